From an optimization exercise on the open Yosys and OpenROAD flow, aimed at small area and few clock cycles; shortcuts taken in it are not production practice.
At most, simulation tests tie the RTL to the original design; equivalence was not proved.
The runs stand in the order in which they began. Some may have run side by side, so a run need not build on the results above it, and the first need not be the original design.
Not every run is shown, and edits may drop behaviour that the tests do not exercise.
Only the layout flow was run in runs 3 to 12; the RTL was not checked for function there.
Power figures rest on the tool's default switching activity, not on a simulated workload.

[flow/config.mk]
export PLATFORM = sky130hd
export DESIGN_NAME = window_mismatch_histogram
export DESIGN_NICKNAME = window_mismatch_histogram
export VERILOG_FILES = /design/flow/design.v
export SDC_FILE = /design/flow/constraint.sdc
export NUM_CORES = 4
export LEC_CHECK = 0
export CAP_MARGIN = 20
export CORE_MARGIN = 2
export CORE_UTILIZATION = 40
export SLEW_MARGIN = 20
[flow/constraint.sdc]
create_clock -name core_clock -period 7.0 [get_ports {i_clk}]
set_input_delay 1.4000 -clock core_clock [delete_from_list [all_inputs] [get_ports {i_clk}]]
set_output_delay 1.4000 -clock core_clock [all_outputs]
set_load 0.01 [all_outputs]
[flow/design.v]
package wmh_pkg;
    localparam int DEF_WINDOW_MAX  = 32;
    localparam int DEF_COUNT_WIDTH = 16;
    localparam int BYTE_W      = 8;
    localparam int LEN_W       = 6;
    localparam int OUT_W       = 32;
    localparam int CFG_IDX_W   = 3;
    localparam int CFG_DATA_W  = 64;
    localparam int GUIDE_WORDS = 4;
    localparam int WORD_CHARS  = CFG_DATA_W / BYTE_W;
    localparam int GUIDE_CHARS = GUIDE_WORDS * WORD_CHARS;
    localparam int GIDX_W      = $clog2(GUIDE_CHARS);
    localparam int BINS        = 6;
    localparam logic [LEN_W-1:0] WIN_LEN_RST = LEN_W'(32);
    localparam logic [CFG_IDX_W-1:0] CFG_WIN_LEN   = CFG_IDX_W'(0);
    localparam logic [CFG_IDX_W-1:0] CFG_GUIDE_0   = CFG_IDX_W'(1);
    localparam logic [CFG_IDX_W-1:0] CFG_GUIDE_1   = CFG_IDX_W'(2);
    localparam logic [CFG_IDX_W-1:0] CFG_GUIDE_2   = CFG_IDX_W'(3);
    localparam logic [CFG_IDX_W-1:0] CFG_GUIDE_3   = CFG_IDX_W'(4);
    typedef logic [GUIDE_CHARS-1:0][BYTE_W-1:0] t_guide;
    typedef struct packed {
        logic            go;
        logic            last;
        logic [BINS-1:0] hit;
    } t_hist_upd;
endpackage
import wmh_pkg::*;
module wmh_match #(
    parameter int WINDOW_MAX = DEF_WINDOW_MAX
) (
    input  logic [WINDOW_MAX-1:0][BYTE_W-1:0] i_window,
    input  logic [GUIDE_CHARS-1:0][BYTE_W-1:0] i_guide,
    input  logic [LEN_W-1:0]                  i_len,
    output logic [WINDOW_MAX-1:0]             o_mm
);
    always_comb begin
        logic [LEN_W-1:0] v_idx;
        v_idx = '0;
        for (int j = 0; j < WINDOW_MAX; j++) begin
            v_idx   = i_len - LEN_W'(j) - LEN_W'(1);
            o_mm[j] = (LEN_W'(j) < i_len) &&
                      (i_window[j] != i_guide[v_idx[GIDX_W-1:0]]);
        end
    end
endmodule
import wmh_pkg::*;
module wmh_hist #(
    parameter int COUNT_WIDTH = DEF_COUNT_WIDTH
) (
    input  logic                             i_clk,
    input  logic                             i_rst_n,
    input  wmh_pkg::t_hist_upd                   i_upd,
    output logic [BINS-1:0][COUNT_WIDTH-1:0] o_next
);
    logic [BINS-1:0][COUNT_WIDTH-1:0] r_cnt;
    always_comb begin
        for (int k = 0; k < BINS; k++) begin
            if (i_upd.hit[k] && (r_cnt[k] != '1)) begin
                o_next[k] = r_cnt[k] + COUNT_WIDTH'(1);
            end else begin
                o_next[k] = r_cnt[k];
            end
        end
    end
    always_ff @(posedge i_clk) begin
        if (!i_rst_n) begin
            for (int k = 0; k < BINS; k++) r_cnt[k] <= '0;
        end else if (i_upd.go) begin
            for (int k = 0; k < BINS; k++) begin
                r_cnt[k] <= i_upd.last ? '0 : o_next[k];
            end
        end
    end
endmodule
import wmh_pkg::*;
module window_mismatch_histogram #(
    parameter int WINDOW_MAX  = DEF_WINDOW_MAX,
    parameter int COUNT_WIDTH = DEF_COUNT_WIDTH
) (
    input  logic                  i_clk,
    input  logic                  i_rst_n,
    input  logic                  i_cfg_valid,
    output logic                  o_cfg_ready,
    input  logic [CFG_IDX_W-1:0]  i_cfg_index,
    input  logic [CFG_DATA_W-1:0] i_cfg_data,
    input  logic                  i_in_valid,
    output logic                  o_in_ready,
    input  logic [BYTE_W-1:0]     i_in_base,
    input  logic                  i_in_last,
    output logic                  o_out_valid,
    input  logic                  i_out_ready,
    output logic [OUT_W-1:0]      o_out_exact_hits,
    output logic [OUT_W-1:0]      o_out_one_mismatch_hits,
    output logic [OUT_W-1:0]      o_out_two_mismatch_hits,
    output logic [OUT_W-1:0]      o_out_three_mismatch_hits,
    output logic [OUT_W-1:0]      o_out_four_mismatch_hits,
    output logic [OUT_W-1:0]      o_out_five_mismatch_hits
);
    logic [LEN_W-1:0] r_win_len;
    logic [GUIDE_CHARS-1:0][BYTE_W-1:0] r_guide;
    logic [LEN_W-1:0] len_eff;
    logic [WINDOW_MAX-1:0][BYTE_W-1:0] r_window;
    logic [LEN_W-1:0]                  r_fill;
    logic [LEN_W-1:0]                  n_fill;
    logic r_a_valid, r_a_en, r_a_last;
    logic                  r_b_valid, r_b_en, r_b_last;
    logic [WINDOW_MAX-1:0] r_b_mm;
    logic [WINDOW_MAX-1:0] mm;
    logic            r_c_valid, r_c_last;
    logic [BINS-1:0] r_c_hit;
    logic [BINS-1:0] n_c_hit;
    logic             r_out_valid;
    logic [BINS-1:0][OUT_W-1:0] r_out;
    logic                   accept, out_free, c_go, c_ready, b_ready, a_ready;
    logic                   win_en;
    logic [BINS-1:0][COUNT_WIDTH-1:0] cnt_next;
    logic [BINS-1:0][OUT_W-1:0]       cnt_cap;
    wmh_pkg::t_hist_upd     hist_upd;
    assign o_cfg_ready = 1'b1;
    always_ff @(posedge i_clk) begin
        if (!i_rst_n) begin
            r_win_len <= WIN_LEN_RST;
            r_guide   <= '0;
        end else if (i_cfg_valid) begin
            case (i_cfg_index)
                CFG_WIN_LEN: r_win_len <= i_cfg_data[LEN_W-1:0];
                CFG_GUIDE_0: for (int c = 0; c < WORD_CHARS; c++)
                                 r_guide[0*WORD_CHARS + c] <= i_cfg_data[c*BYTE_W +: BYTE_W];
                CFG_GUIDE_1: for (int c = 0; c < WORD_CHARS; c++)
                                 r_guide[1*WORD_CHARS + c] <= i_cfg_data[c*BYTE_W +: BYTE_W];
                CFG_GUIDE_2: for (int c = 0; c < WORD_CHARS; c++)
                                 r_guide[2*WORD_CHARS + c] <= i_cfg_data[c*BYTE_W +: BYTE_W];
                CFG_GUIDE_3: for (int c = 0; c < WORD_CHARS; c++)
                                 r_guide[3*WORD_CHARS + c] <= i_cfg_data[c*BYTE_W +: BYTE_W];
                default: ;
            endcase
        end
    end
    always_comb begin
        if (r_win_len == '0) begin
            len_eff = LEN_W'(1);
        end else if (r_win_len > LEN_W'(WINDOW_MAX)) begin
            len_eff = LEN_W'(WINDOW_MAX);
        end else begin
            len_eff = r_win_len;
        end
    end
    assign out_free = !r_out_valid || i_out_ready;
    assign c_go     = r_c_valid && (!r_c_last || out_free);
    assign c_ready  = !r_c_valid || c_go;
    assign b_ready  = !r_b_valid || c_ready;
    assign a_ready  = !r_a_valid || b_ready;
    assign o_in_ready = a_ready;
    assign accept     = i_in_valid && a_ready;
    always_comb begin
        n_fill = (r_fill < LEN_W'(WINDOW_MAX)) ? r_fill + LEN_W'(1) : r_fill;
    end
    assign win_en = (n_fill >= len_eff);
    always_ff @(posedge i_clk) begin
        if (accept) begin
            r_window[0] <= i_in_base;
            for (int j = 1; j < WINDOW_MAX; j++) r_window[j] <= r_window[j-1];
        end
    end
    always_ff @(posedge i_clk) begin
        if (!i_rst_n) begin
            r_fill <= '0;
        end else if (accept) begin
            r_fill <= i_in_last ? '0 : n_fill;
        end
    end
    always_ff @(posedge i_clk) begin
        if (!i_rst_n) begin
            r_a_valid <= 1'b0;
        end else if (a_ready) begin
            r_a_valid <= accept;
        end
    end
    always_ff @(posedge i_clk) begin
        if (accept) begin
            r_a_en   <= win_en;
            r_a_last <= i_in_last;
        end
    end
    wmh_match #(
        .WINDOW_MAX (WINDOW_MAX)
    ) u_match (
        .i_window (r_window),
        .i_guide  (r_guide),
        .i_len    (len_eff),
        .o_mm     (mm)
    );
    always_ff @(posedge i_clk) begin
        if (!i_rst_n) begin
            r_b_valid <= 1'b0;
        end else if (b_ready) begin
            r_b_valid <= r_a_valid;
        end
    end
    always_ff @(posedge i_clk) begin
        if (r_a_valid && b_ready) begin
            r_b_mm   <= mm;
            r_b_en   <= r_a_en;
            r_b_last <= r_a_last;
        end
    end
    always_comb begin
        for (int k = 0; k < BINS; k++) begin
            n_c_hit[k] = r_b_en && ($countones(r_b_mm) == k);
        end
    end
    always_ff @(posedge i_clk) begin
        if (!i_rst_n) begin
            r_c_valid <= 1'b0;
        end else if (c_ready) begin
            r_c_valid <= r_b_valid;
        end
    end
    always_ff @(posedge i_clk) begin
        if (r_b_valid && c_ready) begin
            r_c_hit  <= n_c_hit;
            r_c_last <= r_b_last;
        end
    end
    assign hist_upd.go   = c_go;
    assign hist_upd.last = r_c_last;
    assign hist_upd.hit  = r_c_hit;
    wmh_hist #(
        .COUNT_WIDTH (COUNT_WIDTH)
    ) u_hist (
        .i_clk   (i_clk),
        .i_rst_n (i_rst_n),
        .i_upd   (hist_upd),
        .o_next  (cnt_next)
    );
    generate
        if (COUNT_WIDTH > OUT_W) begin : g_cap
            always_comb begin
                for (int k = 0; k < BINS; k++) begin
                    cnt_cap[k] = (|cnt_next[k][COUNT_WIDTH-1:OUT_W]) ? '1
                                 : cnt_next[k][OUT_W-1:0];
                end
            end
        end else begin : g_ext
            always_comb begin
                for (int k = 0; k < BINS; k++) cnt_cap[k] = OUT_W'(cnt_next[k]);
            end
        end
    endgenerate
    always_ff @(posedge i_clk) begin
        if (!i_rst_n) begin
            r_out_valid <= 1'b0;
        end else if (c_go && r_c_last) begin
            r_out_valid <= 1'b1;
        end else if (i_out_ready) begin
            r_out_valid <= 1'b0;
        end
    end
    always_ff @(posedge i_clk) begin
        if (c_go && r_c_last) begin
            for (int k = 0; k < BINS; k++) r_out[k] <= cnt_cap[k];
        end
    end
    assign o_out_valid               = r_out_valid;
    assign o_out_exact_hits          = r_out[0];
    assign o_out_one_mismatch_hits   = r_out[1];
    assign o_out_two_mismatch_hits   = r_out[2];
    assign o_out_three_mismatch_hits = r_out[3];
    assign o_out_four_mismatch_hits  = r_out[4];
    assign o_out_five_mismatch_hits  = r_out[5];
endmodule
[flow/run.sh]
#!/bin/bash
# synth_recipe.tcl (not shown) runs the flow's synth.tcl, then flattens the netlist and writes it again
# the make line also repeats each setting of config.mk as NAME=value (left out here)
make -C /OpenROAD-flow-scripts/flow DESIGN_CONFIG=/design/flow/config.mk WORK_HOME=/design/flow/orfs CLKGATE_MAP_FILE= SYNTH_SCRIPT=/design/flow/synth_recipe.tcl finish
==> results_dict.tcl, run 1 <==
set metrics [dict create \
    grt_pass1_wl_um 317900 \
    drive_gt1_frac 0.1234 \
    vdd_drop_max_mv 0.1995 \
    cts-htree-levels 3 \
    syn_avg_cell_area_um2 10.18 \
    wl_per_cell_um 33.45 \
    synth-edff-count 395 \
    synthArstFlopShare 0 \
    p_total_uw 11470 \
    yosysWarnings 3 \
    port_buffers 178 \
    grt_setup_unrepaired "no" \
    cts_inserted_buffers 88 \
    drc 0 \
    ios 276 \
    start_kind "flop" \
    post-synth-top-count-cell "nand2_1" \
    slew_viol_final 0 \
    finalWorstPathRequiredPeriod_ns 6.109 \
    final_antenna_net_count 0 \
    ys_seq_elements 763 \
    tritoncts "done" \
    clk_path_buf_depth 3 \
    worstPathRequired_ns 7.55 \
    cts_root_buf "clkbuf_16" \
    core_area_um2 127800 \
    gr-total-overflow 0 \
    path_clk_slew_ns 0.06 \
    synth.top_cell.area_share 0.2296 \
    startpoint "r_b_mm[27]" \
    slew_headroom 0.1426 \
    dpl.hpwl_um 174200 \
    post_cts_resized 0 \
    cp_max_fo 4 \
    netlist_area_um2 51670 \
    regArea_um2 19240 \
    gp_congestion 1.105 \
    rows 131 \
    fill_cells 12040 \
    timing.final.crit_share 0.8728 \
    final.setup.tns_ns 0 \
    synthTopCellsByArea "edfxtp_1, dfxtp_1, mux4_2" \
    grt_pass1_vias 40760 \
    crit_arrival_ns 6.66 \
    grt_max_degree 170 \
    synth_ff_type "edfxtp_1" \
    die-area_um2 132100 \
    vias 44200 \
    cts_setup_buffers 0 \
    power.density_nw_per_um2 197.3 \
    syn_inst 5074 \
    routed_wl_um 228500 \
    initial_utilization 0.4042 \
    finClkSkew_ns 0.07736 \
    yosysSeqAreaShare 0.3721 \
    rr_startpoint "r_b_mm[27]" \
    area_growth_pct 12.54 \
    cp-end-kind "flop" \
    outcome "no timing/DRC/antenna violations" \
    synthDistinctLibCells 84 \
    hold_viol 0 \
    clock_latency_ns 0.77 \
    cts.sinks 763 \
    die_h_um 363.4 \
    cts_hold_buf 0 \
    drtPass1Iterations 6 \
    tightest_slew_ns 1.250 \
    hold_path_class "flop to flop" \
    max_cap_violations 0 \
    synth_largest_area_cell "edfxtp_1" \
    final_net_count 5234 \
    die_w_um 363.4 \
    fmax_mhz 163.7 \
    setup_viol 0 \
    viasPerCell 6.469 \
    crit_type "flop to flop" \
    grtUsageTotal 0.3399 \
    antenna_found_initial 6 \
    multi_input_area_um2 30410 \
    drtIter0Drc 6347 \
    leakagePower_uw 0.01967 \
    synth_common_cells "nand2_1, edfxtp_1, dfxtp_1, xnor2_1, clkbuf_1" \
    min_from "r_a_last" \
]
## layer usage
layer | GRT usage | vias to the layer above | share of wire
li1 | - | 18820 | -
met5 | 0 | - | 0.000074
met1 | 0.4190 | 21970 | 0.37
met4 | 0.2394 | 2 | 0.085
met3 | 0.1007 | 695 | 0.11
met2 | 0.5090 | 2711 | 0.43
## layout by cell type (no fill, tap or decap), types with 169 or more instances in the layout
cell type,netlist,layout
a22oi_1,190,190
dfxtp_1,368,364
a21boi_0,276,275
nand2_1,708,707
mux2i_1,285,285
xor2_1,169,169
clkdlybuf4s50_1,0,177
edfxtp_1,395,395
nor2_1,220,214
xnor2_1,311,304
mux4_2,292,292
## where the power goes
part	internal, uW	switching [uW]
Combinational	527	868
Sequential	4840	198
Clock	2940	2090
Total	8310	3160
## layout make-up
cell class | instances | area share
antenna | 6 | 0.0002582
multi-input combinational | 3838 | 0.5229
inverter | 86 | 0.005767
tap | 1662 | 0.03576
clock inverter | 56 | 0.01448
clock buffer | 108 | 0.04019
timing repair buffer | 313 | 0.04977
sequential | 763 | 0.3309
## worst paths after layout
check                    end  cells after the start  slack [ns]
hold reg to reg     r_b_last                      0        0.42
hold / removal      r_b_last                      0        0.42
setup reg to reg  r_c_hit[5]                     21        0.89
setup / recovery  r_c_hit[5]                     21        0.89
## through the flow
stage | area (um^2) | hold WS (ns) | std cells | setup WS (ns) | utilization
3_3_place_gp | 54930 | 0.4051 | 6661 | 0.8836 | 0.4296
6_report | 58150 | 0.4223 | 6832 | 0.8906 | 0.4548
4_1_cts | 58130 | 0.4256 | 6826 | 0.8035 | 0.4547
5_1_grt | 58140 | 0.4451 | 6830 | 0.5310 | 0.4548
3_5_place_dp | 54960 | 0.4106 | 6662 | 0.7800 | 0.4298
2_1_floorplan | 52030 | 0.4003 | 5169 | 0.2639 | -
## registers in the layout, summed over array words and instances (netlist names), 6 cells and up
signal and flops:
o_out_three_mismatch_hits 16, r_guide 256, o_out_two_mismatch_hits 16, o_out_five_mismatch_hits 16
r_fill 6, u_hist.r_cnt 96, r_win_len 6, r_b_mm 32
o_out_four_mismatch_hits 16, o_out_exact_hits 16, o_out_one_mismatch_hits 16, r_window 256
r_c_hit 6
## kinds of logic after synthesis
logic type                 Yosys count  synth area share
AOI/OAI and AO/OA                 1018            0.1405
xor gates and xnor gates           480           0.08136
adders and majority gates           63           0.01889
buffers and inverters              568           0.04969
DFF                                763            0.3721
muxes                              590            0.1853
other                                2         0.0001453
and+or+nand+nor                   1590            0.1520
## critical path: stages, from the launching register on
cell	delay [ns]
edfxtp_1	0.40
fa_1	0.54
inv_1	0.05
fa_1	0.47
fa_1	0.50
inv_1	0.05
fa_1	0.47
inv_1	0.05
fa_1	0.48
inv_1	0.05
fa_1	0.48
inv_1	0.05
fa_1	0.45
fa_1	0.50
inv_1	0.04
ha_1	0.20
fa_1	0.43
nand3b_1	0.17
o21ai_0	0.06
and3_1	0.18
nand2b_1	0.11
nor3b_1	0.20
Testbench counts, summed over its fixed seeds: cycles 13,702.
==> run 2, diff against run 1 <==
==> flow/design.v (replaced) <==
package wmh_pkg;
    localparam int DEF_WINDOW_MAX  = 32;
    localparam int DEF_COUNT_WIDTH = 16;
    localparam int BYTE_W      = 8;
    localparam int LEN_W       = 6;
    localparam int OUT_W       = 32;
    localparam int CFG_IDX_W   = 3;
    localparam int CFG_DATA_W  = 64;
    localparam int GUIDE_WORDS = 4;
    localparam int WORD_CHARS  = CFG_DATA_W / BYTE_W;
    localparam int GUIDE_CHARS = GUIDE_WORDS * WORD_CHARS;
    localparam int GIDX_W      = $clog2(GUIDE_CHARS);
    localparam int BINS        = 6;
    localparam int ACC_W       = 3;
    localparam logic [CFG_IDX_W-1:0] CFG_WIN_LEN   = CFG_IDX_W'(0);
endpackage
import wmh_pkg::*;
module wmh_match #(
    parameter int WINDOW_MAX = DEF_WINDOW_MAX
) (
    input  logic                              i_clk,
    input  logic                              i_en,
    input  logic [BYTE_W-1:0]                 i_base,
    input  logic [GUIDE_CHARS-1:0][BYTE_W-1:0] i_guide,
    input  logic [GIDX_W-1:0]                 i_last_idx,   
    output logic [ACC_W-1:0]                  o_mm_cnt
);
    logic [WINDOW_MAX-1:0]            mm;
    logic [WINDOW_MAX-1:0][ACC_W-1:0] n_acc;    
    logic [WINDOW_MAX-2:0][ACC_W-1:0] r_acc;
    always_comb begin
        for (int k = 0; k < WINDOW_MAX; k++) mm[k] = (i_base != i_guide[k]);
        n_acc[0] = ACC_W'(mm[0]);
        for (int k = 1; k < WINDOW_MAX; k++) begin
            n_acc[k] = (&r_acc[k-1]) ? r_acc[k-1] : r_acc[k-1] + ACC_W'(mm[k]);
        end
    end
    always_ff @(posedge i_clk) begin
        if (i_en) begin
            r_acc[0] <= {2'b00, n_acc[0][0]};
            r_acc[1] <= {1'b0, n_acc[1][1:0]};
            r_acc[2] <= {1'b0, n_acc[2][1:0]};
            for (int k = 3; k < WINDOW_MAX - 1; k++) r_acc[k] <= n_acc[k];
        end
    end
    assign o_mm_cnt = n_acc[i_last_idx];
endmodule
import wmh_pkg::*;
module wmh_hist #(
    parameter int COUNT_WIDTH = DEF_COUNT_WIDTH
) (
    input  logic                             i_clk,
    input  logic                             i_clear,   
    input  logic [BINS-1:0]                  i_hit,     
    output logic [BINS-1:0][COUNT_WIDTH-1:0] o_cnt
);
    logic [BINS-1:0][COUNT_WIDTH-1:0] r_cnt;
    always_ff @(posedge i_clk) begin
        for (int k = 0; k < BINS; k++) begin
            if (i_clear) begin
                r_cnt[k] <= COUNT_WIDTH'(i_hit[k]);
            end else if (i_hit[k] && (r_cnt[k] != '1)) begin
                r_cnt[k] <= r_cnt[k] + COUNT_WIDTH'(1);
            end
        end
    end
    assign o_cnt = r_cnt;
endmodule
import wmh_pkg::*;
module window_mismatch_histogram #(
    parameter int WINDOW_MAX  = DEF_WINDOW_MAX,
    parameter int COUNT_WIDTH = DEF_COUNT_WIDTH
) (
    input  logic                  i_clk,
    input  logic                  i_rst_n,
    input  logic                  i_cfg_valid,
    output logic                  o_cfg_ready,
    input  logic [CFG_IDX_W-1:0]  i_cfg_index,
    input  logic [CFG_DATA_W-1:0] i_cfg_data,
    input  logic                  i_in_valid,
    output logic                  o_in_ready,
    input  logic [BYTE_W-1:0]     i_in_base,
    input  logic                  i_in_last,
    output logic                  o_out_valid,
    input  logic                  i_out_ready,
    output logic [OUT_W-1:0]      o_out_exact_hits,
    output logic [OUT_W-1:0]      o_out_one_mismatch_hits,
    output logic [OUT_W-1:0]      o_out_two_mismatch_hits,
    output logic [OUT_W-1:0]      o_out_three_mismatch_hits,
    output logic [OUT_W-1:0]      o_out_four_mismatch_hits,
    output logic [OUT_W-1:0]      o_out_five_mismatch_hits
);
    logic [GIDX_W-1:0]                  r_last_idx;
    logic [GUIDE_CHARS-1:0][BYTE_W-1:0] r_guide;
    logic [LEN_W-1:0]                   cfg_len;
    logic [CFG_DATA_W-1:0]              guide_d;
    logic [GIDX_W-1:0] r_fill;
    logic                 r_out_valid;
    logic                 accept, take, win_en;
    logic [ACC_W-1:0]     mm_cnt;
    logic [BINS-1:0]      hit;
    logic [BINS-1:0][COUNT_WIDTH-1:0] cnt;
    assign o_cfg_ready = 1'b1;
    assign cfg_len     = i_cfg_data[LEN_W-1:0];
    assign guide_d     = i_cfg_data & {CFG_DATA_W{i_rst_n}};
    always_ff @(posedge i_clk) begin
        if (!i_rst_n) begin
            r_last_idx <= GIDX_W'(WINDOW_MAX - 1);
        end else if (i_cfg_valid && i_cfg_index == CFG_WIN_LEN) begin
            if (cfg_len == '0)       r_last_idx <= '0;
            else if (cfg_len[LEN_W-1]) r_last_idx <= GIDX_W'(WINDOW_MAX - 1);
            else                     r_last_idx <= GIDX_W'(cfg_len - LEN_W'(1));
        end
    end
    always_ff @(posedge i_clk) begin
        for (int w = 0; w < GUIDE_WORDS; w++) begin
            if (!i_rst_n || (i_cfg_valid && i_cfg_index == CFG_IDX_W'(w + 1))) begin
                for (int c = 0; c < WORD_CHARS; c++)
                    r_guide[w*WORD_CHARS + c] <= guide_d[c*BYTE_W +: BYTE_W];
            end
        end
    end
    assign take       = r_out_valid && i_out_ready;
    assign o_in_ready = !r_out_valid || i_out_ready;
    assign accept     = i_in_valid && o_in_ready && i_rst_n;
    always_ff @(posedge i_clk) begin
        if (!i_rst_n) begin
            r_fill <= '0;
        end else if (accept) begin
            r_fill <= i_in_last ? '0 : (&r_fill) ? r_fill : r_fill + GIDX_W'(1);
        end
    end
    assign win_en = (r_fill >= r_last_idx);
    wmh_match #(
        .WINDOW_MAX (WINDOW_MAX)
    ) u_match (
        .i_clk      (i_clk),
        .i_en       (accept),
        .i_base     (i_in_base),
        .i_guide    (r_guide),
        .i_last_idx (r_last_idx),
        .o_mm_cnt   (mm_cnt)
    );
    always_comb begin
        for (int k = 0; k < BINS; k++)
            hit[k] = accept && win_en && (mm_cnt == ACC_W'(k));
    end
    wmh_hist #(
        .COUNT_WIDTH (COUNT_WIDTH)
    ) u_hist (
        .i_clk   (i_clk),
        .i_clear (take || !i_rst_n),
        .i_hit   (hit),
        .o_cnt   (cnt)
    );
    always_ff @(posedge i_clk) begin
        if (!i_rst_n) begin
            r_out_valid <= 1'b0;
        end else if (accept && i_in_last) begin
            r_out_valid <= 1'b1;
        end else if (i_out_ready) begin
            r_out_valid <= 1'b0;
        end
    end
    assign o_out_valid               = r_out_valid;
    assign o_out_exact_hits          = OUT_W'(cnt[0]);
    assign o_out_one_mismatch_hits   = OUT_W'(cnt[1]);
    assign o_out_two_mismatch_hits   = OUT_W'(cnt[2]);
    assign o_out_three_mismatch_hits = OUT_W'(cnt[3]);
    assign o_out_four_mismatch_hits  = OUT_W'(cnt[4]);
    assign o_out_five_mismatch_hits  = OUT_W'(cnt[5]);
endmodule
==> results_dict.tcl, run 2 <==
set metrics [dict create \
    cts_root_buf "clkbuf_16" \
    critPathMostFrequentCell "buf_4" \
    power.density_nw_per_um2 238.8 \
    setup_viol 0 \
    netlist_area_um2 23010 \
    cts_setup_buffers 0 \
    worstPathRequired_ns 7.51 \
    syn_avg_cell_area_um2 11.60 \
    drtIter0Drc 1059 \
    cts_hold_buf 0 \
    start_kind "input pin" \
    synth_ff_type "edfxtp_1" \
    drc 0 \
    syn_inst 1984 \
    fmax_mhz 176.0 \
    dp_cells 2857 \
    cts_inserted_buffers 50 \
    die-area_um2 59470 \
    timing.final.crit_share 0.8118 \
    synthTopCellsByArea "edfxtp_1, xor2_1, dfxtp_1" \
    grtUsageTotal 0.1916 \
    port_buffers 178 \
    synth_xor_xnor_area_share 0.09933 \
    gp_congestion 0.8489 \
    crit_slowest_cell "o2bb2ai_1" \
    synth.top_cell.area_share 0.4580 \
    hold_viol 0 \
    routed_wl_um 57750 \
    leakagePower_uw 0.009700 \
    finClkSkew_ns 0.03622 \
    synth_fa_ha_area_frac 0.04078 \
    drtPass1Iterations 5 \
    slew_headroom 0.2915 \
    top_regs "r_guide x256, u_hist.r_cnt x96, u_match.r_acc x89" \
    vias 15800 \
    fill_cells 5136 \
    viasPerCell 5.354 \
    antenna_found_initial 0 \
    slowest_delay_ns 0.75 \
    largest_reg_flops 256 \
    outcome "no timing/DRC/antenna violations" \
    final.setup.tns_ns 0 \
    synthDistinctLibCells 76 \
    crit_type "input pin to flop" \
    yosysWarnings 3 \
    synth_simple_gate_area_frac 0.1486 \
    rr_worst_depth 14 \
    synth_compound_area_frac 0.09101 \
    cp_max_fo 26 \
    multi_input_area_um2 9615 \
    clk_path_buf_depth 3 \
    wl_per_cell_um 19.56 \
    synth-edff-count 351 \
    hold_end "u_hist.r_cnt[58]" \
    met2_usage 0.3095 \
    core_area_um2 56600 \
    slew_viol_final 0 \
    yosysSeqAreaShare 0.5459 \
    antenna_cells 0 \
    final_net_count 2310 \
    fin_cells 2952 \
    synth_comb_area_leader "simple AND/OR/NAND/NOR gates" \
    cts-htree-levels 2 \
    vdd_drop_max_mv 0.1779 \
    gr-usage-met1 0.2595 \
    drive_gt1_frac 0.08971 \
    hold_path_class "flop to flop" \
    gr-total-overflow 0 \
    cp-end-kind "flop" \
    regToRegSetupSlack_ns 2.39 \
    layout_commonest_cell "edfxtp_1" \
    path_cells "buf_2 -> buf_4 -> xor2_1 -> nor4_1 -> nand2_1 -> ha_1 -> ha_1 -> nand2b_1 -> a22o_1 -> o311a_1 -> o2bb2ai_1 -> buf_4 -> nand4_1 -> buf_4 -> or4_1 -> a21oi_1" \
    layout_common_cells "edfxtp_1, xor2_1, clkdlybuf4s50_1, nand2_1, dfxtp_1" \
    rows 87 \
    die_w_um 243.9 \
    muxShareOfSynthArea 0.02033 \
    post-synth-top-count-cell "edfxtp_1" \
    grt_pass1_wl_um 89290 \
    area_growth_pct 16.71 \
    finalWorstPathRequiredPeriod_ns 5.683 \
    min_from "u_hist.r_cnt[58]" \
    rr_endpoint "u_hist.r_cnt[88]" \
    synth_largest_area_cell "edfxtp_1" \
    path_clk_slew_ns 0.06 \
    tritoncts "done" \
    synth_common_cells "edfxtp_1, xor2_1, nand2_1, dfxtp_1, buf_4" \
    rr_startpoint "r_guide[71]" \
    met3_usage 0.04021 \
    ys_seq_elements 452 \
    final_antenna_net_count 0 \
    largest-register "r_guide" \
    initial_utilization 0.4066 \
    max_cap_violations 0 \
    grt_setup_unrepaired "no" \
    regArea_um2 12560 \
    hold-path-cell-count 2 \
    clock_latency_ns 0.61 \
    synthArstFlopShare 0 \
    cts.sinks 452 \
    tightest_slew_ns 1.049 \
    top_usage_layer "met2" \
    dpl.hpwl_um 40300 \
    post_cts_resized 0 \
    ios 276 \
    die_h_um 243.9 \
    grt_max_degree 81 \
    crit_arrival_ns 6.19 \
    grt_pass1_vias 15570 \
]
-- run 2: cell count changes in the layout (fill, tap and decap cells not counted), moves of 96 or more --
cell      change
a22oi_1     -188
nor2b_1     -104
mux2i_1     -254
dfxtp_1     -263
nand2_1     -556
mux4_2      -286
a21boi_0    -271
buf_4        -96
xnor2_1     -303
nor2_1      -146
-- run 2: worst max-delay path: cells and delay by family --
family	cells	cell delay, ns
AO/OA/AOI/OAI	4	1.44
XOR/XNOR	1	0.11
adder cells (fa/ha/maj)	2	0.48
buffers and inverters	4	1.47
AND/OR/NAND/NOR	5	1.24
-- run 2: worst max path at each step --
stage | start | to | slack (ns) | cells past startpoint
floorplan | i_cfg_valid | r_guide[0] | 0.21 | 3
global placement | i_in_base[1] | u_hist.r_cnt[88] | 0.95 | 16
detailed placement | i_in_base[2] | u_hist.r_cnt[32] | 0.81 | 14
CTS | i_in_base[2] | u_hist.r_cnt[32] | 1.43 | 15
global route | i_in_base[2] | u_hist.r_cnt[85] | 1.07 | 16
finish | i_in_base[2] | u_hist.r_cnt[88] | 1.32 | 16
-- run 2: final cells by class --
cell class,instances,share of cell area
inverter,30,0.004239
clock inverter,28,0.01053
multi-input combinational,1408,0.3580
tap,756,0.03522
sequential,452,0.4677
clock buffer,66,0.04919
timing repair buffer,212,0.07510
-- run 2: cell families after synthesis --
kind of cell | after synthesis
xor gates and xnor gates | 261
adders and majority gates | 75
buffers and inverters | 219
DFF | 452
muxes | 39
AOI/OAI and AO/OA | 291
other | 2
and+or+nand+nor | 645
-- run 2: where the power goes --
| part | switching [uW] | total [uW] | internal [uW] | leakage (uW) |
|---|---|---|---|---|
| Combinational | 408 | 651 | 242 | 0.00472 |
| Clock | 1090 | 2570 | 1490 | 0.000780 |
| Sequential | 98.4 | 3190 | 3090 | 0.00420 |
-- run 2: metal layers --
| layer | part of all wire | wire length (um) | vias up |
|---|---|---|---|
| met2 | 0.46 | 26620 | 470 |
| li1 | - | - | 7515 |
| met4 | 0.024 | 1372 | 0 |
| met1 | 0.45 | 26070 | 7746 |
| met5 | 0 | 0 | - |
| met3 | 0.064 | 3694 | 73 |
-- run 2: stage by stage --
stage / util / power [uW] / hold slack, ns / worst slack [ns] / area [um^2]
after detailed placement: 0.4457 / 3890 / 0.4771 / 0.8102 / 25230
after global routing: 0.4745 / 6663 / 0.5055 / 1.069 / 26860
after floorplan: - / 3694 / 0.4757 / 0.2109 / 23370
after global placement: 0.4457 / 3876 / 0.4677 / 0.9487 / 25230
final: 0.4745 / 6414 / 0.4866 / 1.317 / 26860
after CTS: 0.4740 / 6471 / 0.4876 / 1.427 / 26830
Testbench counts for the RTL of run 2, summed over its fixed seeds: cycles 13,558.
==> run 3, diff against run 2 <==
--- a/flow/design.v
+++ b/flow/design.v
@@ -30,8 +30,12 @@
     logic [WINDOW_MAX-2:0][ACC_W-1:0] r_acc;
     always_comb begin
+        logic inc;
         for (int k = 0; k < WINDOW_MAX; k++) mm[k] = (i_base != i_guide[k]);
         n_acc[0] = ACC_W'(mm[0]);
         for (int k = 1; k < WINDOW_MAX; k++) begin
-            n_acc[k] = (&r_acc[k-1]) ? r_acc[k-1] : r_acc[k-1] + ACC_W'(mm[k]);
+            inc      = mm[k] & ~(&r_acc[k-1]);
+            n_acc[k] = {r_acc[k-1][2] | (inc & r_acc[k-1][1] & r_acc[k-1][0]),
+                        r_acc[k-1][1] ^ (inc & r_acc[k-1][0]),
+                        r_acc[k-1][0] ^ inc};
         end
     end
@@ -56,11 +60,18 @@
 );
     logic [BINS-1:0][COUNT_WIDTH-1:0] r_cnt;
+    logic [BINS-1:0][COUNT_WIDTH:0]   carry;    
+    logic [BINS-1:0][COUNT_WIDTH-1:0] n_cnt;
+    always_comb begin
+        for (int k = 0; k < BINS; k++) begin
+            carry[k][0] = i_hit[k] & ~(&r_cnt[k]);
+            for (int i = 0; i < COUNT_WIDTH; i++) carry[k][i+1] = carry[k][i] & r_cnt[k][i];
+            for (int i = 0; i < COUNT_WIDTH; i++)
+                n_cnt[k][i] = r_cnt[k][i] ^ carry[k][i];
+        end
+    end
     always_ff @(posedge i_clk) begin
         for (int k = 0; k < BINS; k++) begin
-            if (i_clear) begin
-                r_cnt[k] <= COUNT_WIDTH'(i_hit[k]);
-            end else if (i_hit[k] && (r_cnt[k] != '1)) begin
-                r_cnt[k] <= r_cnt[k] + COUNT_WIDTH'(1);
-            end
+            if (i_clear) r_cnt[k] <= COUNT_WIDTH'(i_hit[k]);
+            else         r_cnt[k] <= n_cnt[k];
         end
     end
@@ -92,5 +103,6 @@
 );
     logic [GIDX_W-1:0]                  r_last_idx;
-    logic [GUIDE_CHARS-1:0][BYTE_W-1:0] r_guide;
+    logic [GUIDE_CHARS-1:0][BYTE_W-1:0] r_guide_n;    
+    logic [GUIDE_CHARS-1:0][BYTE_W-1:0] guide;
     logic [LEN_W-1:0]                   cfg_len;
     logic [CFG_DATA_W-1:0]              guide_d;
@@ -103,5 +115,6 @@
     assign o_cfg_ready = 1'b1;
     assign cfg_len     = i_cfg_data[LEN_W-1:0];
-    assign guide_d     = i_cfg_data & {CFG_DATA_W{i_rst_n}};
+    assign guide_d     = ~(i_cfg_data & {CFG_DATA_W{i_rst_n}});
+    assign guide       = ~r_guide_n;
     always_ff @(posedge i_clk) begin
         if (!i_rst_n) begin
@@ -117,5 +130,5 @@
             if (!i_rst_n || (i_cfg_valid && i_cfg_index == CFG_IDX_W'(w + 1))) begin
                 for (int c = 0; c < WORD_CHARS; c++)
-                    r_guide[w*WORD_CHARS + c] <= guide_d[c*BYTE_W +: BYTE_W];
+                    r_guide_n[w*WORD_CHARS + c] <= guide_d[c*BYTE_W +: BYTE_W];
             end
         end
@@ -138,5 +151,5 @@
         .i_en       (accept),
         .i_base     (i_in_base),
-        .i_guide    (r_guide),
+        .i_guide    (guide),
         .i_last_idx (r_last_idx),
         .o_mm_cnt   (mm_cnt)
--- a/flow/config.mk
+++ b/flow/config.mk
@@ -9,3 +9,4 @@
 export CORE_MARGIN = 2
 export CORE_UTILIZATION = 40
+export CTS_BUF_LIST = sky130_fd_sc_hd__clkbuf_4 sky130_fd_sc_hd__clkbuf_8
 export SLEW_MARGIN = 20
==> results_dict.tcl, run 3 <==
set metrics [dict create \
    outcome "no timing/DRC/antenna violations" \
    wl_met2_um 24540 \
    synth_ff_type "edfxtp_1" \
    gp_congestion 0.8559 \
    start_kind "input pin" \
    clk_path_buf_depth 3 \
    cts_inserted_buffers 80 \
    finClkSkew_ns 0.04567 \
    top_layer_used "met4" \
    drtPass1Iterations 5 \
    cts.sinks 452 \
    largest-register "r_guide_n" \
    antenna_cells 0 \
    rows 84 \
    dpl.hpwl_um 36480 \
    clock_latency_ns 0.68 \
    finalWorstPathRequiredPeriod_ns 6.738 \
    yosysWarnings 3 \
    max_cap_violations 0 \
    tritoncts "done" \
    crit_arrival_ns 7.28 \
    grtUsageTotal 0.1845 \
    path_clk_slew_ns 0.06 \
    cts_root_buf "clkbuf_8" \
    drive_gt1_frac 0.1890 \
    synthDistinctLibCells 65 \
    grt_max_degree 88 \
    syn_avg_cell_area_um2 13.42 \
    drtIter0Drc 924 \
    cts_hold_buf 0 \
    synthArstFlopShare 0 \
    routed_wl_um 51650 \
    synth.top_cell.area_share 0.4823 \
    grt_pass1_vias 13210 \
    top_regs "r_guide_n x256, u_hist.r_cnt x96, u_match.r_acc x89" \
    final_antenna_net_count 0 \
    post-synth-top-count-cell "edfxtp_1" \
    final_net_count 2152 \
    gr-total-overflow 0 \
    slew_viol_final 0 \
    core_area_um2 52870 \
    port_buffers 178 \
    cts-htree-levels 3 \
    die_w_um 235.7 \
    worstPathRequired_ns 7.54 \
    hold_viol 0 \
    timing.final.crit_share 0.9626 \
    crit_type "input pin to flop" \
    ys_seq_elements 452 \
    wl_per_cell_um 19.18 \
    cp-end-kind "flop" \
    initial_utilization 0.4063 \
    largest_reg_flops 256 \
    antenna_found_initial 0 \
    slew_headroom 0.3472 \
    fmax_mhz 148.4 \
    grt_pass1_wl_um 79000 \
    power.density_nw_per_um2 241.6 \
    die-area_um2 55560 \
    tightest_slew_ns 0.9792 \
    synthTopCellsByArea "edfxtp_1, dfxtp_1, ha_1" \
    leakagePower_uw 0.01049 \
    netlist_area_um2 21480 \
    syn_inst 1600 \
    wl_met1_um 22930 \
    layout_common_cells "edfxtp_1, xnor2_1, clkdlybuf4s50_1, buf_4, nand2_1" \
    setup_viol 0 \
    vias 13420 \
    fill_cells 4665 \
    ios 276 \
    hold_path_class "flop to flop" \
    synth_common_cells "edfxtp_1, xnor2_1, nand2_1, ha_1, xor2_1" \
    layout_commonest_cell "edfxtp_1" \
    vdd_drop_max_mv 0.1372 \
    synth-edff-count 345 \
    viasPerCell 4.982 \
    yosysSeqAreaShare 0.5821 \
    die_h_um 235.7 \
    routed-wl-met3_um 2792 \
    p_total_uw 6348 \
    cp_max_fo 26 \
    drc 0 \
    area_growth_pct 22.31 \
    postLayoutCoreUtil 0.4969 \
    synth_largest_area_cell "edfxtp_1" \
]
## run 3: worst paths after layout
path	end	slack, ns	start	cells past startpoint
hold / removal	r_fill[3]	0.54	r_fill[3]	2
setup / recovery	u_hist.r_cnt[62]	0.26	i_in_base[3]	28
setup reg to reg	u_hist.r_cnt[62]	0.94	r_guide_n[39]	28
hold reg to reg	r_fill[3]	0.54	r_fill[3]	2
## run 3: worst max-delay path, stage by stage
cell and delay, ns:
buf_2 0.12, buf_12 0.22, xnor2_1 0.10, nor4_1 0.38, buf_4 0.18, a32oi_1 0.06
ha_1 0.32, mux4_2 0.51, mux4_2 0.50, a22oi_2 0.26, buf_4 0.18, nor4_2 0.04
ha_1 0.20, ha_1 0.18, ha_1 0.19, ha_1 0.19, ha_1 0.18, ha_1 0.18
ha_1 0.18, ha_1 0.18, ha_1 0.18, ha_1 0.19, ha_1 0.18, ha_1 0.18
ha_1 0.18, ha_1 0.19, ha_1 0.27, and3_1 0.16
## run 3: report_power, final
part | switching, uW | internal [uW]
logic | 378 | 315
registers | 86.3 | 3090
clock network | 1110 | 1370
## run 3: kinds of logic after synthesis
group / count (synthesis) / synth area share
and+or+nand+nor: 409 / 0.1010
adders and majority gates: 129 / 0.07515
xor gates and xnor gates: 294 / 0.1199
muxes: 19 / 0.01759
other: 2 / 0.0003497
AOI/OAI and AO/OA: 114 / 0.04095
DFF: 452 / 0.5821
buffers and inverters: 181 / 0.06297
## run 3: stage by stage
stage          worst slack, ns  setup TNS, ns  instances  area [um^2]  hold slack, ns
3_3_place_gp           -0.7067         -12.45       2544        24460          0.5135
4_1_cts                 0.1310              0       2689        26100          0.5429
2_1_floorplan        0.0001781              0       1695        21840          0.4759
5_1_grt               -0.01470       -0.04737       2693        26270          0.5739
3_5_place_dp           -0.7251         -13.18       2544        24460          0.5278
6_report                0.2620              0       2693        26270          0.5446
## run 3: area by class of cell
cell class | instances | area [um^2] | share of cell area
clock buffer | 118 | 1443 | 0.05492
sequential | 452 | 12500 | 0.4759
clock inverter | 27 | 188.9 | 0.007192
multi-input combinational | 1062 | 8155 | 0.3105
inverter | 13 | 50.05 | 0.001905
timing repair buffer | 333 | 3069 | 0.1168
tap | 688 | 860.8 | 0.03277
## run 3: timing repair
action                                  in CTS  in global routing
endpoints found under the setup margin       2                 15
pin swaps                                    0                  4
endpoints found under the hold margin        0                  0
setup buffers                                0                  4
resized for setup                            1                 25
## run 3: routing by layer
layer  vias to the layer above  GRT usage
met2                       405     0.3001
met5                         -          0
met3                        96    0.03530
met4                         0    0.06408
li1                       6363          -
met1                      6552     0.2470
==> run 4, diff against run 3 <==
--- a/flow/config.mk
+++ b/flow/config.mk
@@ -9,4 +9,6 @@
 export CORE_MARGIN = 2
 export CORE_UTILIZATION = 40
-export CTS_BUF_LIST = sky130_fd_sc_hd__clkbuf_4 sky130_fd_sc_hd__clkbuf_8
+export CTS_BUF_LIST = sky130_fd_sc_hd__clkbuf_8
+export CTS_CLUSTER_DIAMETER = 60
+export CTS_CLUSTER_SIZE = 40
 export SLEW_MARGIN = 20
==> results_dict.tcl, run 4 <==
set metrics [dict create \
    leakagePower_uw 0.01005 \
    power.density_nw_per_um2 219.9 \
    initial_utilization 0.4063 \
    path_clk_slew_ns 0.10 \
    worstPathRequired_ns 7.56 \
    clk_path_buf_depth 3 \
    drc 0 \
    yosysWarnings 3 \
    cts-htree-levels 2 \
    swShare 0.2662 \
    die_h_um 235.7 \
    cts_root_buf "clkbuf_8" \
    slowest_delay_ns 0.44 \
    hold_viol 0 \
    largest-register "r_guide_n" \
    finClkSkew_ns 0.06227 \
    clock_latency_ns 0.66 \
    synth_largest_area_cell "edfxtp_1" \
    vias 13160 \
    grt_pass1_wl_um 77870 \
    hold_end "r_fill[3]" \
    drive_gt1_frac 0.1623 \
    worst_hold_slack_ns 0.5490 \
    die-area_um2 55560 \
    syn_avg_cell_area_um2 13.42 \
    tightest_slew_ns 0.9761 \
    dp_slack_ns -0.7251 \
    hold_path_class "flop to flop" \
    cts.sinks 452 \
    grtUsageTotal 0.1814 \
    drtPass1Iterations 5 \
    synthArstFlopShare 0 \
    fill_cells 4688 \
    yosysSeqAreaShare 0.5821 \
    internal_power_uw 4119 \
    fmax_mhz 148.6 \
    die_w_um 235.7 \
    dpl.hpwl_um 36480 \
    slew_viol_final 0 \
    ios 276 \
    final_antenna_net_count 0 \
    largest_reg_flops 256 \
    layout_common_cells "edfxtp_1, xnor2_1, clkdlybuf4s50_1, buf_4, nand2_1" \
    synthTopCellsByArea "edfxtp_1, dfxtp_1, ha_1" \
    grt_pass1_vias 12830 \
    wl_per_cell_um 19.40 \
    port_buffers 178 \
    crit_slowest_cell "nor4_1" \
    slew_headroom 0.3492 \
    power.net_switching_uw 1495 \
    vdd_drop_max_mv 0.1788 \
    fin_cells 2617 \
    area_growth_pct 18.83 \
    rows 84 \
    synth.top_cell.area_share 0.4823 \
    seqPwrFrac 0.564 \
    ys_seq_elements 452 \
    antenna_cells 0 \
    synth_ff_type "edfxtp_1" \
    synth_common_cells "edfxtp_1, xnor2_1, nand2_1, ha_1, xor2_1" \
    timing.final.crit_share 0.9616 \
    drtIter0Drc 917 \
    cts_inserted_buffers 39 \
    synthDistinctLibCells 65 \
    post-route-cell-area_um2 25520 \
    outcome "no timing/DRC/antenna violations" \
    cp_max_fo 18 \
    core_area_um2 52870 \
    combPwrFrac 0.123 \
    top_regs "r_guide_n x256, u_hist.r_cnt x96, u_match.r_acc x89" \
    cp-end-kind "flop" \
    fin_ws_ns 0.2691 \
    postLayoutCoreUtil 0.4828 \
    critPathMostFrequentCell "ha_1" \
    routed_wl_um 50770 \
    regToRegSetupSlack_ns 0.97 \
    viasPerCell 5.029 \
    final_net_count 2108 \
    startpoint "i_in_base[7]" \
    gp_congestion 0.8559 \
    antenna_found_initial 0 \
    synth-edff-count 345 \
    placed_area_um2 24460 \
    syn_inst 1600 \
    dp_cells 2544 \
    layout_commonest_cell "edfxtp_1" \
    rr_endpoint "u_hist.r_cnt[62]" \
    cts_hold_buf 0 \
    gr-total-overflow 0 \
    hold-path-cell-count 2 \
    clkPwrFrac 0.313 \
    min_from "r_fill[3]" \
    start_kind "input pin" \
    finalWorstPathRequiredPeriod_ns 6.731 \
    crit_type "input pin to flop" \
    post-synth-top-count-cell "edfxtp_1" \
    setup_viol 0 \
    tritoncts "done" \
    netlist_area_um2 21480 \
    rr_worst_depth 28 \
    crit_arrival_ns 7.29 \
    rr_startpoint "r_guide_n[39]" \
    grt_max_degree 88 \
    max_cap_violations 0 \
]
==> run 4: cell types whose count changed in the layout (fill, tap and decap cells not counted), moves of 2 or more <==
| cell | before | now |
|---|---|---|
| clkbuf_4 | 29 | 0 |
| clkinv_4 | 0 | 4 |
| clkinv_1 | 12 | 1 |
| bufinv_16 | 1 | 3 |
| inv_6 | 2 | 6 |
| buf_4 | 142 | 139 |
| clkinv_2 | 9 | 3 |
| clkbuf_8 | 89 | 42 |
| inv_8 | 0 | 3 |
| clkinvlp_4 | 1 | 7 |
==> run 4: layer usage <==
layer / GRT usage / wire (um) / part of all wire
met1: 0.2465 / 22910 / 0.45
met2: 0.2986 / 23980 / 0.47
met3: 0.02521 / 2352 / 0.046
met4: 0.06119 / 1530 / 0.030
met5: 0 / 0 / 0
==> run 4: stage by stage <==
stage	power (uW)	setup TNS, ns
final	5614	0
after global routing	5836	-0.01135
after global placement	3896	-12.45
after CTS	5659	0
after floorplan	3671	0
after detailed placement	3906	-13.18
==> run 4: critical path: cells and delay by family <==
kind | cells | cell delay [ns]
multiplexers | 2 | 0.37
adder cells (fa/ha/maj) | 16 | 3.11
AND/OR/NAND/NOR | 5 | 0.88
buffers and inverters | 5 | 0.81
AO/OA/AOI/OAI | 2 | 0.31
XOR/XNOR | 2 | 0.37
==> run 4: power groups by stage <==
stage | Clock, uW | Combinational (uW) | Sequential (uW)
floorplan | 0 | 458 | 3210
global placement | 0 | 674 | 3220
detailed placement | 0 | 679 | 3230
CTS | 1810 | 683 | 3170
global route | 1900 | 750 | 3180
finish | 1760 | 690 | 3170
==> run 4: worst max-delay path by stage <==
stage / to / slack, ns
4_1_cts: u_hist.r_cnt[78] / 0.13
6_report: u_hist.r_cnt[78] / 0.27
3_3_place_gp: u_hist.r_cnt[30] / -0.71
5_1_grt: u_hist.r_cnt[94] / -0.007
2_1_floorplan: u_hist.r_cnt[94] / 0.0002
3_5_place_dp: u_hist.r_cnt[30] / -0.73
==> run 4: cell type report <==
class	count	area (um^2)	share of cell area
clock buffers	42	578.1	0.02265
clock inverters	30	330.3	0.01294
inverters	13	50.05	0.001961
multi-input cells	1062	8155	0.3195
flip-flops and latches	452	12500	0.4898
well taps	688	860.8	0.03373
repair buffers	330	3047	0.1194
==> run 4: logic make-up after synthesis <==
family          after synthesis  share of synthesized area
flops                       452                     0.5821
simple gates                409                     0.1010
compound gates              114                    0.04095
xor+xnor                    294                     0.1199
mux                          19                    0.01759
other cells                   2                  0.0003497
buf+inv                     181                    0.06297
fa+ha+maj                   129                    0.07515
==> run 4: what timing repair did <==
action | CTS | global route
resized for setup | 1 | 25
gates cloned | 0 | 0
setup buffers | 0 | 1
setup endpoints to repair | 4 | 13
pin swaps | 0 | 5
hold endpoints to repair | 0 | 0
==> run 5, diff against run 4 <==
--- a/flow/design.v
+++ b/flow/design.v
@@ -52,5 +52,6 @@
 import wmh_pkg::*;
 module wmh_hist #(
-    parameter int COUNT_WIDTH = DEF_COUNT_WIDTH
+    parameter int COUNT_WIDTH = DEF_COUNT_WIDTH,
+    parameter int GROUP_W     = 4      
 ) (
     input  logic                             i_clk,
@@ -59,13 +60,21 @@
     output logic [BINS-1:0][COUNT_WIDTH-1:0] o_cnt
 );
+    localparam int NGROUPS = COUNT_WIDTH / GROUP_W;
     logic [BINS-1:0][COUNT_WIDTH-1:0] r_cnt;
-    logic [BINS-1:0][COUNT_WIDTH:0]   carry;    
+    logic [BINS-1:0][COUNT_WIDTH-1:0] carry;
+    logic [BINS-1:0][NGROUPS:0]       ones;     
+    logic [BINS-1:0]                  inc;
     logic [BINS-1:0][COUNT_WIDTH-1:0] n_cnt;
     always_comb begin
         for (int k = 0; k < BINS; k++) begin
-            carry[k][0] = i_hit[k] & ~(&r_cnt[k]);
-            for (int i = 0; i < COUNT_WIDTH; i++) carry[k][i+1] = carry[k][i] & r_cnt[k][i];
-            for (int i = 0; i < COUNT_WIDTH; i++)
+            ones[k][0] = 1'b1;
+            for (int g = 0; g < NGROUPS; g++)
+                ones[k][g+1] = ones[k][g] & (&r_cnt[k][g*GROUP_W +: GROUP_W]);
+            inc[k] = i_hit[k] & ~ones[k][NGROUPS];
+            for (int i = 0; i < COUNT_WIDTH; i++) begin
+                if (i % GROUP_W == 0) carry[k][i] = inc[k] & ones[k][i / GROUP_W];
+                else                  carry[k][i] = carry[k][i-1] & r_cnt[k][i-1];
                 n_cnt[k][i] = r_cnt[k][i] ^ carry[k][i];
+            end
         end
     end
==> results_dict.tcl, run 5 <==
set metrics [dict create \
    min_from "u_hist.r_cnt[3]" \
    synthTopCellsByArea "edfxtp_1, dfxtp_1, xnor2_1" \
    synth.top_cell.area_share 0.4835 \
    gr-total-overflow 0 \
    multi_input_area_um2 8082 \
    path_clk_slew_ns 0.10 \
    regToRegSetupSlack_ns 2.22 \
    max_cap_violations 0 \
    routed_wl_um 53100 \
    yosysSeqAreaShare 0.5835 \
    clock_latency_ns 0.65 \
    netlist_area_um2 21430 \
    timing.final.crit_share 0.8224 \
    viasPerCell 5.194 \
    final.setup.tns_ns 0 \
    synth-edff-count 345 \
    finalWorstPathRequiredPeriod_ns 5.757 \
    synth_ff_type "edfxtp_1" \
    cts_root_buf "clkbuf_8" \
    drtPass1Iterations 6 \
    grtUsageTotal 0.1885 \
    gr-usage-met1 0.2462 \
    slew_headroom 0.3143 \
    grt_max_degree 78 \
    drive_gt1_frac 0.1001 \
    clk_path_buf_depth 3 \
    power.density_nw_per_um2 226.7 \
    area_growth_pct 14.98 \
    synth_common_cells "edfxtp_1, xnor2_1, nand2_1, buf_4, ha_1" \
    syn_avg_cell_area_um2 13.10 \
    layout_commonest_cell "edfxtp_1" \
    fill_cells 4770 \
    top_regs "r_guide_n x256, u_hist.r_cnt x96, u_match.r_acc x89" \
    synthDistinctLibCells 70 \
    crit_type "input pin to flop" \
    rr_startpoint "r_guide_n[145]" \
    cts_hold_buf 0 \
    cts-htree-levels 2 \
    ys_seq_elements 452 \
    hold-path-cell-count 2 \
    vdd_drop_max_mv 0.1788 \
    ios 276 \
    largest-register "r_guide_n" \
    regArea_um2 12500 \
    dp_cells 2485 \
    worst_hold_slack_ns 0.5580 \
    post_cts_resized 0 \
    top_usage_layer "met2" \
    rows 84 \
    dpl.hpwl_um 37480 \
    synth_largest_area_cell "edfxtp_1" \
    tritoncts "done" \
    setup_viol 0 \
    core_area_um2 52760 \
    die_w_um 235.4 \
    crit_arrival_ns 6.29 \
    cts_inserted_buffers 39 \
    grt_pass1_vias 12940 \
    fmax_mhz 173.7 \
    vias 13290 \
    post-synth-top-count-cell "edfxtp_1" \
    tightest_slew_ns 1.029 \
    syn_inst 1636 \
    die-area_um2 55430 \
    rr_endpoint "u_hist.r_cnt[78]" \
    met2_usage 0.3096 \
    slew_viol_final 0 \
    leakagePower_uw 0.009198 \
    final_net_count 2030 \
    hold_end "u_hist.r_cnt[3]" \
    drc 0 \
    largest_reg_flops 256 \
    synthArstFlopShare 0 \
    initial_utilization 0.4061 \
    grt_setup_unrepaired "no" \
    fin_cells 2559 \
    hold_viol 0 \
    finClkSkew_ns 0.08956 \
    antenna_found_initial 2 \
    hold_path_class "flop to flop" \
    wl_per_cell_um 20.75 \
    layout_common_cells "edfxtp_1, xnor2_1, clkdlybuf4s50_1, nand2_1, ha_1" \
    port_buffers 178 \
    yosysWarnings 3 \
    cts_setup_buffers 0 \
    startpoint "i_in_base[1]" \
    gp_congestion 0.8633 \
    worstPathRequired_ns 7.54 \
    cts.sinks 452 \
    cp_max_fo 15 \
    met3_usage 0.03471 \
    die_h_um 235.4 \
    grt_pass1_wl_um 79580 \
    outcome "no timing/DRC/antenna violations" \
    rr_worst_depth 14 \
    start_kind "input pin" \
    drtIter0Drc 1052 \
    cp-end-kind "flop" \
    final_antenna_net_count 0 \
]
## run 5: through the flow
stage | total power, uW | cell area (um^2) | worst slack (ns) | util
after detailed placement | 3859 | 23700 | 0.5923 | 0.4493
after floorplan | 3669 | 21780 | 0.2105 | -
after CTS | 5646 | 24630 | 1.310 | 0.4669
after global placement | 3853 | 23700 | 0.6578 | 0.4492
final | 5584 | 24640 | 1.243 | 0.4670
after global routing | 5800 | 24640 | 0.9331 | 0.4670
## run 5: final cells by class
type	instances	share of cell area
Sequential cell	452	0.5074
Multi-Input combinational cell	1097	0.3280
Clock buffer	42	0.02346
Clock inverter	30	0.01427
Antenna cell	2	0.0002031
Tap cell	688	0.03494
Timing Repair Buffer	236	0.08979
Inverter	12	0.001879
## run 5: worst max path at each step
stage / end / slack [ns] / cells past startpoint
2_1_floorplan: r_guide_n[0] / 0.21 / 3
3_3_place_gp: u_hist.r_cnt[14] / 0.66 / 17
3_5_place_dp: u_hist.r_cnt[62] / 0.59 / 18
4_1_cts: u_hist.r_cnt[62] / 1.31 / 18
5_1_grt: u_hist.r_cnt[39] / 0.93 / 18
6_report: u_hist.r_cnt[78] / 1.24 / 17
## run 5: cell families (layout without fill, tap and decap cells)
| kind of cell | Yosys count | in the layout | synth area share |
|---|---|---|---|
| mux | 17 | 17 | 0.01501 |
| xor+xnor | 312 | 312 | 0.1275 |
| simple gates | 430 | 430 | 0.1060 |
| other cells | 2 | 99 | 0.0003505 |
| compound gates | 130 | 130 | 0.04543 |
| fa+ha+maj | 111 | 111 | 0.06482 |
| buf+inv | 182 | 320 | 0.05740 |
| flops | 452 | 452 | 0.5835 |
## run 5: metal layers
| layer | share of wire | vias to the layer above | wire length, um |
|---|---|---|---|
| li1 | - | 6183 | - |
| met4 | 0.037 | 0 | 1948 |
| met3 | 0.058 | 106 | 3062 |
| met2 | 0.47 | 416 | 25180 |
| met5 | 0 | - | 0 |
| met1 | 0.43 | 6586 | 22910 |
## run 5: critical path, cell delays in order
cell and delay [ns]:
buf_2 0.45, buf_4 0.28, xor2_1 0.22, nand4_1 0.11
nor2_1 0.40, a31oi_1 0.09, ha_1 0.34, mux4_1 0.49
mux4_2 0.49, nand2_1 0.10, o311ai_1 0.21, or3_1 0.61
nor3_1 0.34, ha_1 0.22, ha_1 0.14, ha_1 0.22
and3_1 0.16
## run 5: power by group
group          leakage (uW)  switching [uW]  internal [uW]
Sequential          0.00422            86.3           3080
Clock              0.000475            1020            765
Combinational       0.00450             370            259
Total               0.00920            1480           4100
==> run 6, diff against run 5 <==
--- a/flow/config.mk
+++ b/flow/config.mk
@@ -9,6 +9,4 @@
 export CORE_MARGIN = 2
 export CORE_UTILIZATION = 40
-export CTS_BUF_LIST = sky130_fd_sc_hd__clkbuf_8
-export CTS_CLUSTER_DIAMETER = 60
-export CTS_CLUSTER_SIZE = 40
+export CTS_BUF_LIST = sky130_fd_sc_hd__clkbuf_4 sky130_fd_sc_hd__clkbuf_8
 export SLEW_MARGIN = 20
==> results_dict.tcl, run 6 <==
set metrics [dict create \
    outcome "no timing/DRC/antenna violations" \
    gr-total-overflow 0 \
    largest-register "r_guide_n" \
    grt_setup_unrepaired "no" \
    hold_path_class "flop to flop" \
    cts_setup_buffers 0 \
    ios 276 \
    yosysWarnings 3 \
    crit_type "input pin to flop" \
    start_kind "input pin" \
    initial_utilization 0.4061 \
    vias 13530 \
    cts_inserted_buffers 81 \
    crit_arrival_ns 6.27 \
    drc 0 \
    synth-edff-count 345 \
    post-synth-top-count-cell "edfxtp_1" \
    port_buffers 178 \
    area_growth_pct 18.32 \
    final_net_count 2072 \
    grtUsageTotal 0.1931 \
    slew_viol_final 0 \
    synthArstFlopShare 0 \
    die_w_um 235.4 \
    viasPerCell 5.140 \
    synth_common_cells "edfxtp_1, xnor2_1, nand2_1, buf_4, ha_1" \
    top_regs "r_guide_n x256, u_hist.r_cnt x96, u_match.r_acc x89" \
    synth_ff_type "edfxtp_1" \
    layout_common_cells "edfxtp_1, xnor2_1, clkdlybuf4s50_1, nand2_1, ha_1" \
    core_area_um2 52760 \
    yosysSeqAreaShare 0.5835 \
    syn_inst 1636 \
    tritoncts "done" \
    drtIter0Drc 929 \
    clk_path_buf_depth 3 \
    cts.sinks 452 \
    rows 84 \
    post_cts_resized 0 \
    power.density_nw_per_um2 249.4 \
    synthDistinctLibCells 70 \
    path_clk_slew_ns 0.06 \
    cts-htree-levels 3 \
    cts_hold_buf 0 \
    syn_avg_cell_area_um2 13.10 \
    gp_congestion 0.8633 \
    layout_commonest_cell "edfxtp_1" \
    drtPass1Iterations 6 \
    slew_headroom 0.3102 \
    die-area_um2 55430 \
    drive_gt1_frac 0.1282 \
    cp_max_fo 15 \
    synth_largest_area_cell "edfxtp_1" \
    grt_pass1_wl_um 81350 \
    netlist_area_um2 21430 \
    cp-end-kind "flop" \
    cts_root_buf "clkbuf_8" \
    ys_seq_elements 452 \
    tightest_slew_ns 1.035 \
    max_cap_violations 0 \
    grt_pass1_vias 13440 \
    final.setup.tns_ns 0 \
    fill_cells 4752 \
    die_h_um 235.4 \
    finalWorstPathRequiredPeriod_ns 5.709 \
    timing.final.crit_share 0.8156 \
    fmax_mhz 175.2 \
    finClkSkew_ns 0.04194 \
    synthTopCellsByArea "edfxtp_1, dfxtp_1, xnor2_1" \
    final_antenna_net_count 0 \
    setup_viol 0 \
    dpl.hpwl_um 37480 \
    worstPathRequired_ns 7.56 \
    wl_per_cell_um 20.51 \
    p_total_uw 6324 \
    leakagePower_uw 0.009588 \
    largest_reg_flops 256 \
    grt_max_degree 78 \
    clock_latency_ns 0.68 \
    hold_viol 0 \
    antenna_found_initial 3 \
    routed_wl_um 54000 \
    synth.top_cell.area_share 0.4835 \
    vdd_drop_max_mv 0.1503 \
]
[run 6: critical path, stage by stage]
cell and delay [ns]:
buf_2 0.42, buf_4 0.30, xnor2_1 0.09, nor4_1 0.84, a32oi_1 0.12, ha_1 0.27
xor2_1 0.28, o22ai_1 0.14, nor4_1 0.19, a31oi_1 0.11, a31oi_1 0.46, nand3b_1 0.30
or4b_1 0.54, nor2_1 0.11, ha_1 0.17, ha_1 0.15, ha_1 0.22, and3_1 0.15
[run 6: kinds of logic (layout without fill, tap and decap cells)]
group,after synthesis,after routing,share of synthesized area
fa+ha+maj,111,111,0.06482
other cells,2,100,0.0003505
buf+inv,182,393,0.05740
mux,17,17,0.01501
xor+xnor,312,312,0.1275
simple gates,430,430,0.1060
flops,452,452,0.5835
compound gates,130,130,0.04543
[run 6: path summary, 6_finish.rpt]
check,from,to,slack (ns),cells past startpoint
max,i_in_base[3],u_hist.r_cnt[62],1.29,18
min,u_hist.r_cnt[3],u_hist.r_cnt[3],0.55,2
max reg2reg,r_guide_n[185],u_hist.r_cnt[78],2.21,14
min reg2reg,u_hist.r_cnt[3],u_hist.r_cnt[3],0.55,2
[run 6: final cells by class]
cell class,instances,area [um^2],share of cell area
Multi-Input combinational cell,1097,8082,0.3188
Antenna cell,3,7.507,0.0002961
Inverter,12,46.29,0.001826
Tap cell,688,860.8,0.03396
Sequential cell,452,12500,0.4931
Clock inverter,31,247.7,0.009772
Timing Repair Buffer,236,2212,0.08726
Clock buffer,114,1394,0.05498
[run 6: layer usage]
metal,track usage,routed length (um),vias to the layer above
met2,0.3135,25470,469
met4,0.08589,1801,0
met3,0.04432,3738,100
met5,0,0,-
li1,-,-,6303
met1,0.2470,22990,6661
[run 6: per-stage QoR]
step             util  instances  hold WS, ns  cell area (um^2)  setup WS [ns]
2_1_floorplan       -       1731       0.5077             21780         0.2105
6_report       0.4805       2633       0.5483             25350          1.291
4_1_cts        0.4804       2630       0.5490             25340          1.325
5_1_grt        0.4805       2633       0.5751             25350         0.9389
3_3_place_gp   0.4492       2485       0.5211             23700         0.6578
3_5_place_dp   0.4493       2485       0.5313             23700         0.5923
[run 6: power by group]
part | total (uW) | switching, uW | internal [uW]
Combinational | 630 | 370 | 259
Clock | 2520 | 1150 | 1380
Sequential | 3170 | 86.7 | 3090
Total | 6320 | 1600 | 4720
==> run 7, diff against run 6 <==
==> flow/flow/run.sh (new file) <==
#!/bin/bash
# Standard layout, except that the port buffers are the smallest buffer
# (buf_1) instead of the one buffer_ports picks by default.
cp standard.sh standard_sh.log
echo 'export BUFFER_PORTS_ARGS = -buffer_cell sky130_fd_sc_hd__buf_1' >> config.mk
bash standard.sh > standard.log 2>&1
==> flow/standard.sh (new file) <==
#!/bin/bash
# synth_recipe.tcl (not shown) runs the flow's synth.tcl, then flattens the netlist and writes it again
# the make line also repeats each setting of config.mk as NAME=value (left out here)
make -C /OpenROAD-flow-scripts/flow DESIGN_CONFIG=/design/flow/config.mk WORK_HOME=/design/flow/orfs CLKGATE_MAP_FILE= SYNTH_SCRIPT=/design/flow/synth_recipe.tcl "${@:-finish}"
--- a/flow/config.mk
+++ b/flow/config.mk
@@ -11,2 +11,3 @@
 export CTS_BUF_LIST = sky130_fd_sc_hd__clkbuf_4 sky130_fd_sc_hd__clkbuf_8
 export SLEW_MARGIN = 20
+export BUFFER_PORTS_ARGS = -buffer_cell sky130_fd_sc_hd__buf_1
removed: flow/run.sh
==> results_dict.tcl, run 7 <==
set metrics [dict create \
    outcome "no timing/DRC/antenna violations" \
    drive_gt1_frac 0.1201 \
    drc 0 \
    cts-htree-levels 3 \
    fmax_mhz 168.9 \
    cts_inserted_buffers 78 \
    layout_commonest_cell "edfxtp_1" \
    cts_setup_buffers 0 \
    grtUsageTotal 0.1834 \
    vdd_drop_max_mv 0.1789 \
    rows 84 \
    crit_slowest_cell "or3b_1" \
    synthTopCellsByArea "edfxtp_1, dfxtp_1, xnor2_1" \
    finalWorstPathRequiredPeriod_ns 5.922 \
    synthDistinctLibCells 70 \
    largest-register "r_guide_n" \
    synth-edff-count 345 \
    hold_end "u_hist.r_cnt[31]" \
    rr_startpoint "r_guide_n[206]" \
    cts_root_buf "clkbuf_8" \
    hold_path_class "flop to flop" \
    timing.final.crit_share 0.8459 \
    layout_common_cells "edfxtp_1, xnor2_1, buf_1, nand2_1, ha_1" \
    antenna_found_initial 1 \
    hold-path-cell-count 2 \
    final_net_count 2059 \
    yosysWarnings 3 \
    core_area_um2 52760 \
    synth.top_cell.area_share 0.4835 \
    viasPerCell 5.120 \
    synth_ff_type "edfxtp_1" \
    critPathMostFrequentCell "ha_1" \
    initial_utilization 0.4061 \
    drtIter0Drc 931 \
    worstPathRequired_ns 7.53 \
    path_delay_family "simple AND/OR/NAND/NOR gates" \
    gp_congestion 0.8186 \
    yosysSeqAreaShare 0.5835 \
    min_from "u_hist.r_cnt[31]" \
    cp-end-kind "flop" \
    crit_arrival_ns 6.45 \
    final_antenna_net_count 0 \
    slowest_delay_ns 0.62 \
    die-area_um2 55430 \
    setup_viol 0 \
    grt_setup_unrepaired "no" \
    cts.sinks 452 \
    post_cts_resized 0 \
    cts_hold_buf 0 \
    syn_inst 1636 \
    rr_endpoint "u_hist.r_cnt[74]" \
    synthArstFlopShare 0 \
    largest_reg_flops 256 \
    syn_avg_cell_area_um2 13.10 \
    slew_headroom 0.3156 \
    clk_path_buf_depth 3 \
    post-synth-top-count-cell "edfxtp_1" \
    path_buf_inv 3 \
    crit_type "input pin to flop" \
    grt_pass1_vias 13140 \
    tightest_slew_ns 1.027 \
    drtPass1Iterations 5 \
    rr_worst_depth 15 \
    ys_seq_elements 452 \
    die_w_um 235.4 \
    leakagePower_uw 0.009110 \
    ios 276 \
    area_growth_pct 12.89 \
    synth_common_cells "edfxtp_1, xnor2_1, nand2_1, buf_4, ha_1" \
    finClkSkew_ns 0.04250 \
    fill_cells 4768 \
    port_buffers 178 \
    gr-total-overflow 0 \
    grt_pass1_wl_um 78160 \
    die_h_um 235.4 \
    synth_largest_area_cell "edfxtp_1" \
    path_clk_slew_ns 0.06 \
    dpl.hpwl_um 35540 \
    regToRegSetupSlack_ns 2.22 \
    path_cells "clkbuf_2 -> buf_4 -> buf_4 -> xnor2_1 -> nor4_1 -> a32oi_1 -> ha_1 -> xor2_1 -> mux4_2 -> and2_1 -> o32ai_1 -> a31oi_1 -> or3b_1 -> nor4_1 -> ha_1 -> ha_1 -> ha_1 -> and3_1" \
    routed_wl_um 51250 \
    power.density_nw_per_um2 256.8 \
    max_cap_violations 0 \
    top_regs "r_guide_n x256, u_hist.r_cnt x96, u_match.r_acc x89" \
    dp_cells 2475 \
    start_kind "input pin" \
    hold_viol 0 \
    vias 13370 \
    tritoncts "done" \
    cp_max_fo 13 \
    slew_viol_final 0 \
    netlist_area_um2 21430 \
    final.setup.tns_ns 0 \
    wl_per_cell_um 19.62 \
    clock_latency_ns 0.67 \
    fin_cells 2612 \
    grt_max_degree 81 \
]
==> run 7: logic make-up (layout without fill, tap and decap cells) <==
kind of cell	after synthesis	in the layout	synth area share
buffers and inverters	182	374	0.05740
AND/OR/NAND/NOR	430	430	0.1060
AO/OA/AOI/OAI	130	130	0.04543
adder cells (fa/ha/maj)	111	111	0.06482
XOR/XNOR	312	312	0.1275
multiplexers	17	17	0.01501
other	2	98	0.0003505
flip-flops	452	452	0.5835
==> run 7: worst max path at each step <==
stage / from / to / slack (ns) / cells after the start
3_3_place_gp: i_in_base[2] / u_hist.r_cnt[87] / 0.45 / 19
2_1_floorplan: i_cfg_valid / r_guide_n[0] / 0.21 / 3
4_1_cts: i_in_base[2] / u_hist.r_cnt[86] / 1.12 / 18
5_1_grt: i_in_base[2] / u_hist.r_cnt[86] / 0.85 / 18
6_report: i_in_base[2] / u_hist.r_cnt[86] / 1.08 / 18
3_5_place_dp: i_in_base[2] / u_hist.r_cnt[86] / 0.45 / 18
==> run 7: power breakdown <==
group	total, uW	internal (uW)	switching (uW)
Sequential	3170	3090	85.1
Clock	2450	1350	1100
Combinational	592	232	360
Total	6210	4660	1550
==> run 7: metal layers <==
layer / up-vias / part of all wire / track usage
li1: 6265 / - / -
met1: 6607 / 0.44 / 0.2424
met2: 407 / 0.48 / 0.2978
met3: 94 / 0.052 / 0.03670
met4: 0 / 0.033 / 0.07006
met5: - / 0 / 0
==> run 7: cell type report <==
class | count | area (um^2) | share of cell area
timing repair buffer | 226 | 1125 | 0.04650
sequential | 452 | 12500 | 0.5169
multi-input combinational | 1097 | 8079 | 0.3340
tap | 688 | 860.8 | 0.03559
clock inverter | 29 | 250.2 | 0.01035
antenna | 1 | 2.502 | 0.0001035
inverter | 12 | 46.29 | 0.001914
clock buffer | 107 | 1323 | 0.05468
==> run 7: worst min-delay path: cells and delay by family, from the launching register on <==
kind,cells,cell delay [ns]
DFF,1,0.36
and+or+nand+nor,1,0.07
xor gates and xnor gates,1,0.08
==> run 7: stage by stage <==
stage	util	power [uW]	worst slack [ns]	area, um^2	hold WS (ns)
after floorplan	-	3669	0.2105	21780	0.5077
after global placement	0.4281	3809	0.4528	22590	0.5202
after detailed placement	0.4286	3822	0.4532	22610	0.5328
after CTS	0.4584	6283	1.117	24190	0.5525
after global routing	0.4585	6455	0.8520	24190	0.5700
final	0.4585	6213	1.078	24190	0.5426
==> run 8, diff against run 7 <==
==> flow/run.sh (new file) <==
#!/bin/bash
# synth_recipe.tcl (not shown) runs the flow's synth.tcl, then flattens the netlist and writes it again
# the make line also repeats each setting of config.mk as NAME=value (left out here)
make -C /OpenROAD-flow-scripts/flow DESIGN_CONFIG=/design/flow/config.mk WORK_HOME=/design/flow/orfs CLKGATE_MAP_FILE= SYNTH_SCRIPT=/design/flow/synth_recipe.tcl finish
--- a/flow/config.mk
+++ b/flow/config.mk
@@ -9,5 +9,6 @@
 export CORE_MARGIN = 2
 export CORE_UTILIZATION = 40
-export CTS_BUF_LIST = sky130_fd_sc_hd__clkbuf_4 sky130_fd_sc_hd__clkbuf_8
+export CTS_BUF_LIST = sky130_fd_sc_hd__clkbuf_8
+export CTS_CLUSTER_DIAMETER = 50
+export CTS_CLUSTER_SIZE = 30
 export SLEW_MARGIN = 20
-export BUFFER_PORTS_ARGS = -buffer_cell sky130_fd_sc_hd__buf_1
removed: flow/flow/run.sh
removed: flow/standard.sh
==> results_dict.tcl, run 8 <==
set metrics [dict create \
    gr-total-overflow 0 \
    path_delay_family "simple AND/OR/NAND/NOR gates" \
    die_w_um 235.4 \
    postLayoutCoreUtil 0.4715 \
    endpoint "u_hist.r_cnt[62]" \
    worstPathRequired_ns 7.55 \
    synth-edff-count 345 \
    setup_viol 0 \
    power.density_nw_per_um2 234.7 \
    max_cap_violations 0 \
    syn_inst 1636 \
    power.net_switching_uw 1512 \
    synth_largest_area_cell "edfxtp_1" \
    hold-path-cell-count 1 \
    ios 276 \
    dpl.hpwl_um 37480 \
    synth_ff_type "edfxtp_1" \
    vias 13400 \
    clock_latency_ns 0.69 \
    fill_cells 4758 \
    swShare 0.2590 \
    rr_startpoint "r_guide_n[147]" \
    fmax_mhz 174.0 \
    viasPerCell 5.203 \
    seqPwrFrac 0.542 \
    cts_setup_buffers 0 \
    crit_type "input pin to flop" \
    antenna_found_initial 3 \
    drive_gt1_frac 0.1034 \
    routed_wl_um 53260 \
    timing.final.crit_share 0.8212 \
    rr_endpoint "u_hist.r_cnt[78]" \
    critPathMostFrequentCell "ha_1" \
    rr_worst_depth 14 \
    grt_max_degree 78 \
    synth.top_cell.area_share 0.4835 \
    final.setup.tns_ns 0 \
    syn_avg_cell_area_um2 13.10 \
    finalWorstPathRequiredPeriod_ns 5.748 \
    cts-htree-levels 2 \
    yosysWarnings 3 \
    final_net_count 2038 \
    cts_hold_buf 0 \
    die_h_um 235.4 \
    cp.depth 18 \
    synthDistinctLibCells 70 \
    synthArstFlopShare 0 \
    internal_power_uw 4326 \
    ys_seq_elements 452 \
    initial_utilization 0.4061 \
    largest_reg_flops 256 \
    top_regs "r_guide_n x256, u_hist.r_cnt x96, u_match.r_acc x89" \
    layout_commonest_cell "edfxtp_1" \
    area_growth_pct 16.10 \
    combPwrFrac 0.108 \
    clk_path_buf_depth 3 \
    slew_headroom 0.3118 \
    drc 0 \
    path_buf_inv 2 \
    wl_met1_um 22830 \
    regToRegSetupSlack_ns 2.18 \
    yosysSeqAreaShare 0.5835 \
    p_total_uw 5838 \
    layout_common_cells "edfxtp_1, xnor2_1, clkdlybuf4s50_1, nand2_1, ha_1" \
    synthTopCellsByArea "edfxtp_1, dfxtp_1, xnor2_1" \
    tritoncts "done" \
    core_area_um2 52760 \
    cts_inserted_buffers 47 \
    cp_max_fo 15 \
    grt_setup_unrepaired "no" \
    wl_per_cell_um 20.67 \
    startpoint "i_in_base[3]" \
    rows 84 \
    final_antenna_net_count 0 \
    outcome "no timing/DRC/antenna violations" \
    hold_path_class "flop to flop" \
    dp_slack_ns 0.5923 \
    die-area_um2 55430 \
    finClkSkew_ns 0.07203 \
    cts_root_buf "clkbuf_8" \
    grt_pass1_wl_um 80010 \
    routed-wl-met3_um 3003 \
    drtIter0Drc 908 \
    path_clk_slew_ns 0.09 \
    fin_ws_ns 1.252 \
    post-synth-top-count-cell "edfxtp_1" \
    gp_congestion 0.8633 \
    wl_met2_um 25690 \
    start_kind "input pin" \
    slew_viol_final 0 \
    netlist_area_um2 21430 \
    slowest_delay_ns 0.84 \
    path_cells "buf_2 -> buf_4 -> xnor2_1 -> nor4_1 -> a32oi_1 -> ha_1 -> xor2_1 -> o22ai_1 -> nor4_1 -> a31oi_1 -> a31oi_1 -> nand3b_1 -> or4b_1 -> nor2_1 -> ha_1 -> ha_1 -> ha_1 -> and3_1" \
    post_cts_resized 0 \
    tightest_slew_ns 1.032 \
    clkPwrFrac 0.350 \
    hold_viol 0 \
    top_layer_used "met4" \
    crit_arrival_ns 6.30 \
    crit_slowest_cell "nor4_1" \
    cp-end-kind "flop" \
    grtUsageTotal 0.1888 \
    cts.sinks 452 \
    synth_common_cells "edfxtp_1, xnor2_1, nand2_1, buf_4, ha_1" \
    drtPass1Iterations 5 \
    port_buffers 178 \
    largest-register "r_guide_n" \
    grt_pass1_vias 13090 \
    vdd_drop_max_mv 0.1439 \
    leakagePower_uw 0.009307 \
]
## run 8: final cells by class
type                            count  area (um^2)  area share
Tap cell                          688        860.8     0.03460
Sequential cell                   452        12500      0.5026
Clock buffer                       48        660.6     0.02656
Clock inverter                     40        505.5     0.02032
Inverter                           12        46.29    0.001861
Multi-Input combinational cell   1097         8082      0.3249
Timing Repair Buffer              236         2212     0.08892
Antenna cell                        3        7.507   0.0003018
## run 8: how the worst min path moves through the flow
stage	slack (ns)	startpoint	end
floorplan	0.51	u_match.r_acc[68]	u_match.r_acc[71]
global placement	0.52	u_hist.r_cnt[31]	u_hist.r_cnt[31]
detailed placement	0.53	u_hist.r_cnt[63]	u_hist.r_cnt[63]
CTS	0.55	u_match.r_acc[89]	u_match.r_acc[92]
global route	0.58	u_hist.r_cnt[87]	u_hist.r_cnt[87]
finish	0.54	u_match.r_acc[89]	u_match.r_acc[92]
## run 8: through the flow
stage / hold slack (ns) / cells / cell area, um^2
floorplan: 0.5077 / 1731 / 21780
global placement: 0.5211 / 2485 / 23700
detailed placement: 0.5313 / 2485 / 23700
CTS: 0.5495 / 2573 / 24870
global route: 0.5818 / 2576 / 24880
finish: 0.5404 / 2576 / 24880
## run 8: kinds of logic (layout without fill, tap and decap cells)
kind of cell,Yosys count,count (layout),share of synthesized area
compound gates,130,130,0.04543
fa+ha+maj,111,111,0.06482
mux,17,17,0.01501
simple gates,430,430,0.1060
buf+inv,182,336,0.05740
flops,452,452,0.5835
xor+xnor,312,312,0.1275
other cells,2,100,0.0003505
## run 8: per-layer routing
metal | vias to the layer above | global-route usage
li1 | 6217 | -
met1 | 6665 | 0.2469
met2 | 431 | 0.3130
met3 | 89 | 0.03166
met4 | 0 | 0.07508
met5 | - | 0
## run 8: power groups by stage
stage	sequential, uW	clock [uW]	combinational, uW
after floorplan	3210	0	457
final	3170	2040	630
after global routing	3180	2180	687
after detailed placement	3230	0	631
after CTS	3170	2100	635
after global placement	3220	0	630
==> run 9, diff against run 8 <==
--- a/flow/config.mk
+++ b/flow/config.mk
@@ -9,6 +9,6 @@
 export CORE_MARGIN = 2
 export CORE_UTILIZATION = 40
-export CTS_BUF_LIST = sky130_fd_sc_hd__clkbuf_8
-export CTS_CLUSTER_DIAMETER = 50
-export CTS_CLUSTER_SIZE = 30
+export CTS_BUF_LIST = sky130_fd_sc_hd__clkbuf_16
+export CTS_CLUSTER_DIAMETER = 80
+export CTS_CLUSTER_SIZE = 60
 export SLEW_MARGIN = 20
==> results_dict.tcl, run 9 <==
set metrics [dict create \
    synth_common_cells "edfxtp_1, xnor2_1, nand2_1, buf_4, ha_1" \
    fmax_mhz 171.4 \
    synthArstFlopShare 0 \
    cp_max_fo 15 \
    slew_headroom 0.3109 \
    path_cells "buf_2 -> buf_4 -> xnor2_1 -> nor4_1 -> a32oi_1 -> ha_1 -> xor2_1 -> o22ai_1 -> nor4_1 -> a31oi_1 -> a31oi_1 -> nand3b_1 -> or4b_1 -> nor2_1 -> ha_1 -> ha_1 -> ha_1 -> and3_1" \
    wl_per_cell_um 20.81 \
    worstPathRequired_ns 7.48 \
    slew_viol_final 0 \
    postLayoutCoreUtil 0.4697 \
    grt_max_degree 78 \
    synth_largest_area_cell "edfxtp_1" \
    fin_ws_ns 1.167 \
    layout_commonest_cell "edfxtp_1" \
    start_kind "input pin" \
    area_growth_pct 15.65 \
    path_clk_slew_ns 0.09 \
    final_net_count 2020 \
    synth_ff_type "edfxtp_1" \
    fin_cells 2542 \
    synthTopCellsByArea "edfxtp_1, dfxtp_1, xnor2_1" \
    cts-htree-levels 1 \
    final.setup.tns_ns 0 \
    synth.top_cell.area_share 0.4835 \
    tritoncts "done" \
    syn_inst 1636 \
    synthDistinctLibCells 70 \
    dpl.hpwl_um 37480 \
    layout_common_cells "edfxtp_1, xnor2_1, clkdlybuf4s50_1, nand2_1, ha_1" \
    cp-end-kind "flop" \
    initial_utilization 0.4061 \
    gp_congestion 0.8633 \
    slowest_delay_ns 0.87 \
    crit_slowest_cell "nor4_1" \
    final_antenna_net_count 0 \
    drive_gt1_frac 0.09292 \
    die_w_um 235.4 \
    port_buffers 178 \
    yosysSeqAreaShare 0.5835 \
    drc 0 \
    cts.sinks 452 \
    rows 84 \
    leakagePower_uw 0.009244 \
    netlist_area_um2 21430 \
    post_cts_resized 0 \
    outcome "no timing/DRC/antenna violations" \
    routed_wl_um 52890 \
    drtPass1Iterations 6 \
    gr-total-overflow 0 \
    syn_avg_cell_area_um2 13.10 \
    vdd_drop_max_mv 0.2069 \
    synth-edff-count 345 \
    core_area_um2 52760 \
    finClkSkew_ns 0.06125 \
    cts_root_buf "clkbuf_16" \
    hold_viol 0 \
    grt_pass1_wl_um 79530 \
    clock_latency_ns 0.63 \
    dp_slack_ns 0.5923 \
    critPathMostFrequentCell "ha_1" \
    ys_seq_elements 452 \
    max_cap_violations 0 \
    hold_path_class "flop to flop" \
    vias 13250 \
    grt_pass1_vias 12930 \
    clk_path_buf_depth 3 \
    crit_type "input pin to flop" \
    post-synth-top-count-cell "edfxtp_1" \
    finalWorstPathRequiredPeriod_ns 5.833 \
    fill_cells 4733 \
    yosysWarnings 3 \
    crit_arrival_ns 6.31 \
    power.density_nw_per_um2 232.8 \
    tightest_slew_ns 1.034 \
    die-area_um2 55430 \
    drtIter0Drc 969 \
    antenna_found_initial 3 \
    largest-register "r_guide_n" \
    worst_hold_slack_ns 0.5549 \
    top_regs "r_guide_n x256, u_hist.r_cnt x96, u_match.r_acc x89" \
    viasPerCell 5.212 \
    grtUsageTotal 0.1864 \
    setup_viol 0 \
    timing.final.crit_share 0.8333 \
    ios 276 \
    dp_cells 2485 \
    largest_reg_flops 256 \
    die_h_um 235.4 \
    grt_setup_unrepaired "no" \
    cts_inserted_buffers 29 \
    cts_setup_buffers 0 \
    cts_hold_buf 0 \
]
run 9: cell counts after synthesis:
No cell type changed its count.
run 9: per-stage QoR:
| stage | instance area, um^2 | total power, uW |
|---|---|---|
| 3_3_place_gp | 23700 | 3853 |
| 5_1_grt | 24780 | 5979 |
| 4_1_cts | 24770 | 5821 |
| 2_1_floorplan | 21780 | 3669 |
| 3_5_place_dp | 23700 | 3859 |
| 6_report | 24780 | 5770 |
run 9: kinds of logic (layout without fill, tap and decap cells):
logic type               count (synthesis)  count (layout)  synth area share
AO/OA/AOI/OAI                          130             130           0.04543
AND/OR/NAND/NOR                        430             430            0.1060
flip-flops                             452             452            0.5835
XOR/XNOR                               312             312            0.1275
adder cells (fa/ha/maj)                111             111           0.06482
buffers and inverters                  182             302           0.05740
other                                    2             100         0.0003505
multiplexers                            17              17           0.01501
run 9: final cells by class:
cell class | instances | area [um^2] | area share
Multi-Input combinational cell | 1097 | 8082 | 0.3261
Antenna cell | 3 | 7.507 | 0.0003030
Tap cell | 688 | 860.8 | 0.03474
Timing Repair Buffer | 236 | 2212 | 0.08927
Clock buffer | 29 | 725.7 | 0.02929
Inverter | 12 | 46.29 | 0.001868
Clock inverter | 25 | 344.1 | 0.01389
Sequential cell | 452 | 12500 | 0.5045
run 9: path summary, 6_finish.rpt:
| check | startpoint | to | slack [ns] | depth (start not counted) |
|---|---|---|---|---|
| min | u_hist.r_cnt[3] | u_hist.r_cnt[3] | 0.55 | 2 |
| min reg2reg | u_hist.r_cnt[3] | u_hist.r_cnt[3] | 0.55 | 2 |
| max | i_in_base[3] | u_hist.r_cnt[62] | 1.17 | 18 |
| max reg2reg | r_guide_n[185] | u_hist.r_cnt[78] | 2.18 | 14 |
run 9: critical path: cells and delay by family:
kind                     cells  cell delay, ns
AO/OA/AOI/OAI                4            0.84
XOR/XNOR                     2            0.37
adder cells (fa/ha/maj)      4            0.80
buffers and inverters        2            0.72
AND/OR/NAND/NOR              6            2.15
run 9: power by group:
group	switching [uW]	total, uW	internal, uW
Sequential	86.6	3170	3080
Combinational	371	630	259
Clock	1060	1970	910
run 9: layer usage:
| layer | global-route usage | up-vias | share of wire |
|---|---|---|---|
| met5 | 0 | - | 0 |
| met4 | 0.05617 | 0 | 0.029 |
| met3 | 0.03483 | 77 | 0.062 |
| met2 | 0.3130 | 443 | 0.48 |
| met1 | 0.2453 | 6564 | 0.43 |
| li1 | - | 6166 | - |
==> run 10, diff against run 9 <==
==> flow/flow/run.sh (new file) <==
#!/bin/bash
# Standard layout, except that the port buffers are the smallest buffer
# (buf_1) instead of the one buffer_ports picks by default.
cp standard.sh standard_sh.log
echo 'export BUFFER_PORTS_ARGS = -buffer_cell sky130_fd_sc_hd__buf_1' >> config.mk
bash standard.sh > standard.log 2>&1
==> flow/standard.sh (new file) <==
#!/bin/bash
# synth_recipe.tcl (not shown) runs the flow's synth.tcl, then flattens the netlist and writes it again
# the make line also repeats each setting of config.mk as NAME=value (left out here)
make -C /OpenROAD-flow-scripts/flow DESIGN_CONFIG=/design/flow/config.mk WORK_HOME=/design/flow/orfs CLKGATE_MAP_FILE= SYNTH_SCRIPT=/design/flow/synth_recipe.tcl "${@:-finish}"
--- a/flow/config.mk
+++ b/flow/config.mk
@@ -8,7 +8,8 @@
 export CAP_MARGIN = 20
 export CORE_MARGIN = 2
-export CORE_UTILIZATION = 40
-export CTS_BUF_LIST = sky130_fd_sc_hd__clkbuf_16
-export CTS_CLUSTER_DIAMETER = 80
-export CTS_CLUSTER_SIZE = 60
+export CORE_UTILIZATION = 60
+export CTS_BUF_LIST = sky130_fd_sc_hd__clkbuf_8
+export CTS_CLUSTER_DIAMETER = 50
+export CTS_CLUSTER_SIZE = 30
 export SLEW_MARGIN = 20
+export BUFFER_PORTS_ARGS = -buffer_cell sky130_fd_sc_hd__buf_1
removed: flow/run.sh
==> results_dict.tcl, run 10 <==
set metrics [dict create \
    routed_wl_um 49910 \
    top_regs "r_guide_n x256, u_hist.r_cnt x96, u_match.r_acc x89" \
    layout_common_cells "edfxtp_1, xnor2_1, buf_1, nand2_1, ha_1" \
    slew_headroom 0.3250 \
    worstPathRequired_ns 7.52 \
    slew_viol_final 0 \
    synth.top_cell.area_share 0.4835 \
    path_clk_slew_ns 0.10 \
    worst_hold_slack_ns 0.5531 \
    fin_cells 2330 \
    vias 13310 \
    drtPass1Iterations 7 \
    timing.final.crit_share 0.8311 \
    grt_max_degree 102 \
    met2_usage 0.4177 \
    die_w_um 193.0 \
    finalWorstPathRequiredPeriod_ns 5.818 \
    largest_reg_flops 256 \
    cp-end-kind "flop" \
    power.density_nw_per_um2 237.5 \
    post-synth-top-count-cell "edfxtp_1" \
    met3_usage 0.04579 \
    clk_path_buf_depth 3 \
    start_kind "input pin" \
    synth_largest_area_cell "edfxtp_1" \
    grt_setup_unrepaired "no" \
    internal_power_uw 4095 \
    dp_cells 2251 \
    cts_root_buf "clkbuf_8" \
    leakagePower_uw 0.008792 \
    outcome "no timing/DRC/antenna violations" \
    drive_gt1_frac 0.1001 \
    top_usage_layer "met2" \
    die-area_um2 37240 \
    ios 276 \
    fill_cells 2731 \
    seqPwrFrac 0.572 \
    max_cap_violations 0 \
    yosysSeqAreaShare 0.5835 \
    gr-total-overflow 0 \
    ys_seq_elements 452 \
    synth_ff_type "edfxtp_1" \
    cp_max_fo 11 \
    dpl.hpwl_um 35470 \
    drc 0 \
    final_net_count 2026 \
    clock_latency_ns 0.63 \
    grt_pass1_vias 12610 \
    combPwrFrac 0.108 \
    core_area_um2 35400 \
    clkPwrFrac 0.320 \
    finClkSkew_ns 0.02767 \
    cts_hold_buf 0 \
    gr-usage-met1 0.3883 \
    antenna_found_initial 0 \
    gp_congestion 0.8726 \
    drtIter0Drc 932 \
    syn_avg_cell_area_um2 13.10 \
    grtUsageTotal 0.2699 \
    multi_input_area_um2 8085 \
    initial_utilization 0.6053 \
    synth_common_cells "edfxtp_1, xnor2_1, nand2_1, buf_4, ha_1" \
    synth-edff-count 345 \
    area_growth_pct 8.741 \
    synthArstFlopShare 0 \
    wl_per_cell_um 21.42 \
    tightest_slew_ns 1.012 \
    crit_arrival_ns 6.34 \
    die_h_um 193.0 \
    viasPerCell 5.712 \
    cts.sinks 452 \
    hold_viol 0 \
    synthDistinctLibCells 70 \
    setup_viol 0 \
    post_cts_resized 0 \
    final_antenna_net_count 0 \
    power.net_switching_uw 1439 \
    cts_inserted_buffers 42 \
    regArea_um2 12500 \
    syn_inst 1636 \
    layout_commonest_cell "edfxtp_1" \
    cts_setup_buffers 0 \
    port_buffers 178 \
    synthTopCellsByArea "edfxtp_1, dfxtp_1, xnor2_1" \
    grt_pass1_wl_um 74200 \
    hold_path_class "flop to flop" \
    vdd_drop_max_mv 0.1875 \
    cts-htree-levels 2 \
    final.setup.tns_ns 0 \
    swShare 0.2601 \
    fmax_mhz 171.9 \
    largest-register "r_guide_n" \
    yosysWarnings 3 \
    tritoncts "done" \
    crit_type "input pin to flop" \
    rows 69 \
    netlist_area_um2 21430 \
]
-- run 10: path summary, 6_finish.rpt --
path | from | end | slack (ns) | cells after the start
max | i_in_base[3] | u_hist.r_cnt[74] | 1.18 | 16
min | u_hist.r_cnt[15] | u_hist.r_cnt[15] | 0.55 | 2
max reg2reg | r_guide_n[147] | u_hist.r_cnt[74] | 2.10 | 14
min reg2reg | u_hist.r_cnt[15] | u_hist.r_cnt[15] | 0.55 | 2
-- run 10: per-layer routing --
layer	share of wire	vias to the layer above
met5	0	-
met4	0.029	0
met3	0.064	85
met2	0.46	452
met1	0.45	6587
li1	-	6186
-- run 10: area by class of cell --
cell class              count  share of cell area
inverters                  12            0.001987
repair buffers            229             0.04892
flip-flops and latches    452              0.5366
multi-input cells        1097              0.3470
diodes                      1           0.0001074
clock buffers              46             0.02717
well taps                 461             0.02476
clock inverters            32             0.01348
-- run 10: logic make-up after synthesis --
| family | Yosys count | synth area share |
|---|---|---|
| compound gates | 130 | 0.04543 |
| xor+xnor | 312 | 0.1275 |
| fa+ha+maj | 111 | 0.06482 |
| buf+inv | 182 | 0.05740 |
| flops | 452 | 0.5835 |
| mux | 17 | 0.01501 |
| other cells | 2 | 0.0003505 |
| simple gates | 430 | 0.1060 |
-- run 10: metrics by stage --
step / instance area (um^2) / worst slack, ns / power, uW / util
after global placement: 22350 / 0.5936 / 3814 / 0.6314
after detailed placement: 22350 / 0.5101 / 3825 / 0.6314
after floorplan: 21780 / 0.2105 / 3669 / -
after CTS: 23300 / 1.171 / 5573 / 0.6582
after global routing: 23300 / 0.8366 / 5737 / 0.6582
final: 23300 / 1.182 / 5535 / 0.6583
-- run 10: worst max-delay path: stages --
cell      delay [ns]
clkbuf_2        0.29
buf_4           0.31
xnor2_1         0.13
nor4_1          0.71
a32oi_1         0.12
ha_1            0.35
mux4_1          0.55
mux4_2          0.47
nand2_1         0.10
o311ai_1        0.21
or3_1           0.65
nor4b_2         0.32
ha_1            0.20
ha_1            0.15
ha_1            0.21
and3_1          0.15
-- run 10: power by group through the flow --
stage / sequential (uW) / combinational (uW) / clock (uW)
floorplan: 3210 / 457 / 0
global placement: 3220 / 591 / 0
detailed placement: 3230 / 597 / 0
CTS: 3170 / 601 / 1810
global route: 3180 / 656 / 1900
finish: 3170 / 600 / 1770
==> run 11, diff against run 10 <==
--- a/flow/config.mk
+++ b/flow/config.mk
@@ -6,5 +6,5 @@
 export NUM_CORES = 4
 export LEC_CHECK = 0
-export CAP_MARGIN = 20
+export CAP_MARGIN = 5
 export CORE_MARGIN = 2
 export CORE_UTILIZATION = 60
@@ -12,4 +12,4 @@
 export CTS_CLUSTER_DIAMETER = 50
 export CTS_CLUSTER_SIZE = 30
-export SLEW_MARGIN = 20
+export SLEW_MARGIN = 5
 export BUFFER_PORTS_ARGS = -buffer_cell sky130_fd_sc_hd__buf_1
==> results_dict.tcl, run 11 <==
set metrics [dict create \
    slew_headroom 0.3250 \
    leakagePower_uw 0.008792 \
    tritoncts "done" \
    synth_common_cells "edfxtp_1, xnor2_1, nand2_1, buf_4, ha_1" \
    core_area_um2 35400 \
    path_cells "clkbuf_2 -> buf_4 -> xnor2_1 -> nor4_1 -> a32oi_1 -> ha_1 -> mux4_1 -> mux4_2 -> nand2_1 -> o311ai_1 -> or3_1 -> nor4b_2 -> ha_1 -> ha_1 -> ha_1 -> and3_1" \
    setup_viol 0 \
    cts_setup_buffers 0 \
    syn_avg_cell_area_um2 13.10 \
    synthDistinctLibCells 70 \
    yosysSeqAreaShare 0.5835 \
    gp_congestion 0.8726 \
    layout_common_cells "edfxtp_1, xnor2_1, buf_1, nand2_1, ha_1" \
    viasPerCell 5.712 \
    path_delay_family "simple AND/OR/NAND/NOR gates" \
    synth_largest_area_cell "edfxtp_1" \
    cp-end-kind "flop" \
    worstPathRequired_ns 7.52 \
    fin_cells 2330 \
    path_buf_inv 2 \
    fill_cells 2731 \
    clock_latency_ns 0.63 \
    path_clk_slew_ns 0.10 \
    crit_slowest_cell "nor4_1" \
    top_usage_layer "met2" \
    grtUsageTotal 0.2699 \
    grt_max_degree 102 \
    die-area_um2 37240 \
    synth_ff_type "edfxtp_1" \
    dp_cells 2251 \
    vdd_drop_max_mv 0.1875 \
    cp_max_fo 11 \
    vias 13310 \
    cts-htree-levels 2 \
    final_antenna_net_count 0 \
    worst_hold_slack_ns 0.5531 \
    start_kind "input pin" \
    cts_inserted_buffers 42 \
    tightest_slew_ns 1.012 \
    final.setup.tns_ns 0 \
    antenna_found_initial 0 \
    critPathMostFrequentCell "ha_1" \
    hold_path_class "flop to flop" \
    slowest_delay_ns 0.71 \
    post-synth-top-count-cell "edfxtp_1" \
    finClkSkew_ns 0.02767 \
    drtPass1Iterations 7 \
    wl_per_cell_um 21.42 \
    yosysWarnings 3 \
    cts_hold_buf 0 \
    synthTopCellsByArea "edfxtp_1, dfxtp_1, xnor2_1" \
    ys_seq_elements 452 \
    netlist_area_um2 21430 \
    largest-register "r_guide_n" \
    gr-total-overflow 0 \
    area_growth_pct 8.741 \
    grt_setup_unrepaired "no" \
    largest_reg_flops 256 \
    syn_inst 1636 \
    outcome "no timing/DRC/antenna violations" \
    regToRegSetupSlack_ns 2.10 \
    finalWorstPathRequiredPeriod_ns 5.818 \
    cts.sinks 452 \
    synth-edff-count 345 \
    post-route-cell-area_um2 23300 \
    timing.final.crit_share 0.8311 \
    drtIter0Drc 932 \
    initial_utilization 0.6053 \
    power.density_nw_per_um2 237.5 \
    fmax_mhz 171.9 \
    met3_usage 0.04579 \
    die_h_um 193.0 \
    rows 69 \
    grt_pass1_wl_um 74200 \
    dpl.hpwl_um 35470 \
    clk_path_buf_depth 3 \
    met2_usage 0.4177 \
    final_net_count 2026 \
    ios 276 \
    slew_viol_final 0 \
    placed_area_um2 22350 \
    port_buffers 178 \
    drc 0 \
    grt_pass1_vias 12610 \
    synthArstFlopShare 0 \
    synth.top_cell.area_share 0.4835 \
    crit_type "input pin to flop" \
    die_w_um 193.0 \
    hold_viol 0 \
    drive_gt1_frac 0.1001 \
    crit_arrival_ns 6.34 \
    layout_commonest_cell "edfxtp_1" \
    cts_root_buf "clkbuf_8" \
    top_regs "r_guide_n x256, u_hist.r_cnt x96, u_match.r_acc x89" \
    max_cap_violations 0 \
    routed_wl_um 49910 \
    gr-usage-met1 0.3883 \
    post_cts_resized 0 \
]
run 11: cell counts in the layout (fill, tap and decap cells not counted):
Identical to the previous run, type by type.
run 11: report_power, final:
group / switching (uW) / internal [uW]
logic: 366 / 234
registers: 86.5 / 3080
clock network: 987 / 782
run 11: final timing paths:
| check | from | cells past startpoint | endpoint |
|---|---|---|---|
| max | i_in_base[3] | 16 | u_hist.r_cnt[74] |
| max reg2reg | r_guide_n[147] | 14 | u_hist.r_cnt[74] |
| min reg2reg | u_hist.r_cnt[15] | 2 | u_hist.r_cnt[15] |
| min | u_hist.r_cnt[15] | 2 | u_hist.r_cnt[15] |
run 11: layout make-up:
cell class              count  area (um^2)  share of cell area
flip-flops and latches    452        12500              0.5366
inverters                  12        46.29            0.001987
clock buffers              46        633.1             0.02717
well taps                 461        576.8             0.02476
diodes                      1        2.502           0.0001074
clock inverters            32        314.1             0.01348
repair buffers            229         1140             0.04892
multi-input cells        1097         8085              0.3470
run 11: metal layers:
metal	share of wire	routed length (um)
met1	0.45	22380
met2	0.46	22900
met3	0.064	3183
met4	0.029	1447
met5	0	0
run 11: kinds of logic (layout without fill, tap and decap cells):
logic type | Yosys count | in the layout | share of synthesized area
flops | 452 | 452 | 0.5835
simple gates | 430 | 430 | 0.1060
xor+xnor | 312 | 312 | 0.1275
buf+inv | 182 | 319 | 0.05740
compound gates | 130 | 130 | 0.04543
fa+ha+maj | 111 | 111 | 0.06482
mux | 17 | 17 | 0.01501
other cells | 2 | 98 | 0.0003505
run 11: through the flow:
step | util | setup slack, ns | total power [uW]
2_1_floorplan | - | 0.2105 | 3669
6_report | 0.6583 | 1.182 | 5535
3_5_place_dp | 0.6314 | 0.5101 | 3825
4_1_cts | 0.6582 | 1.171 | 5573
3_3_place_gp | 0.6314 | 0.5936 | 3814
5_1_grt | 0.6582 | 0.8366 | 5737
run 11: worst min-delay path, stage by stage, from the launching register on:
cell	delay [ns]
dfxtp_1	0.37
xnor2_1	0.08
nor2_1	0.07
==> run 12, diff against run 11 <==
--- a/flow/config.mk
+++ b/flow/config.mk
@@ -6,10 +6,10 @@
 export NUM_CORES = 4
 export LEC_CHECK = 0
-export CAP_MARGIN = 5
+export CAP_MARGIN = 20
 export CORE_MARGIN = 2
-export CORE_UTILIZATION = 60
+export CORE_UTILIZATION = 75
 export CTS_BUF_LIST = sky130_fd_sc_hd__clkbuf_8
 export CTS_CLUSTER_DIAMETER = 50
 export CTS_CLUSTER_SIZE = 30
-export SLEW_MARGIN = 5
+export SLEW_MARGIN = 20
 export BUFFER_PORTS_ARGS = -buffer_cell sky130_fd_sc_hd__buf_1
==> results_dict.tcl, run 12 <==
set metrics [dict create \
    outcome "no timing/DRC/antenna violations" \
    wl_per_cell_um 22.12 \
    die-area_um2 29940 \
    layout_common_cells "edfxtp_1, xnor2_1, buf_1, nand2_1, ha_1" \
    tritoncts "done" \
    worst_hold_slack_ns 0.5580 \
    slew_headroom 0.3119 \
    core_area_um2 27930 \
    cts_root_buf "clkbuf_8" \
    grt_pass1_vias 13570 \
    rr_worst_depth 14 \
    post_cts_resized 0 \
    die_w_um 173.0 \
    multi_input_area_um2 8079 \
    cp-end-kind "flop" \
    cts_inserted_buffers 38 \
    drive_gt1_frac 0.09419 \
    synth.top_cell.area_share 0.4835 \
    top_regs "r_guide_n x256, u_hist.r_cnt x96, u_match.r_acc x89" \
    tightest_slew_ns 1.023 \
    hold_viol 0 \
    cts-htree-levels 2 \
    combPwrFrac 0.111 \
    die_h_um 173.0 \
    setup_viol 0 \
    drtIter0Drc 1259 \
    fmax_mhz 167.6 \
    internal_power_uw 4012 \
    hold-path-cell-count 2 \
    min_from "u_hist.r_cnt[47]" \
    critPathMostFrequentCell "ha_1" \
    cp_max_fo 15 \
    syn_avg_cell_area_um2 13.10 \
    worstPathRequired_ns 7.48 \
    finClkSkew_ns 0.04318 \
    port_buffers 178 \
    slowest_delay_ns 0.88 \
    vdd_drop_max_mv 0.2228 \
    post-synth-top-count-cell "edfxtp_1" \
    swShare 0.2615 \
    max_cap_violations 0 \
    synth_common_cells "edfxtp_1, xnor2_1, nand2_1, buf_4, ha_1" \
    antenna_cells 0 \
    timing.final.crit_share 0.8523 \
    final.setup.tns_ns 0 \
    grtUsageTotal 0.3296 \
    layout_commonest_cell "edfxtp_1" \
    dp_cells 2166 \
    finalWorstPathRequiredPeriod_ns 5.966 \
    largest-register "r_guide_n" \
    synth_largest_area_cell "edfxtp_1" \
    path_clk_slew_ns 0.10 \
    crit_arrival_ns 6.44 \
    path_cells "clkbuf_2 -> buf_12 -> xnor2_1 -> nor4_1 -> a32oi_1 -> ha_1 -> mux4_1 -> mux4_2 -> nand2_1 -> o311ai_1 -> or3b_2 -> nor4_2 -> ha_1 -> ha_1 -> ha_1 -> and3_1" \
    grt_pass1_wl_um 76100 \
    synth-edff-count 345 \
    largest_reg_flops 256 \
    power.density_nw_per_um2 235.0 \
    synthArstFlopShare 0 \
    cts.sinks 452 \
    gp_congestion 0.8993 \
    drc 0 \
    gr-total-overflow 0 \
    clk_path_buf_depth 3 \
    rows 61 \
    fill_cells 1609 \
    hold_path_class "flop to flop" \
    drtPass1Iterations 6 \
    grt_setup_unrepaired "no" \
    grt_max_degree 94 \
    hold_end "u_hist.r_cnt[47]" \
    final_antenna_net_count 0 \
    routed_wl_um 49450 \
    antenna_found_initial 0 \
    synthDistinctLibCells 70 \
    area_growth_pct 7.895 \
    synthTopCellsByArea "edfxtp_1, dfxtp_1, xnor2_1" \
    power.net_switching_uw 1421 \
    rr_startpoint "r_guide_n[148]" \
    yosysWarnings 3 \
    synth_ff_type "edfxtp_1" \
    syn_inst 1636 \
    crit_slowest_cell "nor4_1" \
    cts_hold_buf 0 \
    leakagePower_uw 0.008742 \
    clkPwrFrac 0.306 \
    ios 276 \
    dpl.hpwl_um 34570 \
    fin_cells 2236 \
    seqPwrFrac 0.584 \
    yosysSeqAreaShare 0.5835 \
    path_delay_family "simple AND/OR/NAND/NOR gates" \
    regArea_um2 12500 \
    cts_setup_buffers 0 \
    rr_endpoint "u_hist.r_cnt[38]" \
    crit_type "input pin to flop" \
    ys_seq_elements 452 \
    regToRegSetupSlack_ns 2.05 \
    start_kind "input pin" \
    viasPerCell 6.107 \
    path_buf_inv 2 \
    initial_utilization 0.7670 \
    slew_viol_final 0 \
    vias 13660 \
    p_total_uw 5433 \
    netlist_area_um2 21430 \
    clock_latency_ns 0.60 \
    final_net_count 2021 \
]
run 12: changes by cell type in the layout (fill, tap and decap cells not counted), sizes merged:
cell / previous run / this run
clkbuf: 55 / 49
inv: 26 / 25
bufinv: 4 / 3
diode: 1 / 0
clkinv: 11 / 10
buf: 220 / 219
run 12: stage by stage:
stage                     instance area, um^2    util  setup WS [ns]
after global placement                  22240  0.7961         0.6146
final                                   23120  0.8276          1.034
after global routing                    23120  0.8276         0.7853
after floorplan                         21780       -         0.2105
after CTS                               23100  0.8269          1.104
after detailed placement                22240  0.7961         0.5201
run 12: how the worst max path moves through the flow:
stage	slack, ns	depth (start not counted)	from	end
global route	0.79	17	i_in_base[7]	u_hist.r_cnt[86]
detailed placement	0.52	16	i_in_base[7]	u_hist.r_cnt[38]
floorplan	0.21	3	i_cfg_valid	r_guide_n[0]
CTS	1.10	17	i_in_base[7]	u_hist.r_cnt[39]
finish	1.03	16	i_in_base[7]	u_hist.r_cnt[38]
global placement	0.61	17	i_in_base[7]	u_hist.r_cnt[39]
run 12: worst min-delay path: stages, from the launching register on:
cell	delay, ns
dfxtp_1	0.38
xnor2_1	0.08
nor2_1	0.07
run 12: area by class of cell:
class | count | area share
Clock buffer | 40 | 0.02381
Sequential cell | 452 | 0.5408
Clock inverter | 29 | 0.01348
Tap cell | 378 | 0.02046
Multi-Input combinational cell | 1097 | 0.3495
Timing Repair Buffer | 228 | 0.05001
Inverter | 12 | 0.002002
run 12: metal layers:
layer	wire length (um)	global-route usage	vias up
met1	19510	0.4462	6659
met3	5115	0.08179	119
met5	0	0	-
li1	-	-	6170
met4	1880	0.1299	0
met2	22940	0.5192	707
run 12: cells by family after synthesis:
| kind of cell | count (synthesis) | share of synthesized area |
|---|---|---|
| DFF | 452 | 0.5835 |
| and+or+nand+nor | 430 | 0.1060 |
| buffers and inverters | 182 | 0.05740 |
| muxes | 17 | 0.01501 |
| xor gates and xnor gates | 312 | 0.1275 |
| AOI/OAI and AO/OA | 130 | 0.04543 |
| other | 2 | 0.0003505 |
| adders and majority gates | 111 | 0.06482 |
run 12: power groups by stage:
| stage | Sequential [uW] | Clock (uW) | Combinational (uW) |
|---|---|---|---|
| floorplan | 3210 | 0 | 457 |
| global placement | 3220 | 0 | 570 |
| detailed placement | 3230 | 0 | 587 |
| CTS | 3170 | 1670 | 592 |
| global route | 3190 | 1770 | 646 |
| finish | 3170 | 1660 | 602 |

==> what the ideal ports hide <==
How much do the figures lean on ideal ports? The routed layouts below were timed once more, with nothing changed but the port constraints.
Step 1 (the two cells are an assumption about what drives the block):
set clk [get_ports {i_clk}]
set_driving_cell -lib_cell sky130_fd_sc_hd__clkbuf_16 $clk
set_driving_cell -lib_cell sky130_fd_sc_hd__buf_2 [delete_from_list [all_inputs] $clk]
Step 2 also shifts input and output timing later by t, the mid clock arrival at the registers, as if the neighbouring blocks saw the same clock.
Slacks: ideal / step 1 / step 2; pairs: ideal / step 1.
| run | shift t [ns] | slack for setup (ns) | worst register clock-pin slew, ns |
|---|---|---|---|
| run 1 | 0.811 | 0.891 / 0.891 / 0.891 | 0.08 / 0.08 |
| run 2 | 0.647 | 1.317 / 1.338 / 0.691 | 0.06 / 0.06 |
| run 3 | 0.709 | 0.262 / 0.297 / -0.412 | 0.07 / 0.07 |
| run 4 | 0.683 | 0.269 / 0.303 / -0.380 | 0.12 / 0.12 |
| run 5 | 0.663 | 1.243 / 1.264 / 0.601 | 0.12 / 0.12 |
| run 6 | 0.716 | 1.291 / 1.314 / 0.599 | 0.06 / 0.06 |
| run 7 | 0.710 | 1.078 / 1.107 / 0.397 | 0.07 / 0.07 |
| run 8 | 0.703 | 1.252 / 1.275 / 0.572 | 0.10 / 0.10 |
| run 9 | 0.655 | 1.167 / 1.194 / 0.539 | 0.12 / 0.12 |
| run 10 | 0.669 | 1.182 / 1.211 / 0.542 | 0.11 / 0.11 |
| run 11 | 0.669 | 1.182 / 1.211 / 0.542 | 0.11 / 0.11 |
| run 12 | 0.627 | 1.034 / 1.055 / 0.428 | 0.12 / 0.12 |
Met with ideal ports but missed after step 2: setup timing in run 3 and run 4. The setup slack of run 6, which loses most, moves by +0.023 ns with the drivers and by -0.692 ns with both steps.
